Context: an optimization exercise on an open-source flow, tuned for small area. The choices shown serve that exercise and are no tape-out recipe. At most, simulation tests tie the RTL to the original design; equivalence was not proved. The runs stand in the order in which they began. Some may have run side by side, so a run need not build on the results above it, and the first need not be the original design. Not every run is shown, and edits may drop behaviour that the tests do not exercise. No functional check of the RTL was part of runs 1 to 3. Power figures rest on the tool's default switching activity, not on a simulated workload.

## run.sh

```bash
#!/bin/bash
# synth_recipe.tcl (not shown) runs the flow's synth.tcl, then flattens the netlist and writes it again
# the make line also repeats each setting of config.mk as NAME=value (left out here)
make -C /OpenROAD-flow-scripts/flow DESIGN_CONFIG=/design/flow/config.mk WORK_HOME=/design/flow/orfs CLKGATE_MAP_FILE= SYNTH_SCRIPT=/design/flow/synth_recipe.tcl finish
```

## config.mk

```make
export PLATFORM = sky130hd
export DESIGN_NAME = ex_subsystem
export DESIGN_NICKNAME = ex_subsystem
export VERILOG_FILES = /design/flow/design.v
export SDC_FILE = /design/flow/constraint.sdc
export NUM_CORES = 4
export LEC_CHECK = 0
export CAP_MARGIN = 20
export CORE_MARGIN = 2
export CORE_UTILIZATION = 40
export SLEW_MARGIN = 20
```

## constraint.sdc

```tcl
create_clock -name core_clock -period 10.0 [get_ports {clk}]
set_input_delay 2.0000 -clock core_clock [delete_from_list [all_inputs] [get_ports {clk}]]
set_output_delay 2.0000 -clock core_clock [all_outputs]
set_load 0.01 [all_outputs]
```

## design.v

```verilog
package rv32i_pkg;
  typedef logic [31:0] rv32i_word;
  typedef enum logic [6:0] {
    op_lui   = 7'b0110111,
    op_auipc = 7'b0010111,
    op_jal   = 7'b1101111,
    op_jalr  = 7'b1100111,
    op_br    = 7'b1100011,
    op_load  = 7'b0000011,
    op_store = 7'b0100011,
    op_imm   = 7'b0010011,
    op_reg   = 7'b0110011
  } rv32i_opcode_t;
  typedef enum logic [3:0] {
    alu_add,
    alu_sub,
    alu_sll,
    alu_slt,
    alu_sltu,
    alu_xor,
    alu_srl,
    alu_sra,
    alu_or,
    alu_and,
    alu_pass_b
  } alu_ops_t;
  typedef enum logic [2:0] {
    beq  = 3'b000,
    bne  = 3'b001,
    blt  = 3'b100,
    bge  = 3'b101,
    bltu = 3'b110,
    bgeu = 3'b111
  } branch_funct3_t;
  typedef enum logic [2:0] {
    lb  = 3'b000,
    lh  = 3'b001,
    lw  = 3'b010,
    lbu = 3'b100,
    lhu = 3'b101
  } load_funct3_t;
  typedef enum logic [1:0] {
    pc_plus4,
    alu_out,
    alu_mod2
  } pcmux_sel_t;
  typedef struct packed {
    rv32i_opcode_t  opcode;
    alu_ops_t       aluop;
    branch_funct3_t cmpop;
    logic [2:0]     funct3;
    pcmux_sel_t     pcmux_sel;
    logic           cmp_imm;    
    logic           mem_read;
    logic           mem_write;
    logic [4:0]     rd;
  } rv32i_ctrl_t;
endpackage
`timescale 1ns/1ps
module ex_subsystem #(
  parameter int FIFO_DEPTH = 4
) (
  input  logic        clk,
  input  logic        rst,
  input  logic        in_valid,
  input  logic [31:0] in_pc,
  input  logic [31:0] in_instruction,
  input  logic [31:0] in_rs1_data,
  input  logic [31:0] in_rs2_data,
  output logic        in_ready,
  output logic        br_taken,
  output logic [1:0]  pcmux_sel,
  output logic [31:0] alu_out_to_pc,
  input  logic        mem_ready,
  output logic        mem_valid,
  output logic [31:0] mem_addr,
  output logic        mem_read,
  output logic        mem_write,
  output logic [3:0]  mem_byte_enable,
  output logic [31:0] mem_wdata
);
  logic [31:0] ins, rs1, rs2;
  logic [6:0]  op;
  logic [2:0]  f3;
  assign ins = in_instruction;
  assign rs1 = in_rs1_data;
  assign rs2 = in_rs2_data;
  assign op  = ins[6:0];
  assign f3  = ins[14:12];
  logic is_lui, is_auipc, is_jal, is_jalr, is_br, is_load, is_store, is_opimm, is_op;
  assign is_lui   = (op == 7'b0110111);
  assign is_auipc = (op == 7'b0010111);
  assign is_jal   = (op == 7'b1101111);
  assign is_jalr  = (op == 7'b1100111);
  assign is_br    = (op == 7'b1100011);
  assign is_load  = (op == 7'b0000011);
  assign is_store = (op == 7'b0100011);
  assign is_opimm = (op == 7'b0010011);
  assign is_op    = (op == 7'b0110011);
  logic is_arith, is_mem;
  assign is_arith = is_opimm | is_op;
  assign is_mem   = is_load | is_store;
  logic [31:0] imm_i, imm_s, imm_b, imm_u, imm_j, imm;
  assign imm_i = {{20{ins[31]}}, ins[31:20]};
  assign imm_s = {{20{ins[31]}}, ins[31:25], ins[11:7]};
  assign imm_b = {{19{ins[31]}}, ins[31], ins[7], ins[30:25], ins[11:8], 1'b0};
  assign imm_u = {ins[31:12], 12'h000};
  assign imm_j = {{11{ins[31]}}, ins[31], ins[19:12], ins[20], ins[30:21], 1'b0};
  always_comb begin
    if (is_lui | is_auipc) imm = imm_u;
    else if (is_jal)       imm = imm_j;
    else if (is_br)        imm = imm_b;
    else if (is_store)     imm = imm_s;
    else                   imm = imm_i;
  end
  logic [31:0] a, b, sum;
  logic        sub;
  assign a   = (is_auipc | is_jal | is_br) ? in_pc : (is_lui ? 32'd0 : rs1);
  assign b   = is_op ? rs2 : imm;
  assign sub = is_op & (f3 == 3'b000) & ins[30];
  assign sum = a + (b ^ {32{sub}}) + {31'd0, sub};
  logic [31:0] sll_r, sr_r;
  logic        sra;
  assign sra   = ins[30];
  assign sll_r = rs1 << b[4:0];
  assign sr_r  = 32'($signed({sra & rs1[31], rs1}) >>> b[4:0]);
  logic [31:0] cb;
  logic        ltu, lts, eq, cond;
  assign cb  = is_opimm ? imm_i : rs2;
  assign ltu = rs1 < cb;
  assign lts = ltu ^ rs1[31] ^ cb[31];
  assign eq  = (rs1 == cb);
  always_comb begin
    case (f3[2:1])
      2'b00:   cond = eq ^ f3[0];
      2'b10:   cond = lts ^ f3[0];
      2'b11:   cond = ltu ^ f3[0];
      default: cond = 1'b0;
    endcase
  end
  logic [31:0] f;
  always_comb begin
    if (!is_arith) f = sum;
    else begin
      case (f3)
        3'b000:  f = sum;
        3'b001:  f = sll_r;
        3'b010:  f = {31'd0, lts};
        3'b011:  f = {31'd0, ltu};
        3'b100:  f = rs1 ^ b;
        3'b101:  f = sr_r;
        3'b110:  f = rs1 | b;
        default: f = rs1 & b;
      endcase
    end
  end
  assign alu_out_to_pc = in_valid ? {f[31:1], f[0] & ~is_jalr} : 32'd0;
  assign br_taken      = in_valid & (is_jal | is_jalr | (is_br & cond));
  assign pcmux_sel     = {in_valid & is_jalr, in_valid & (is_jal | (is_br & cond))};
  logic [3:0]  be_base, be_in;
  logic [31:0] wd_in;
  always_comb begin
    case (f3[1:0])
      2'b00:   be_base = 4'b0001;
      2'b01:   be_base = 4'b0011;
      default: be_base = 4'b1111;
    endcase
  end
  assign be_in = be_base << sum[1:0];
  assign wd_in = rs2 << {sum[1:0], 3'b000};
  localparam int EW = 1 + 4 + 30 + 32;
  logic [EW-1:0] e_in;
  assign e_in = {is_store, be_in, sum[31:2], wd_in};
  logic [EW-1:0] q [4];
  logic [1:0]    wp, rp;
  logic [2:0]    cnt;
  logic          pcr;     
  logic          push, pop, deq_valid, deq_ready;
  assign in_ready  = ~(cnt[2] | (cnt[1] & cnt[0] & pcr));
  assign push      = in_valid & is_mem & in_ready;
  assign deq_valid = (cnt != 3'd0);
  assign deq_ready = ~mem_valid | mem_ready;
  assign pop       = deq_valid & deq_ready;
  always_ff @(posedge clk) begin
    if (push) q[wp] <= e_in;
  end
  always_ff @(posedge clk) begin
    if (rst) begin
      wp  <= '0;
      rp  <= '0;
      cnt <= '0;
      pcr <= 1'b0;
    end else begin
      if (push) wp <= wp + 2'd1;
      if (pop)  rp <= rp + 2'd1;
      cnt <= cnt + {2'd0, push} - {2'd0, pop};
      pcr <= pop;
    end
  end
  logic [EW-1:0] head;
  logic          o_rd, o_wr;
  logic [3:0]    o_be;
  logic [29:0]   o_addr;
  logic [31:0]   o_wdata;
  assign head = q[rp];
  always_ff @(posedge clk) begin
    if (rst) begin
      o_rd <= 1'b0;
      o_wr <= 1'b0;
      o_be <= 4'b0000;
    end else if (deq_ready) begin
      o_rd <= deq_valid & ~head[EW-1];
      o_wr <= deq_valid & head[EW-1];
      o_be <= deq_valid ? head[EW-2 -: 4] : 4'b0000;
    end
  end
  always_ff @(posedge clk) begin
    if (deq_ready) begin
      o_addr  <= head[61:32];
      o_wdata <= head[31:0];
    end
  end
  assign mem_valid       = o_rd | o_wr;
  assign mem_read        = o_rd;
  assign mem_write       = o_wr;
  assign mem_byte_enable = o_be;
  assign mem_addr        = {o_addr, 2'b00};
  assign mem_wdata       = o_wdata;
endmodule
```

==> key figures, run 1 <==
Run status
  • Run status: timing/DRC/antenna clean

STA
  • Slew @ Worst Pin: around 1.1 ns
  • Setup-failing EPs final: 0
  • Worst Setup Slack, final: approximately 0.28 ns
  • FMAX: between 100 and 150 MHz
  • Unrepaired setup endpoints after global routing: false
  • Final hold vios: 0
  • Setup TNS: 0 ns
  • Final Cycle Share: roughly 100%
  • Final Max Slew Viols: 0
  • Final min period: 9.72 ns
  • Skew final: approximately 0.015 ns
  • Slew margin rel.: a little under a quarter
  • Worst hold margin: ~0.48 ns

Final layout
  • Fillers: slightly above 5000
  • Reg area: roughly 10000 µm²
  • Nets: about 2700
  • Ratio of cells with drive above 1 in the final layout: between 10% and 20%
  • Area delta synth->final: 21.8%
  • Multi-input logic area: between 10000 and 15000 µm²
  • Fin cells: roughly 3200
  • Final core utilization: between 40 and 50%

Clocking
  • Cts bufs inserted: 36
  • Clock latency on the worst-skew pair: roughly 0.55 ns
  • TritonCTS clock tree: done
  • Clock Tree Root: clkbuf_16
  • Deepest clock path buffer count: 3
  • H-tree levels: 2
  • Clock sink count: ~350
  • Worst-path clk slew: approximately 0.06 ns

Synth
  • Syn avg cell area: about 11 µm²
  • Post-Syn Instances: about 2100
  • Top post-synthesis cells by area: edfxtp_1 43%, ha_1 7.3%, mux4_2 6.7%
  • Main synth FF type: edfxtp_1
  • Seq/Total Area, Yosys: between 40% and 50%
  • Most frequent cell after synthesis: edfxtp_1
  • Dominant cell type by area after synthesis: edfxtp_1
  • Yosys reg bits: ~350
  • Synth warn: 1
  • Post-synth top area share: a little over two fifths
  • EDFF count, synth: 330
  • Ys async rst share: 0%
  • Library cells used by synthesis: between 80 and 90
  • Synthesized cell area: around 23000 µm²
  • Top cell types by occurrence after synthesis: 330 x edfxtp_1, 187 x nand2_1, 162 x a21oi_1, 133 x ha_1

Floorplan
  • Die Y: about 240 µm
  • Die width: 243 µm
  • Core area: approximately 56000 µm²
  • Num rows: 87
  • # IOs: roughly 240
  • Die area: 59100 µm²
  • Starting density of the core: approximately two fifths

Detailed routing
  • DR pass1 iterations: 6
  • Total Routed Length: ~96000 µm
  • Vias: about 20000
  • DRT antenna net count: 0
  • Vias/cell: approximately 6.2
  • Initial detailed-routing violation count: between 1500 and 2000
  • Wire per inst: ~30 µm
  • Drt drc: 0

Critical path
  • Crit. Startpoint: in_instruction[6]
  • CP max stage delay: around 0.70 ns
  • R2R Path Start: cnt[1]
  • CP Class: in -> out
  • Reg-to-Reg End: q[2][56]
  • CP Launch Type: primary input
  • CP top delay family: compound AO/OA/AOI/OAI gates
  • Critical Path Sink Type: primary output
  • Slowest CP cell: o21ai_0
  • Reg2reg setup slack: between 7 and 8 ns
  • Critical Path Fanout Max: 18
  • CP most frequent cell: a21o_1
  • CP Cell Sequence: clkdlybuf4s50_1, nand2b_4, nor3_2, buf_4, nor2_1, a21oi_1, o21ai_0, xnor2_1, ha_1, a21o_1, a21o_1, a21o_1, a21o_1, a21o_1, a2bb2oi_1, o21ai_1, o211ai_1, or3b_1, o2bb2ai_1, clkdlybuf4s50_1
  • Critical Path AT: approximately 7.7 ns
  • Worst Reg2Reg Path Length in Cells: 4
  • Bufs and invs on worst path: 3
  • Worst path required time: approximately 8.0 ns

Min path
  • WHS Endpoint: o_be[2]
  • Worst hold stages: 1
  • Type of the most critical hold path: reg -> reg
  • Hold wc startpoint: o_be[2]

Pwr
  • Pleak: ~10 nW
  • P per Cell Area: 183 nW/µm²
  • Maximum vdd drop: 0.000114 V

Place
  • GP Congestion: 1.05
  • I/O Buffers: about 240
  • Inst Count DP: 3110
  • Post-DP HPWL: between 70000 and 80000 µm
  • DP Worst Slack: about 0.25 ns

GRT
  • Remaining global-route overflow: 0
  • Vias in the first global route: slightly below 20000
  • GRT Total Usage: 32.0%
  • First-pass GRT wire length: between 100000 and 150000 µm
  • Initial antenna violation count: 2
  • Largest net degree at the start of global routing: 57

Flow run
  • Max cap viols: 0
## metrics by stage
step / cell area (µm²) / power [mW]
final: 27900 / 5.09
after global routing: 27800 / 5.31
after CTS: 27800 / 5.12
after detailed placement: 26600 / 3.71
after global placement: 26600 / 3.70
after floorplan: 22900 / 2.87
## cell type report
type	count	share of cell area [%]
clock buffer	45	3.47
timing repair buffer	363	12.0
clock inverter	19	0.948
tap	756	3.40
inverter	88	1.20
sequential	346	36.7
antenna	3	0.0270
multi-input combinational	1557	42.2
## worst max path at each step
stage,endpoint,slack [ns],depth (start not counted)
5_1_grt,alu_out_to_pc[29],0.05,20
2_1_floorplan,alu_out_to_pc[30],1.78,19
3_5_place_dp,alu_out_to_pc[28],0.25,20
4_1_cts,alu_out_to_pc[28],0.20,20
6_report,alu_out_to_pc[29],0.28,20
3_3_place_gp,alu_out_to_pc[30],0.28,21
## registers in the layout, indices dropped and copies added, names as in the netlist, named ones only
| register | cells |
|---|---|
| o_addr | 30 |
| pcr | 1 |
| o_be | 4 |
| q | 268 |
| rp | 2 |
| o_wdata | 32 |
| o_rd | 1 |
| wp | 2 |
| cnt | 3 |
| o_wr | 1 |
## kinds of logic after synthesis
logic type      after synthesis  synth area share [%]
buf+inv                     231                  4.15
xor+xnor                     66                  2.53
compound gates              605                  17.2
simple gates                544                  11.2
flops                       346                  44.7
other cells                   1                0.0164
fa+ha+maj                   135                  7.45
mux                         205                  12.7
## per-layer routing
metal | up-vias | global-route usage, % | part of all wire (%) | wire length [µm]
li1 | 8648 | - | - | -
met1 | 9807 | 43.6 | 41 | 39400
met2 | 1098 | 50.3 | 45 | 43300
met3 | 205 | 6.34 | 9.4 | 8990
met4 | 0 | 12.5 | 4.2 | 4020
met5 | - | 0 | 0 | 0
## worst reg2reg max path: stages (launching register included)
cell and delay, ns:
dfxtp_1 0.36, a31oi_1 0.30, and4_1 0.38, and2_2 0.48
buf_4 0.76
## cell usage in the layout, fill, tap and decap left out, types with 8 or more instances in the layout
| cell type | count |
|---|---|
| o22ai_1 | 22 |
| o221ai_1 | 9 |
| or3_1 | 8 |
| a221oi_1 | 10 |
| o21ai_1 | 10 |
| xor2_1 | 13 |
| a21oi_1 | 162 |
| o31ai_1 | 8 |
| nor2_1 | 126 |
| clkbuf_16 | 37 |
| nand3_1 | 62 |
| o211ai_1 | 58 |
| nand2b_1 | 11 |
| o21ai_0 | 128 |
| a22o_1 | 18 |
| a211oi_1 | 30 |
| a31oi_1 | 20 |
| a21o_1 | 32 |
| a22oi_1 | 10 |
| nand4_1 | 15 |
| buf_4 | 125 |
| dfxtp_1 | 14 |
| edfxtp_1 | 330 |
| inv_1 | 85 |
| and3_1 | 8 |
| clkdlybuf4s50_1 | 236 |
| mux4_2 | 68 |
| nor3_1 | 48 |
| ha_1 | 133 |
| nand2_1 | 187 |
| nor2b_1 | 11 |
| a21boi_0 | 17 |
| mux2_2 | 9 |
| nor4_1 | 11 |
| xnor2_1 | 53 |
| and2_1 | 21 |
| mux2i_1 | 128 |
## report_power, final
| group | total, mW | internal [mW] | switching [mW] |
|---|---|---|---|
| Sequential | 1.96 | 1.86 | 0.102 |
| Combinational | 1.73 | 0.785 | 0.950 |
| Clock | 1.40 | 0.845 | 0.554 |
| Total | 5.09 | 3.49 | 1.61 |
## what timing repair did
| item | CTS | global route |
|---|---|---|
| resized for setup | 0 | 3 |
| setup endpoints to repair | 0 | 4 |
| endpoints found under the hold margin | 0 | 0 |
| setup buffers | 0 | 0 |
| hold buffers | 0 | 0 |
==> inputs of run 2 (changes only) <==
==> flow/run.sh (new file) <==
#!/bin/bash
# Standard ORFS layout with smaller port buffers and no CTS dummy loads.
set -euo pipefail
bash standard.sh \
  "BUFFER_PORTS_ARGS=-buffer_cell sky130_fd_sc_hd__buf_1" \
  "CTS_ARGS=-sink_clustering_enable -repair_clock_nets -dont_use_dummy_load" \
  finish > standard.log 2>&1
==> standard.sh (new file) <==
#!/bin/bash
# synth_recipe.tcl (not shown) runs the flow's synth.tcl, then flattens the netlist and writes it again
# the make line also repeats each setting of config.mk as NAME=value (left out here)
make -C /OpenROAD-flow-scripts/flow DESIGN_CONFIG=/design/flow/config.mk WORK_HOME=/design/flow/orfs CLKGATE_MAP_FILE= SYNTH_SCRIPT=/design/flow/synth_recipe.tcl "${@:-finish}"
removed: run.sh
==> run 2 against run 1 <==
Net effect:
- still clean on timing, DRC and antenna
- sequential share of layout area grew 3.0 points
- sequential power is essentially flat
- critical path depth grew 1
- cell count shrank 2.1%
- first-iteration DRC count grew 13%
- critical endpoint unchanged
==> key figures, run 2 <==
Critical path
  • R2R Path Start: cnt[1]
  • CP Launch Type: primary input
  • Worst Reg2Reg Path Length in Cells: 4 (unchanged)
  • CP endpoint: alu_out_to_pc[29]
  • Crit. Startpoint: in_instruction[5]
  • Worst path required time: 8.00 ns (about the same)
  • Reg2reg setup slack: 7.27 ns (about the same)
  • CP Cell Sequence: buf_1, nand3b_1, nor2_1, nand3_1, nand2_1, nor3_1, buf_4, nor3_1, xnor2_1, ha_1, a21oi_1, nor2b_1, o21ai_0, a31oi_1, o41ai_1, a2bb2oi_1, o21ai_1, o211ai_1, or3b_1, o2bb2ai_1, buf_1
  • CP max stage delay: 0.70 ns (about the same)
  • Critical Path AT: 7.31 ns (-0.41 ns)
  • Reg-to-Reg End: q[0][54]
  • CP Class: in -> out
  • Critical Path Fanout Max: 13 (-5)
  • Slowest CP cell: o41ai_1
  • Critical Path Sink Type: primary output

Synth
  • Seq/Total Area, Yosys: 44.7% (unchanged)
  • Top post-synthesis cells by area: edfxtp_1 43%, ha_1 7.3%, mux4_2 6.7%
  • Top cell types by occurrence after synthesis: 330 x edfxtp_1, 187 x nand2_1, 162 x a21oi_1, 133 x ha_1
  • Post-Syn Instances: 2133 (unchanged)
  • Library cells used by synthesis: 86 (unchanged)
  • Synth warn: 1 (unchanged)
  • Yosys reg bits: 346 (unchanged)
  • Syn avg cell area: 10.7 µm² (unchanged)
  • Ys async rst share: 0% (unchanged)
  • Dominant cell type by area after synthesis: edfxtp_1
  • Synthesized cell area: 22900 µm² (unchanged)
  • Post-synth top area share: 43.3% (unchanged)
  • Most frequent cell after synthesis: edfxtp_1
  • Main synth FF type: edfxtp_1
  • EDFF count, synth: 330 (unchanged)

Detailed routing
  • Wire per inst: 29.2 µm (-3.0%)
  • DR pass1 iterations: 6 (unchanged)
  • DRT antenna net count: 0 (unchanged)
  • Vias/cell: 6.29 (+1.2%)
  • Drt drc: 0 (unchanged)
  • Initial detailed-routing violation count: 2242 (+13%)
  • Vias: 19600 (-0.97%)
  • Total Routed Length: 90800 µm (-5.1%)

Clocking
  • Post-CTS Setup Inserts: 0 (unchanged)
  • Cts bufs inserted: 36 (unchanged)
  • Deepest clock path buffer count: 3 (unchanged)
  • TritonCTS clock tree: done
  • H-tree levels: 2 (unchanged)
  • Clock latency on the worst-skew pair: 0.55 ns (about the same)
  • Clock Tree Root: clkbuf_16
  • CTS resizes: 0 (unchanged)
  • Clock sink count: 346 (unchanged)
  • CTS Hold Bufs: 0 (unchanged)
  • Worst-path clk slew: 0.06 ns (about the same)

Place
  • Inst Count DP: 3071 (-1.3%)
  • GP Congestion: 1.02 (-3.0%)
  • I/O Buffers: 236 (unchanged)
  • Post-DP HPWL: 67300 µm (-7.4%)
  • Area after DPL: 24800 µm² (-6.7%)

Final layout
  • Most frequent cells in the layout: 330 x edfxtp_1, 235 x buf_1, 187 x nand2_1, 162 x a21oi_1, 133 x ha_1
  • Most flop-heavy register: q
  • Max reg flops: 268 (unchanged)
  • Multi-input logic area: 11800 µm² (about the same)
  • Top flop regs: q: 268 flops, o_wdata: 32 flops, o_addr: 30 flops
  • Fin cells: 3110 (-2.1%)
  • Ratio of cells with drive above 1 in the final layout: 10.2% (-2.0 points)
  • Nets: 2620 (-1.5%)
  • Commonest non-fill, non-tap cell in the layout: edfxtp_1
  • Area delta synth->final: 12.6%
  • Design Area, Final: 25700 µm² (-7.6%)
  • Reg area: 10200 µm² (unchanged)
  • Fillers: 5307 (+4.5%)

STA
  • Unrepaired setup endpoints after global routing: false
  • Setup-failing EPs final: 0 (unchanged)
  • Setup TNS: 0 ns (unchanged)
  • Worst hold margin: 0.490 ns (+0.0102 ns)
  • FMAX: 107 MHz (+4.5%)
  • Skew final: 0.0431 ns (+0.0276 ns)
  • Final Max Slew Viols: 0 (unchanged)
  • Slew margin rel.: 19.4% (-4.6 points)
  • Final min period: 9.31 ns (-0.416 ns)
  • Slew @ Worst Pin: 1.20 ns (+0.0759 ns)
  • Final Cycle Share: 93.1% (-4.2 points)
  • Final hold vios: 0 (unchanged)

Floorplan
  • Die area: 59100 µm² (unchanged)
  • Core area: 56500 µm² (unchanged)
  • Starting density of the core: 40.5% (unchanged)
  • Num rows: 87 (unchanged)
  • # IOs: 239 (unchanged)
  • Die width: 243 µm (unchanged)
  • Die Y: 243 µm (unchanged)

Min path
  • Type of the most critical hold path: reg -> reg

Flow run
  • Max cap viols: 0 (unchanged)

GRT
  • Met2 Usage GRT: 46.7% (-3.6 points)
  • First-pass GRT wire length: 130000 µm (-5.4%)
  • Initial antenna violation count: 1 (-1)
  • Global Route met3 Usage: 5.34% (-1.0 points)
  • GRT Total Usage: 30.1% (-2.0 points)
  • Met1 Resource Use GR: 42.0% (-1.6 points)
  • Remaining global-route overflow: 0 (unchanged)
  • Largest net degree at the start of global routing: 58 (+1.8%)
  • Vias in the first global route: 19000 (-3.2%)
  • Busiest layer in global routing: met2

Pwr
  • Pleak: 9.49 nW (-9.3%)
  • P per Cell Area: 176 nW/µm² (-3.6%)
  • Maximum vdd drop: 0.000156 V (+36%)

Run status
  • Run status: timing/DRC/antenna clean
[run 2: worst min path at each step]
stage / endpoint / startpoint / depth (start not counted)
floorplan: register / rp[1] / 2
global placement: o_rd / o_rd / 2
detailed placement: o_be[2] / o_be[2] / 1
CTS: o_rd / o_rd / 2
global route: o_be[2] / o_be[2] / 1
finish: o_be[2] / o_be[2] / 1
[run 2: power breakdown]
part / total, mW / switching [mW] / leakage [nW] / internal (mW)
Sequential: 1.95 / 0.0879 / 3.20 / 1.86
Combinational: 1.46 / 0.928 / 5.84 / 0.530
Clock: 1.14 / 0.504 / 0.444 / 0.632
[run 2: logic make-up after synthesis]
group	Yosys count	share of synthesized area, %
AO/OA/AOI/OAI	605	17.2
AND/OR/NAND/NOR	544	11.2
flip-flops	346	44.7
buffers and inverters	231	4.15
multiplexers	205	12.7
adder cells (fa/ha/maj)	135	7.45
XOR/XNOR	66	2.53
other	1	0.0164
[run 2: routing by layer]
| layer | up-vias | wire [µm] |
|---|---|---|
| met5 | - | 17 |
| met4 | 2 | 3670 |
| met3 | 174 | 8610 |
| met2 | 1088 | 40400 |
| met1 | 9759 | 38100 |
| li1 | 8543 | - |
[run 2: area by class of cell]
type / count / area share (%)
multi-input combinational: 1557 / 45.7
sequential: 346 / 39.8
timing repair buffer: 324 / 6.06
tap: 756 / 3.67
clock buffer: 36 / 3.50
inverter: 88 / 1.29
antenna: 3 / 0.0292
[run 2: critical path: cells and delay by family]
family	cells	cell delay, ns
buffers and inverters	3	0.72
AND/OR/NAND/NOR	8	1.93
AO/OA/AOI/OAI	8	2.14
XOR/XNOR	1	0.12
adder cells (fa/ha/maj)	1	0.38
[run 2: metrics by stage]
stage | utilization [%] | setup slack [ns] | power, mW
floorplan | - | 1.78 | 2.87
global placement | 44.0 | 0.912 | 3.41
detailed placement | 44.0 | 0.794 | 3.42
CTS | 45.6 | 0.752 | 4.57
global route | 45.6 | 0.250 | 4.74
finish | 45.6 | 0.691 | 4.54
==> inputs of run 3 (changes only) <==
==> flow/run.sh (replaced) <==
#!/bin/bash
# Standard ORFS layout with smaller port buffers, no CTS dummy loads, small clock buffers,
# no timing-driven placement.
set -euo pipefail
bash standard.sh \
  "BUFFER_PORTS_ARGS=-buffer_cell sky130_fd_sc_hd__buf_1" \
  "CTS_ARGS=-sink_clustering_enable -repair_clock_nets -dont_use_dummy_load -buf_list {sky130_fd_sc_hd__clkbuf_4 sky130_fd_sc_hd__clkbuf_8}" \
  GPL_TIMING_DRIVEN=0 \
  finish > standard.log 2>&1
==> run 3 against run 2 <==
Net effect:
- worst setup slack worse by 0.51 ns
- still clean on timing, DRC and antenna
- flip-flop and latch count unchanged
- combinational power grew 8%
- highest routed layer unchanged
- register-to-register slack lost 0.33 ns
- core utilization is the same
- hold slack lost 0.0086 ns
- critical path type unchanged
- routed wire length up 14%
==> key figures, run 3 <==
Run status
  • Run status: timing/DRC/antenna clean

Place
  • Post-DP HPWL: 82900 µm (+23%)
  • I/O Buffers: 233 (-1.3%)
  • GP Congestion: 1.09 (+6.7%)
  • Area after DPL: 24900 µm² (+0.18%)
  • Inst Count DP: 3130 (+1.9%)

Min path
  • Hold wc startpoint: o_be[0]
  • Worst hold stages: 1 (unchanged)
  • Type of the most critical hold path: reg -> reg

STA
  • Skew final: 0.0415 ns (-0.00161 ns)
  • Final hold vios: 0 (unchanged)
  • Worst hold margin: 0.481 ns (-0.00856 ns)
  • FMAX: 102 MHz (-5.2%)
  • Final Max Slew Viols: 0 (unchanged)
  • Final min period: 9.82 ns (+0.511 ns)
  • Slew @ Worst Pin: 1.20 ns (-0.00108 ns)
  • Setup-failing EPs final: 0 (unchanged)
  • Slew margin rel.: 19.2% (-0.25 points)
  • Unrepaired setup endpoints after global routing: true
  • Final Cycle Share: 98.2% (+5.1 points)

Critical path
  • Critical Path Sink Type: primary output
  • Worst Reg2Reg Path Length in Cells: 4 (unchanged)
  • Crit. Startpoint: in_instruction[4]
  • CP max stage delay: 0.54 ns (-0.16 ns)
  • Critical Path AT: 7.82 ns (+0.51 ns)
  • Reg2reg setup slack: 6.94 ns (-0.33 ns)
  • CP most frequent cell: buf_1
  • CP Launch Type: primary input
  • CP top delay family: simple AND/OR/NAND/NOR gates
  • Worst path required time: 8.00 ns (about the same)
  • Critical Path Fanout Max: 10 (-3)
  • Slowest CP cell: buf_1
  • CP Cell Sequence: buf_1, buf_2, nand3b_2, nor2_2, nand3_1, buf_1, xnor2_1, ha_1, nand2_1, nor2_1, a21boi_1, a21o_1, a2111oi_2, nor3_1, o31ai_1, xnor2_2, a21oi_1, o31ai_1, buf_1
  • Bufs and invs on worst path: 4 (+1)
  • WP depth: 19 (-9.5%)
  • CP Class: in -> out

Final layout
  • Ratio of cells with drive above 1 in the final layout: 8.96% (-1.2 points)
  • Most frequent cells in the layout: 330 x edfxtp_1, 249 x buf_1, 187 x nand2_1, 162 x a21oi_1, 133 x ha_1
  • Most flop-heavy register: q
  • Design Area, Final: 25700 µm² (unchanged)
  • Nets: 2701 (+3.1%)
  • Max reg flops: 268 (unchanged)
  • Area delta synth->final: 12.6% (unchanged)
  • Top flop regs: q: 268 flops, o_wdata: 32 flops, o_addr: 30 flops
  • Commonest non-fill, non-tap cell in the layout: edfxtp_1
  • Fin cells: 3193 (+2.7%)

Pwr
  • Pleak: 9.39 nW (-0.98%)
  • Maximum vdd drop: 0.000163 V (+4.5%)
  • Final Total Pwr: 4.43 mW (-2.5%)
  • P per Cell Area: 172 nW/µm² (-2.5%)

Clocking
  • TritonCTS clock tree: done
  • Clock sink count: 346 (unchanged)
  • Clock Tree Root: clkbuf_8
  • H-tree levels: 2 (unchanged)
  • Cts bufs inserted: 53 (+47%)
  • Clock latency on the worst-skew pair: 0.62 ns (+0.07 ns)
  • Deepest clock path buffer count: 3 (unchanged)
  • Worst-path clk slew: 0.06 ns (about the same)

GRT
  • GRT Total Usage: 34.5% (+4.5 points)
  • Initial antenna violation count: 7 (+6)
  • Vias in the first global route: 19800 (+4.2%)
  • Largest net degree at the start of global routing: 52 (-10%)
  • Remaining global-route overflow: 0 (unchanged)
  • First-pass GRT wire length: 145000 µm (+11%)

Synth
  • Synthesized cell area: 22900 µm² (unchanged)
  • Post-synth top area share: 43.3% (unchanged)
  • Ys async rst share: 0% (unchanged)
  • Top cell types by occurrence after synthesis: 330 x edfxtp_1, 187 x nand2_1, 162 x a21oi_1, 133 x ha_1
  • Post-Syn Instances: 2133 (unchanged)
  • Synth warn: 1 (unchanged)
  • Dominant cell type by area after synthesis: edfxtp_1
  • Main synth FF type: edfxtp_1
  • EDFF count, synth: 330 (unchanged)
  • Seq/Total Area, Yosys: 44.7% (unchanged)
  • Top post-synthesis cells by area: edfxtp_1 43%, ha_1 7.3%, mux4_2 6.7%
  • Yosys reg bits: 346 (unchanged)
  • Syn avg cell area: 10.7 µm² (unchanged)
  • Most frequent cell after synthesis: edfxtp_1
  • Library cells used by synthesis: 86 (unchanged)

Detailed routing
  • DR pass1 iterations: 5 (-1)
  • Vias: 20200 (+3.3%)
  • Initial detailed-routing violation count: 2225 (-0.76%)
  • Wire per inst: 32.6 µm (+12%)
  • DRT antenna net count: 0 (unchanged)
  • Total Routed Length: 104000 µm (+14%)
  • Vias/cell: 6.33 (+0.59%)
  • Drt drc: 0 (unchanged)

Floorplan
  • Starting density of the core: 40.5% (unchanged)
  • Die area: 59100 µm² (unchanged)
  • # IOs: 239 (unchanged)
  • Core area: 56500 µm² (unchanged)
  • Die Y: 243 µm (unchanged)
  • Die width: 243 µm (unchanged)
  • Num rows: 87 (unchanged)

Flow run
  • Max cap viols: 0 (unchanged)
-- run 3: final timing paths --
check | end
min | o_be[0]
max | alu_out_to_pc[28]
max reg2reg | o_addr[21]
min reg2reg | o_be[0]
-- run 3: power by group --
part	internal, mW	switching, mW	total (mW)
sequential	1.86	0.0507	1.91
clock	0.465	0.471	0.936
combinational	0.536	1.05	1.58
total	2.86	1.57	4.43
-- run 3: area by class of cell --
type	instances	area (µm²)
inverter	88	333
tap	756	946
buffer	142	623
multi-input combinational	1557	11800
clock buffer	53	729
fill	5397	30800
timing repair buffer	246	1070
sequential	346	10200
antenna	5	12.5
-- run 3: worst reg2reg max path, stage by stage, from the launching register on --
cell and delay (ns):
dfxtp_1 0.30, clkbuf_1 0.25, clkbuf_1 0.84, buf_1 0.77, mux4_2 0.62
-- run 3: metrics by stage --
step	utilization [%]	TNS (ns)	setup WS, ns
after detailed placement	44.0	-12.13	-1.16
after global routing	45.6	-0.00503	-0.00503
after CTS	45.4	0	0.0182
final	45.6	0	0.180
after floorplan	-	0	1.78
after global placement	43.7	-23.54	-1.51
-- run 3: kinds of logic (layout without fill, tap and decap cells) --
group	count (synthesis)	count (layout)	synth area share, %
AOI/OAI and AO/OA	605	605	17.2
xor gates and xnor gates	66	66	2.53
adders and majority gates	135	135	7.45
buffers and inverters	231	529	4.15
DFF	346	346	44.7
muxes	205	205	12.7
other	1	7	0.0164
and+or+nand+nor	544	544	11.2
-- run 3: timing repair --
action                     4_1_cts  5_1_grt
setup endpoints to repair       25        8
gates cloned                     0        0
hold buffers                     0        0
setup buffers                    1        5
pin swaps                        1        3
gates resized for setup          8       11
-- run 3: routing by layer --
layer  up-vias  global-route usage [%]  share of wire (%)
met5         -                       0              0.048
met4         8                    17.1                5.7
met1     10100                    45.2                 40
li1       8736                       -                  -
met2      1122                    55.3                 46
met3       267                    6.19                8.8
==> inputs of run 4 (changes only) <==
--- a/design.v
+++ b/design.v
@@ -113,17 +113,41 @@
     else if (is_store)     imm = imm_s;
     else                   imm = imm_i;
   end
-  logic [31:0] a, b, sum;
+  logic [31:0] a, b, bx, p, g, c, sum;
   logic        sub;
   assign a   = (is_auipc | is_jal | is_br) ? in_pc : (is_lui ? 32'd0 : rs1);
   assign b   = is_op ? rs2 : imm;
   assign sub = is_op & (f3 == 3'b000) & ins[30];
-  assign sum = a + (b ^ {32{sub}}) + {31'd0, sub};
-  logic [31:0] sll_r, sr_r;
-  logic        sra;
-  assign sra   = ins[30];
-  assign sll_r = rs1 << b[4:0];
-  assign sr_r  = 32'($signed({sra & rs1[31], rs1}) >>> b[4:0]);
+  assign bx  = b ^ {32{sub}};
+  assign p   = a ^ bx;
+  assign g   = a & bx;
+  always_comb begin
+    logic [31:0] gg, pp;
+    gg = g;
+    pp = p;
+    gg[0] = g[0] | (p[0] & sub);
+    for (int i = 1; i <= 5; i++)
+      for (int j = 2**i - 1; j < 32; j += 2**i) begin
+        gg[j] = gg[j] | (pp[j] & gg[j - 2**(i-1)]);
+        pp[j] = pp[j] & pp[j - 2**(i-1)];
+      end
+    for (int i = 5; i > 0; i--)
+      for (int j = 2**i + 2**(i-1) - 1; j < 32; j += 2**i) begin
+        gg[j] = gg[j] | (pp[j] & gg[j - 2**(i-1)]);
+        pp[j] = pp[j] & pp[j - 2**(i-1)];
+      end
+    c = {gg[30:0], sub};
+  end
+  assign sum = p ^ c;
+  logic [31:0] rs1_rev, sh_in, sh_out, sh_rev;
+  logic        fill;
+  always_comb
+    for (int i = 0; i < 32; i++) rs1_rev[i] = rs1[31-i];
+  assign sh_in  = f3[2] ? rs1 : rs1_rev;
+  assign fill   = f3[2] & ins[30] & rs1[31];
+  assign sh_out = 32'($signed({fill, sh_in}) >>> b[4:0]);
+  always_comb
+    for (int i = 0; i < 32; i++) sh_rev[i] = sh_out[31-i];
   logic [31:0] cb;
   logic        ltu, lts, eq, cond;
   assign cb  = is_opimm ? imm_i : rs2;
@@ -138,23 +162,22 @@
       default: cond = 1'b0;
     endcase
   end
+  logic s_sum, s_p, s_g, s_sll, s_sr, s_slt, s_sltu;
+  assign s_sum  = in_valid & (~is_arith | (f3 == 3'b000));
+  assign s_p    = in_valid & (~is_arith | (f3 == 3'b000) | (f3 == 3'b100) | (f3 == 3'b110));
+  assign s_g    = in_valid & is_arith & (f3[2:1] == 2'b11);
+  assign s_sll  = in_valid & is_arith & (f3 == 3'b001);
+  assign s_sr   = in_valid & is_arith & (f3 == 3'b101);
+  assign s_slt  = in_valid & is_arith & (f3 == 3'b010);
+  assign s_sltu = in_valid & is_arith & (f3 == 3'b011);
+  logic [31:0] msum, mp;
+  assign msum = {{31{s_sum}}, s_sum & ~is_jalr};
+  assign mp   = {{31{s_p}},   s_p & ~is_jalr};
   logic [31:0] f;
-  always_comb begin
-    if (!is_arith) f = sum;
-    else begin
-      case (f3)
-        3'b000:  f = sum;
-        3'b001:  f = sll_r;
-        3'b010:  f = {31'd0, lts};
-        3'b011:  f = {31'd0, ltu};
-        3'b100:  f = rs1 ^ b;
-        3'b101:  f = sr_r;
-        3'b110:  f = rs1 | b;
-        default: f = rs1 & b;
-      endcase
-    end
-  end
-  assign alu_out_to_pc = in_valid ? {f[31:1], f[0] & ~is_jalr} : 32'd0;
+  assign f = ((p & mp) ^ ((c & msum) | (g & {32{s_g}})))
+           | (sh_rev & {32{s_sll}}) | (sh_out & {32{s_sr}})
+           | {31'd0, (lts & s_slt) | (ltu & s_sltu)};
+  assign alu_out_to_pc = f;
   assign br_taken      = in_valid & (is_jal | is_jalr | (is_br & cond));
   assign pcmux_sel     = {in_valid & is_jalr, in_valid & (is_jal | (is_br & cond))};
   logic [3:0]  be_base, be_in;
@@ -198,11 +221,14 @@
     end
   end
   logic [EW-1:0] head;
+  logic [3:0]    sel;
   logic          o_rd, o_wr;
   logic [3:0]    o_be;
-  logic [29:0]   o_addr;
-  logic [31:0]   o_wdata;
-  assign head = q[rp];
+  logic [61:0]   o_data;    
+  always_comb
+    for (int k = 0; k < 4; k++) sel[k] = deq_ready & (rp == 2'(k));
+  assign head = (q[0] & {EW{sel[0]}}) | (q[1] & {EW{sel[1]}})
+              | (q[2] & {EW{sel[2]}}) | (q[3] & {EW{sel[3]}});
   always_ff @(posedge clk) begin
     if (rst) begin
       o_rd <= 1'b0;
@@ -214,16 +240,12 @@
       o_be <= deq_valid ? head[EW-2 -: 4] : 4'b0000;
     end
   end
-  always_ff @(posedge clk) begin
-    if (deq_ready) begin
-      o_addr  <= head[61:32];
-      o_wdata <= head[31:0];
-    end
-  end
+  always_ff @(posedge clk)
+    o_data <= head[61:0] | (o_data & {62{~deq_ready}});
   assign mem_valid       = o_rd | o_wr;
   assign mem_read        = o_rd;
   assign mem_write       = o_wr;
   assign mem_byte_enable = o_be;
-  assign mem_addr        = {o_addr, 2'b00};
-  assign mem_wdata       = o_wdata;
+  assign mem_addr        = {o_data[61:32], 2'b00};
+  assign mem_wdata       = o_data[31:0];
 endmodule
==> flow/run.sh (replaced) <==
#!/bin/bash
# Layout flow: the standard ORFS flow with
#  - the standard synthesis script, but ABC maps combinational logic for area
#    (flow/area.abc) and Yosys's full-adder extraction is skipped; registers are
#    untouched, so they match the standard synthesis;
#  - sky130_fd_sc_hd__buf_1 as the port buffers;
#  - clock tree synthesis without dummy loads.
set -euo pipefail
W=$PWD
FH=${FLOW_HOME:-/OpenROAD-flow-scripts/flow}
sed "s#source \$::env(SCRIPTS_DIR)/synth.tcl#source $W/my_synth_body.tcl#" synth_recipe.tcl > my_synth.tcl
sed "/source .*synth_preamble.tcl/a set abc_args [lreplace \$abc_args 1 1 $W/flow/area.abc]" \
  "$FH/scripts/synth.tcl" > my_synth_body.tcl
bash standard.sh \
  "SYNTH_SCRIPT=$W/my_synth.tcl" \
  "ADDER_MAP_FILE=" \
  "BUFFER_PORTS_ARGS=-buffer_cell sky130_fd_sc_hd__buf_1" \
  "CTS_ARGS=-sink_clustering_enable -repair_clock_nets -dont_use_dummy_load" \
  ${RUN_TARGETS:-finish} > standard.log 2>&1
==> flow/area.abc (new file) <==
strash
dc2
dch -f
amap
==> run 4 against run 3 <==
Net effect:
- the layout now fails its checks (negative setup slack)
- clock-buffer cell count is 17 lower
- synthesized area is 25% lower
- worst setup slack worse by 2.2 ns
- cell count is 12% lower
- non-clock buffer count is 140 higher
- critical path type unchanged
- largest power group unchanged
==> key figures, run 4 <==
Run status
  • Run status: finished with violations
  • Layout Check Fails: negative setup slack

Critical path
  • Critical Path Fanout Max: 3 (-7)
  • Worst path required time: 8.00 ns (about the same)
  • CP most frequent cell: nor2_2
  • CP Class: in -> out
  • CP Launch Type: primary input
  • Reg2reg setup slack: 6.89 ns (-0.05 ns)
  • Worst Reg2Reg Path Length in Cells: 6 (+2)
  • Slowest CP cell: o31ai_2
  • Critical Path AT: 10.00 ns (+2.18 ns)
  • Critical Path Sink Type: primary output
  • CP max stage delay: 0.29 ns (-0.25 ns)

GRT
  • Remaining global-route overflow: 0 (unchanged)
  • GRT Total Usage: 29.8% (-4.8 points)
  • Initial antenna violation count: 10 (+3)
  • Largest net degree at the start of global routing: 68 (+31%)
  • First-pass GRT wire length: 99600 µm (-31%)
  • Vias in the first global route: 16200 (-18%)

Synth
  • Post-synth top area share: 46.9% (+3.5 points)
  • Top cell types by occurrence after synthesis: 268 x edfxtp_1, 245 x nor2_1, 191 x nand2_1, 164 x o21ai_0, 130 x o22ai_1
  • Yosys reg bits: 344 (-0.58%)
  • Library cells used by synthesis: 40 (-53%)
  • Seq/Total Area, Yosys: 55.8% (+11 points)
  • Synth warn: 1 (unchanged)
  • Ys async rst share: 0% (unchanged)
  • Most frequent cell after synthesis: edfxtp_1
  • EDFF count, synth: 268 (-19%)
  • Top post-synthesis cells by area: edfxtp_1 47%, dfxtp_1 8.9%, nor2_1 5.4%
  • Synthesized cell area: 17200 µm² (-25%)
  • Syn avg cell area: 10.0 µm² (-6.5%)
  • Main synth FF type: edfxtp_1
  • Dominant cell type by area after synthesis: edfxtp_1
  • Post-Syn Instances: 1712 (-20%)

Floorplan
  • Num rows: 75 (-14%)
  • Starting density of the core: 40.7% (+0.27 points)
  • Die Y: 211 µm (-13%)
  • Core area: 42100 µm² (-25%)
  • Die width: 211 µm (-13%)
  • # IOs: 239 (unchanged)
  • Die area: 44600 µm² (-25%)

Pwr
  • Net Sw Frac: 34.6% (-0.87 points)
  • Sequential Power Share: 40.9% (-2.2 points)
  • Maximum vdd drop: 0.000326 V (+100%)
  • Switching pwr: 1.55 mW (-1.2%)
  • Pleak: 7.88 nW (-16%)
  • Clock power frac: 25.0% (+3.9 points)
  • Combinational fraction of design power: 34.1% (-1.7 points)
  • Int Power: 2.93 mW (+2.6%)
  • P per Cell Area: 200 nW/µm² (+16%)

Min path
  • Type of the most critical hold path: reg -> reg
  • Worst hold stages: 2 (+1)

Final layout
  • Ratio of cells with drive above 1 in the final layout: 20.0% (+11 points)
  • Design Area, Final: 22400 µm² (-13%)
  • Most frequent cells in the layout: 288 x buf_4, 268 x edfxtp_1, 222 x buf_1, 211 x nor2_1, 189 x nand2_1
  • Fillers: 3902 (-28%)
  • Final core utilization: 53.3% (+7.7 points)
  • Fin cells: 2820 (-12%)
  • Top flop regs: q: 268 flops, o_data: 62 flops, o_be: 4 flops
  • Area delta synth->final: 30.8%
  • Max reg flops: 268 (unchanged)
  • Nets: 2409 (-11%)
  • Commonest non-fill, non-tap cell in the layout: buf_4
  • Most flop-heavy register: q

Detailed routing
  • DRT antenna net count: 0 (unchanged)
  • Total Routed Length: 67100 µm (-35%)
  • Initial detailed-routing violation count: 1809 (-19%)
  • Vias: 17100 (-15%)
  • Wire per inst: 23.8 µm (-27%)
  • Vias/cell: 6.06 (-4.2%)
  • Drt drc: 0 (unchanged)
  • DR pass1 iterations: 6 (+1)

STA
  • Setup-failing EPs final: 13 (+13)
  • Unrepaired setup endpoints after global routing: true
  • Setup TNS: -12.84 ns (-12.84 ns)
  • Final hold vios: 0 (unchanged)
  • Slew @ Worst Pin: 1.02 ns (-0.186 ns)
  • FMAX: 83.3 MHz (-18%)
  • Final Max Slew Viols: 0 (unchanged)
  • Worst Setup Slack, final: -2.00 ns (-2.18 ns)
  • Final min period: 12.00 ns (+2.18 ns)
  • Slew margin rel.: 32.2% (+13 points)
  • Skew final: 0.0546 ns (+0.0131 ns)
  • Final Cycle Share: 120% (+22 points)

Clocking
  • Clock sink count: 344 (-0.58%)
  • Worst-path clk slew: 0.05 ns (about the same)
  • Clock latency on the worst-skew pair: 0.56 ns (-0.06 ns)
  • Clock Tree Root: clkbuf_16
  • TritonCTS clock tree: done
  • Deepest clock path buffer count: 3 (unchanged)
  • Cts bufs inserted: 36 (-32%)
  • H-tree levels: 2 (unchanged)

Flow run
  • Max cap viols: 0 (unchanged)

Place
  • GP Congestion: 0.953 (-13%)
  • Inst Count DP: 2699 (-14%)
  • DP Worst Slack: -2.16 ns (-1.00 ns)
  • Post-DP HPWL: 47800 µm (-42%)
  • I/O Buffers: 236 (+1.3%)
  • Area after DPL: 20700 µm² (-17%)
==> run 4: changes by cell type in the layout (fill, tap and decap cells not counted), sizes merged, moves of 86 or more <==
cell	before	now
mux2i	128	0
ha	133	0
inv	87	1
nor2	129	245
clkbuf	147	40
o22ai	22	130
buf	294	524
clkinv	1	98
==> run 4: cells by family (layout without fill, tap and decap cells) <==
| group | Yosys count | after routing | share of synthesized area, % |
|---|---|---|---|
| buffers and inverters | 102 | 664 | 2.27 |
| AOI/OAI and AO/OA | 736 | 736 | 29.3 |
| DFF | 344 | 344 | 55.8 |
| other | 1 | 8 | 0.0219 |
| and+or+nand+nor | 529 | 529 | 12.7 |
==> run 4: path summary, 6_finish.rpt <==
kind	to	start
worst max register to register	q[3][60]	cnt[0]
worst min register to register	o_data[25]	q[0][25]
worst min-delay path	o_data[25]	q[0][25]
worst max-delay path	alu_out_to_pc[31]	in_instruction[2]
==> run 4: cell type report <==
class / instances / area [µm²] / share of cell area (%)
Inverter: 100 / 402 / 1.79
Clock buffer: 36 / 901 / 4.01
Tap cell: 539 / 674 / 3.00
Sequential cell: 344 / 9570 / 42.6
Antenna cell: 6 / 15.0 / 0.0669
Multi-Input combinational cell: 1267 / 7760 / 34.6
Timing Repair Buffer: 528 / 3130 / 13.9
==> run 4: repair_timing <==
| item | 4_1_cts | 5_1_grt |
|---|---|---|
| setup endpoints to repair | 13 | 31 |
| hold buffers | 0 | 0 |
| setup buffers | 88 | 28 |
| gates resized for setup | 25 | 60 |
| gates cloned | 0 | 0 |
| pin swaps | 20 | 50 |
==> run 4: power by group through the flow <==
stage,logic [mW],clock network (mW),registers [mW]
2_1_floorplan,0.797,0,1.91
4_1_cts,1.51,1.14,1.84
6_report,1.53,1.12,1.83
3_5_place_dp,1.44,0,1.86
5_1_grt,1.67,1.19,1.85
3_3_place_gp,1.43,0,1.86
==> run 4: critical path, delay by kind of cell <==
| family | cells | cell delay (ns) |
|---|---|---|
| AO/OA/AOI/OAI | 27 | 4.28 |
| AND/OR/NAND/NOR | 34 | 3.15 |
| buffers and inverters | 5 | 0.57 |
==> run 4: metrics by stage <==
stage / hold slack, ns / power [mW]
6_report: 0.447 / 4.48
5_1_grt: 0.469 / 4.72
4_1_cts: 0.452 / 4.49
3_5_place_dp: 0.440 / 3.31
3_3_place_gp: 0.432 / 3.28
2_1_floorplan: 0.428 / 2.71
==> run 4: per-layer routing <==
layer | vias to the layer above | global-route usage [%] | wire, µm
met5 | - | 0 | 53
met4 | 8 | 10.1 | 2060
met3 | 129 | 4.80 | 5500
met2 | 812 | 48.4 | 31300
met1 | 8186 | 40.6 | 28100
li1 | 7956 | - | -
==> inputs of run 5 (changes only) <==
==> flow/run.sh (replaced) <==
#!/bin/bash
# Standard ORFS layout with smaller port buffers and no CTS dummy loads.
set -euo pipefail
bash standard.sh \
  "BUFFER_PORTS_ARGS=-buffer_cell sky130_fd_sc_hd__buf_1" \
  "CTS_ARGS=-sink_clustering_enable -repair_clock_nets -dont_use_dummy_load" \
  finish > standard.log 2>&1
removed: flow/area.abc
==> run 5 against run 4 <==
Net effect:
- now clean on timing, DRC and antenna
- routed wire length up 18%
- global-route usage down 0.27 points
- clock skew down 0.037 ns
- sequential power up 2%
- total power down 3.6%
- via count up 2.9%
- non-clock buffer count down 252
==> key figures, run 5 <==
Place
  • I/O Buffers: 236 (unchanged)
  • DP Worst Slack: 0.664 ns (+2.83 ns)
  • Post-DP HPWL: 57300 µm (+20%)
  • Area after DPL: 21700 µm² (+4.8%)
  • Inst Count DP: 2790 (+3.4%)
  • GP Congestion: 1.02 (+7.4%)

STA
  • Slew @ Worst Pin: 1.00 ns (-0.0121 ns)
  • Skew final: 0.0171 ns (-0.0375 ns)
  • Setup TNS: 0 ns (+12.84 ns)
  • Worst Setup Slack, final: 0.413 ns (+2.41 ns)
  • Slew margin rel.: 32.6% (+0.35 points)
  • Final Cycle Share: 95.9% (-24 points)
  • FMAX: 104 MHz (+25%)
  • Final hold vios: 0 (unchanged)
  • Final Max Slew Viols: 0 (unchanged)
  • Setup-failing EPs final: 0 (-13)
  • Final min period: 9.59 ns (-2.41 ns)
  • Unrepaired setup endpoints after global routing: false

Synth
  • Most frequent cell after synthesis: nand2_1
  • Synthesized cell area: 20200 µm² (+18%)
  • Library cells used by synthesis: 96 (+140%)
  • Post-synth top area share: 39.7% (-7.1 points)
  • Top post-synthesis cells by area: edfxtp_1 40%, dfxtp_1 7.5%, a22oi_1 5.5%
  • Seq/Total Area, Yosys: 47.3% (-8.5 points)
  • Dominant cell type by area after synthesis: edfxtp_1
  • Ys async rst share: 0% (unchanged)
  • Top cell types by occurrence after synthesis: 276 x nand2_1, 268 x edfxtp_1, 149 x a22oi_1, 116 x a21oi_1, 103 x o21ai_0
  • Yosys reg bits: 344 (unchanged)
  • Syn avg cell area: 10.2 µm² (+1.9%)
  • Post-Syn Instances: 1982 (+16%)
  • EDFF count, synth: 268 (unchanged)
  • Main synth FF type: edfxtp_1
  • Synth warn: 1 (unchanged)

GRT
  • GRT Total Usage: 29.5% (-0.27 points)
  • Remaining global-route overflow: 0 (unchanged)
  • Initial antenna violation count: 3 (-7)
  • Vias in the first global route: 16800 (+3.4%)
  • First-pass GRT wire length: 115000 µm (+16%)
  • Largest net degree at the start of global routing: 68 (unchanged)

Final layout
  • Most frequent cells in the layout: 276 x nand2_1, 268 x edfxtp_1, 235 x buf_1, 149 x a22oi_1, 116 x a21oi_1
  • Fillers: 4840 (+24%)
  • Fin cells: 2820 (unchanged)
  • Ratio of cells with drive above 1 in the final layout: 6.29% (-14 points)
  • Max reg flops: 268 (unchanged)
  • Most flop-heavy register: q
  • Design Area, Final: 22400 µm² (about the same)
  • Nets: 2372 (-1.5%)
  • Commonest non-fill, non-tap cell in the layout: nand2_1
  • Final core utilization: 44.8% (-8.5 points)
  • Top flop regs: q: 268 flops, o_data: 62 flops, o_be: 4 flops
  • Area delta synth->final: 10.8%

Pwr
  • Maximum vdd drop: 0.000168 V (-49%)
  • P per Cell Area: 193 nW/µm² (-3.5%)
  • Combinational fraction of design power: 34.5% (+0.4 points)
  • Pleak: 8.30 nW (+5.3%)
  • Int Power: 2.74 mW (-6.6%)
  • Net Sw Frac: 36.6% (+2.1 points)
  • Switching pwr: 1.58 mW (+2.2%)
  • Clock power frac: 22.2% (-2.8 points)
  • Sequential Power Share: 43.3% (+2.4 points)

Floorplan
  • Num rows: 82 (+9.3%)
  • Die Y: 229 µm (+8.5%)
  • # IOs: 239 (unchanged)
  • Die width: 229 µm (+8.5%)
  • Core area: 50100 µm² (+19%)
  • Starting density of the core: 40.4% (-0.29 points)
  • Die area: 52400 µm² (+18%)

Clocking
  • H-tree levels: 1 (-1)
  • Cts bufs inserted: 29 (-19%)
  • Post-CTS Setup Inserts: 0 (-100%)
  • Clock Tree Root: clkbuf_16
  • Clock latency on the worst-skew pair: 0.55 ns (about the same)
  • Deepest clock path buffer count: 3 (unchanged)
  • TritonCTS clock tree: done
  • Clock sink count: 344 (unchanged)
  • Worst-path clk slew: 0.07 ns (+0.02 ns)

Detailed routing
  • Drt drc: 0 (unchanged)
  • Total Routed Length: 79300 µm (+18%)
  • Vias/cell: 6.24 (+2.9%)
  • Initial detailed-routing violation count: 1991 (+10%)
  • DRT antenna net count: 0 (unchanged)
  • DR pass1 iterations: 6 (unchanged)
  • Vias: 17600 (+2.9%)
  • Wire per inst: 28.1 µm (+18%)

Critical path
  • CP Class: in -> out
  • CP Launch Type: primary input
  • Critical Path Sink Type: primary output
  • Critical Path Fanout Max: 63 (+60)
  • Worst Reg2Reg Path Length in Cells: 5 (-1)
  • Critical Path AT: 7.59 ns (-2.41 ns)
  • Worst path required time: 8.00 ns (about the same)

Flow run
  • Max cap viols: 0 (unchanged)

Run status
  • Run status: timing/DRC/antenna clean

Min path
  • Type of the most critical hold path: reg -> reg
  • Worst hold stages: 2 (unchanged)
[run 5: changes by cell type after synthesis, sizes merged, moves of 74 or more]
cell,delta
a22oi,+80
nor2,-152
mux2i,+79
nand2,+87
o22ai,-121
clkbuf,+87
nand3,+74
ha,+74
clkinv,-100
[run 5: metal layers]
metal | global-route usage [%] | vias up | wire length (µm)
met3 | 4.05 | 189 | 7000
met4 | 14.1 | 2 | 4260
met1 | 39.6 | 8570 | 32000
li1 | - | 7725 | -
met2 | 47.2 | 1097 | 36100
met5 | 0 | - | 14
[run 5: power groups by stage]
stage / clock network (mW) / registers (mW) / logic (mW)
3_3_place_gp: 0 / 1.90 / 1.46
2_1_floorplan: 0 / 1.92 / 0.839
3_5_place_dp: 0 / 1.91 / 1.48
6_report: 0.959 / 1.87 / 1.49
4_1_cts: 0.974 / 1.88 / 1.49
5_1_grt: 1.02 / 1.89 / 1.62
[run 5: final cells by class]
cell class	count	area, µm²	area share, %
inverter	61	229	1.02
clock buffer	29	726	3.24
timing repair buffer	276	1200	5.35
antenna	1	2.50	0.0112
sequential	344	9570	42.7
multi-input combinational	1437	9860	44.0
tap	672	841	3.75
[run 5: cells by family (layout without fill, tap and decap cells)]
logic type / Yosys count / count (layout) / synth area share (%)
simple gates: 585 / 585 / 13.4
compound gates: 566 / 566 / 19.2
flops: 344 / 344 / 47.3
buf+inv: 202 / 366 / 4.29
mux: 109 / 109 / 6.00
fa+ha+maj: 91 / 91 / 6.25
xor+xnor: 84 / 84 / 3.63
other cells: 1 / 3 / 0.0185
[run 5: through the flow]
stage,hold slack (ns),power (mW)
2_1_floorplan,0.418,2.76
3_3_place_gp,0.421,3.36
3_5_place_dp,0.427,3.39
4_1_cts,0.435,4.34
5_1_grt,0.450,4.53
6_report,0.432,4.32
[run 5: worst max-delay path, stage by stage]
cell and delay, ns:
buf_1 0.46, or4bb_1 0.55, a21oi_1 0.16, o21a_2 0.21, buf_12 0.26, a21o_1 0.18
inv_1 0.05, fa_1 0.38, nand2b_1 0.18, a21oi_1 0.25, o2111ai_1 0.22, o21ai_0 0.24
buf_4 0.16, inv_1 0.05, o21ai_0 0.26, a311o_1 0.27, a31oi_1 0.12, o21ba_2 0.22
fa_1 0.45, o21ai_0 0.23, xnor2_1 0.13, a21oi_1 0.15, o21ai_0 0.19, buf_1 0.20
[run 5: repair_timing]
item	CTS	global route
hold endpoints to repair	0	0
resized for setup	0	1
setup endpoints to repair	0	1
hold buffers	0	0
[run 5: final timing paths]
path	slack (ns)	startpoint	end
min	0.43	q[2][25]	o_data[25]
max	0.41	in_instruction[5]	alu_out_to_pc[31]
min reg2reg	0.43	q[2][25]	o_data[25]
max reg2reg	6.28	cnt[1]	q[0][39]
==> inputs of run 6 (changes only) <==
==> design.v (replaced) <==
package rv32i_pkg;
  typedef logic [31:0] rv32i_word;
  typedef enum logic [6:0] {
    op_lui   = 7'b0110111,
    op_auipc = 7'b0010111,
    op_jal   = 7'b1101111,
    op_jalr  = 7'b1100111,
    op_br    = 7'b1100011,
    op_load  = 7'b0000011,
    op_store = 7'b0100011,
    op_imm   = 7'b0010011,
    op_reg   = 7'b0110011
  } rv32i_opcode_t;
  typedef enum logic [3:0] {
    alu_add,
    alu_sub,
    alu_sll,
    alu_slt,
    alu_sltu,
    alu_xor,
    alu_srl,
    alu_sra,
    alu_or,
    alu_and,
    alu_pass_b
  } alu_ops_t;
  typedef enum logic [2:0] {
    beq  = 3'b000,
    bne  = 3'b001,
    blt  = 3'b100,
    bge  = 3'b101,
    bltu = 3'b110,
    bgeu = 3'b111
  } branch_funct3_t;
  typedef enum logic [2:0] {
    lb  = 3'b000,
    lh  = 3'b001,
    lw  = 3'b010,
    lbu = 3'b100,
    lhu = 3'b101
  } load_funct3_t;
  typedef enum logic [1:0] {
    pc_plus4,
    alu_out,
    alu_mod2
  } pcmux_sel_t;
  typedef struct packed {
    rv32i_opcode_t  opcode;
    alu_ops_t       aluop;
    branch_funct3_t cmpop;
    logic [2:0]     funct3;
    pcmux_sel_t     pcmux_sel;
    logic           cmp_imm;    
    logic           mem_read;
    logic           mem_write;
    logic [4:0]     rd;
  } rv32i_ctrl_t;
endpackage
`timescale 1ns/1ps
module ex_alu (
  input  logic [31:0] in_instruction,
  input  logic [31:0] in_pc,
  input  logic [31:0] in_rs1_data,
  input  logic [31:0] in_rs2_data,
  input  logic        in_valid,
  output logic [31:0] f_al,       
  output logic [31:0] sum,        
  output logic [4:0]  shamt,
  output logic        s_sll,
  output logic        s_sr,
  output logic        br_taken,
  output logic [1:0]  pcmux_sel,
  output logic        is_mem,
  output logic        is_store
);
  logic [31:0] ins, rs1, rs2;
  logic [6:0]  op;
  logic [2:0]  f3;
  assign ins = in_instruction;
  assign rs1 = in_rs1_data;
  assign rs2 = in_rs2_data;
  assign op  = ins[6:0];
  assign f3  = ins[14:12];
  logic is_lui, is_auipc, is_jal, is_jalr, is_br, is_load, is_opimm, is_op;
  assign is_lui   = (op == 7'b0110111);
  assign is_auipc = (op == 7'b0010111);
  assign is_jal   = (op == 7'b1101111);
  assign is_jalr  = (op == 7'b1100111);
  assign is_br    = (op == 7'b1100011);
  assign is_load  = (op == 7'b0000011);
  assign is_store = (op == 7'b0100011);
  assign is_opimm = (op == 7'b0010011);
  assign is_op    = (op == 7'b0110011);
  logic is_arith;
  assign is_arith = is_opimm | is_op;
  assign is_mem   = is_load | is_store;
  logic [31:0] imm_i, imm_s, imm_b, imm_u, imm_j, imm;
  assign imm_i = {{20{ins[31]}}, ins[31:20]};
  assign imm_s = {{20{ins[31]}}, ins[31:25], ins[11:7]};
  assign imm_b = {{19{ins[31]}}, ins[31], ins[7], ins[30:25], ins[11:8], 1'b0};
  assign imm_u = {ins[31:12], 12'h000};
  assign imm_j = {{11{ins[31]}}, ins[31], ins[19:12], ins[20], ins[30:21], 1'b0};
  always_comb begin
    if (is_lui | is_auipc) imm = imm_u;
    else if (is_jal)       imm = imm_j;
    else if (is_br)        imm = imm_b;
    else if (is_store)     imm = imm_s;
    else                   imm = imm_i;
  end
  logic [31:0] a, b, bx, p, g, c;
  logic        sub;
  assign a   = (is_auipc | is_jal | is_br) ? in_pc : (is_lui ? 32'd0 : rs1);
  assign b   = is_op ? rs2 : imm;
  assign sub = is_op & (f3 == 3'b000) & ins[30];
  assign bx  = b ^ {32{sub}};
  assign p   = a ^ bx;
  assign g   = a & bx;
  always_comb begin
    logic [31:0] gg, pp;
    gg = g;
    pp = p;
    gg[0] = g[0] | (p[0] & sub);
    for (int i = 1; i <= 5; i++)
      for (int j = 2**i - 1; j < 32; j += 2**i) begin
        gg[j] = gg[j] | (pp[j] & gg[j - 2**(i-1)]);
        pp[j] = pp[j] & pp[j - 2**(i-1)];
      end
    for (int i = 5; i > 0; i--)
      for (int j = 2**i + 2**(i-1) - 1; j < 32; j += 2**i) begin
        gg[j] = gg[j] | (pp[j] & gg[j - 2**(i-1)]);
        pp[j] = pp[j] & pp[j - 2**(i-1)];
      end
    c = {gg[30:0], sub};
  end
  assign sum = p ^ c;
  logic [31:0] cb;
  logic        ltu, lts, eq, cond;
  assign cb  = is_opimm ? imm_i : rs2;
  assign ltu = rs1 < cb;
  assign lts = ltu ^ rs1[31] ^ cb[31];
  assign eq  = (rs1 == cb);
  always_comb begin
    case (f3[2:1])
      2'b00:   cond = eq ^ f3[0];
      2'b10:   cond = lts ^ f3[0];
      2'b11:   cond = ltu ^ f3[0];
      default: cond = 1'b0;
    endcase
  end
  logic s_sum, s_p, s_g, s_slt, s_sltu;
  assign s_sum  = in_valid & (~is_arith | (f3 == 3'b000));
  assign s_p    = in_valid & (~is_arith | (f3 == 3'b000) | (f3 == 3'b100) | (f3 == 3'b110));
  assign s_g    = in_valid & is_arith & (f3[2:1] == 2'b11);
  assign s_sll  = in_valid & is_arith & (f3 == 3'b001);
  assign s_sr   = in_valid & is_arith & (f3 == 3'b101);
  assign s_slt  = in_valid & is_arith & (f3 == 3'b010);
  assign s_sltu = in_valid & is_arith & (f3 == 3'b011);
  logic [31:0] msum, mp;
  assign msum = {{31{s_sum}}, s_sum & ~is_jalr};
  assign mp   = {{31{s_p}},   s_p & ~is_jalr};
  assign f_al  = ((p & mp) ^ ((c & msum) | (g & {32{s_g}})))
               | {31'd0, (lts & s_slt) | (ltu & s_sltu)};
  assign shamt = b[4:0];
  assign br_taken      = in_valid & (is_jal | is_jalr | (is_br & cond));
  assign pcmux_sel     = {in_valid & is_jalr, in_valid & (is_jal | (is_br & cond))};
endmodule
`timescale 1ns/1ps
module ex_subsystem #(
  parameter int FIFO_DEPTH = 4
) (
  input  logic        clk,
  input  logic        rst,
  input  logic        in_valid,
  input  logic [31:0] in_pc,
  input  logic [31:0] in_instruction,
  input  logic [31:0] in_rs1_data,
  input  logic [31:0] in_rs2_data,
  output logic        in_ready,
  output logic        br_taken,
  output logic [1:0]  pcmux_sel,
  output logic [31:0] alu_out_to_pc,
  input  logic        mem_ready,
  output logic        mem_valid,
  output logic [31:0] mem_addr,
  output logic        mem_read,
  output logic        mem_write,
  output logic [3:0]  mem_byte_enable,
  output logic [31:0] mem_wdata
);
  logic [31:0] ins, rs1, rs2, f_al, sum;
  logic [2:0]  f3;
  logic [4:0]  shamt;
  logic        s_sll, s_sr, is_mem, is_store;
  assign ins = in_instruction;
  assign rs1 = in_rs1_data;
  assign rs2 = in_rs2_data;
  assign f3  = ins[14:12];
  ex_alu u_alu (
    .in_instruction (in_instruction),
    .in_pc          (in_pc),
    .in_rs1_data    (in_rs1_data),
    .in_rs2_data    (in_rs2_data),
    .in_valid       (in_valid),
    .f_al           (f_al),
    .sum            (sum),
    .shamt          (shamt),
    .s_sll          (s_sll),
    .s_sr           (s_sr),
    .br_taken       (br_taken),
    .pcmux_sel      (pcmux_sel),
    .is_mem         (is_mem),
    .is_store       (is_store)
  );
  logic [31:0] rs1_rev, sh_in, sh_out, sh_rev;
  logic        fill;
  always_comb
    for (int i = 0; i < 32; i++) rs1_rev[i] = rs1[31-i];
  assign sh_in  = f3[2] ? rs1 : rs1_rev;
  assign fill   = f3[2] & ins[30] & rs1[31];
  assign sh_out = 32'($signed({fill, sh_in}) >>> shamt);
  always_comb
    for (int i = 0; i < 32; i++) sh_rev[i] = sh_out[31-i];
  assign alu_out_to_pc = f_al | (sh_rev & {32{s_sll}}) | (sh_out & {32{s_sr}});
  logic [3:0]  be_base, be_in;
  logic [31:0] wd_in;
  always_comb begin
    case (f3[1:0])
      2'b00:   be_base = 4'b0001;
      2'b01:   be_base = 4'b0011;
      default: be_base = 4'b1111;
    endcase
  end
  assign be_in = be_base << sum[1:0];
  assign wd_in = rs2 << {sum[1:0], 3'b000};
  localparam int EW = 1 + 4 + 30 + 32;
  logic [EW-1:0] e_in;
  assign e_in = {is_store, be_in, sum[31:2], wd_in};
  logic [EW-1:0] q [4];
  logic [1:0]    wp, rp;
  logic [2:0]    cnt;
  logic          pcr;     
  logic          push, pop, deq_valid, deq_ready;
  assign in_ready  = ~(cnt[2] | (cnt[1] & cnt[0] & pcr));
  assign push      = in_valid & is_mem & in_ready;
  assign deq_valid = (cnt != 3'd0);
  assign deq_ready = ~mem_valid | mem_ready;
  assign pop       = deq_valid & deq_ready;
  always_ff @(posedge clk) begin
    if (push) q[wp] <= e_in;
  end
  always_ff @(posedge clk) begin
    if (rst) begin
      wp  <= '0;
      rp  <= '0;
      cnt <= '0;
      pcr <= 1'b0;
    end else begin
      if (push) wp <= wp + 2'd1;
      if (pop)  rp <= rp + 2'd1;
      cnt <= cnt + {2'd0, push} - {2'd0, pop};
      pcr <= pop;
    end
  end
  logic [EW-1:0] head;
  logic [3:0]    sel;
  logic          o_rd, o_wr;
  logic [3:0]    o_be;
  logic [61:0]   o_data;    
  always_comb
    for (int k = 0; k < 4; k++) sel[k] = deq_ready & (rp == 2'(k));
  assign head = (q[0] & {EW{sel[0]}}) | (q[1] & {EW{sel[1]}})
              | (q[2] & {EW{sel[2]}}) | (q[3] & {EW{sel[3]}});
  always_ff @(posedge clk) begin
    if (rst) begin
      o_rd <= 1'b0;
      o_wr <= 1'b0;
      o_be <= 4'b0000;
    end else if (deq_ready) begin
      o_rd <= deq_valid & ~head[EW-1];
      o_wr <= deq_valid & head[EW-1];
      o_be <= deq_valid ? head[EW-2 -: 4] : 4'b0000;
    end
  end
  always_ff @(posedge clk)
    o_data <= head[61:0] | (o_data & {62{~deq_ready}});
  assign mem_valid       = o_rd | o_wr;
  assign mem_read        = o_rd;
  assign mem_write       = o_wr;
  assign mem_byte_enable = o_be;
  assign mem_addr        = {o_data[61:32], 2'b00};
  assign mem_wdata       = o_data[31:0];
endmodule
==> flow/run.sh (replaced) <==
#!/bin/bash
# Layout flow: the standard ORFS flow (standard.sh) with these changes:
#  - synthesis is the standard script except for the ABC step: the modules named
#    in SPEED_MODULES keep their hierarchy through synthesis and are mapped with
#    ORFS's speed script; the rest is mapped for area with flow/area.abc;
#    full-adder extraction is kept. Registers are not touched by ABC, so they
#    keep the standard synthesis's names and cells. The design is flattened at
#    the end as synth_recipe.tcl does;
#  - sky130_fd_sc_hd__buf_1 as the port buffers;
#  - clock tree synthesis with clkbuf_8 and no dummy loads.
# Each tool's output is in standard.log and in orfs/logs.
set -euo pipefail
W=$PWD
FH=${FLOW_HOME:-/OpenROAD-flow-scripts/flow}
export MY_AREA_ABC=${MY_AREA_ABC:-$W/flow/area.abc}
export MY_SPEED_MODULES=${SPEED_MODULES-ex_alu}
sed "s#source \$::env(SCRIPTS_DIR)/synth.tcl#source $W/my_synth_body.tcl#" synth_recipe.tcl > my_synth.tcl
sed "s#^  log_cmd abc {\*}\$abc_args\$#  source $W/flow/abc_step.tcl#" "$FH/scripts/synth.tcl" > my_synth_body.tcl
grep -q "abc_step.tcl" my_synth_body.tcl
CTS="-sink_clustering_enable -repair_clock_nets -dont_use_dummy_load"
CTS="$CTS -buf_list sky130_fd_sc_hd__clkbuf_8 -sink_clustering_size 15 -sink_clustering_max_diameter 100"
FA=("ADDER_MAP_FILE=")
if [[ "${USE_FA:-1}" == 1 ]]; then FA=(); fi
KEEP=()
if [[ -n "$MY_SPEED_MODULES" ]]; then KEEP=("SYNTH_KEEP_MODULES=$MY_SPEED_MODULES"); fi
bash standard.sh \
  "SYNTH_SCRIPT=$W/my_synth.tcl" \
  "${FA[@]}" \
  "${KEEP[@]}" \
  "BUFFER_PORTS_ARGS=-buffer_cell sky130_fd_sc_hd__buf_1" \
  "CTS_ARGS=$CTS" \
  ${RUN_TARGETS:-finish} > standard.log 2>&1
==> flow/abc_step.tcl (new file) <==
# ABC step of flow/run.sh: speed mapping for $MY_SPEED_MODULES, area mapping for the rest.
set area_args [lreplace $abc_args 1 1 $::env(MY_AREA_ABC)]
set speed_args [lreplace $abc_args 1 1 $::env(SCRIPTS_DIR)/abc_speed.script]
if { $::env(MY_SPEED_MODULES) ne "" } {
  foreach m $::env(MY_SPEED_MODULES) {
    log_cmd abc {*}$speed_args $m
  }
  log_cmd abc {*}$area_args $::env(DESIGN_NAME)
} else {
  log_cmd abc {*}$area_args
}
==> flow/area.abc (new file) <==
strash
dch -f
amap
==> run 6 against run 5 <==
Net effect:
- die area shrank 7.7%
- clock skew grew 0.034 ns
- flip-flop and latch count is the same
- register-to-register slack lost 0.58 ns
- synthesized cell count shrank 12%
- core utilization grew 0.45 points
- highest routed layer unchanged
- sequential power is essentially flat
- maximum frequency grew 1.8%
- routed wire length shrank 13%
- total power shrank 8.3%
- synthesized area shrank 7.9%
==> key figures, run 6 <==
Run status
  • Run status: timing/DRC/antenna clean

Synth
  • Post-synth top area share: 43.1% (+3.4 points)
  • Main synth FF type: edfxtp_1
  • EDFF count, synth: 268 (unchanged)
  • Synth warn: 2 (+1)
  • Seq/Total Area, Yosys: 51.3% (+4.0 points)
  • Syn avg cell area: 10.8 µm² (+5.3%)
  • Dominant cell type by area after synthesis: edfxtp_1
  • Library cells used by synthesis: 71 (-26%)
  • Top post-synthesis cells by area: edfxtp_1 43%, dfxtp_1 8.2%, ha_1 5.0%
  • Yosys reg bits: 344 (unchanged)
  • Top cell types by occurrence after synthesis: 268 x edfxtp_1, 199 x nand2_1, 111 x nor2_1, 95 x clkinv_1, 83 x o21ai_0
  • Synthesized cell area: 18700 µm² (-7.9%)
  • Most frequent cell after synthesis: edfxtp_1
  • Post-Syn Instances: 1735 (-12%)
  • Ys async rst share: 0% (unchanged)

Final layout
  • Commonest non-fill, non-tap cell in the layout: edfxtp_1
  • Nets: 2217 (-6.5%)
  • Ratio of cells with drive above 1 in the final layout: 4.77% (-1.5 points)
  • Fin cells: 2602 (-7.7%)
  • Top flop regs: q: 268 flops, o_data: 62 flops, o_be: 4 flops
  • Final core utilization: 45.2% (+0.45 points)
  • Most frequent cells in the layout: 268 x edfxtp_1, 235 x buf_1, 198 x nand2_1, 111 x nor2_1, 95 x clkinv_1
  • Most flop-heavy register: q
  • Design Area, Final: 20900 µm² (-6.7%)
  • Area delta synth->final: 12.2%
  • Max reg flops: 268 (unchanged)

Place
  • GP Congestion: 1.02 (-0.43%)
  • Inst Count DP: 2571 (-7.8%)
  • Post-DP HPWL: 49800 µm (-13%)
  • Area after DPL: 20500 µm² (-5.4%)
  • I/O Buffers: 236 (unchanged)
  • DP Worst Slack: 0.820 ns (+0.156 ns)

Detailed routing
  • Initial detailed-routing violation count: 2132 (+7.1%)
  • Drt drc: 0 (unchanged)
  • DR pass1 iterations: 7 (+1)
  • Vias: 16100 (-8.5%)
  • Total Routed Length: 69100 µm (-13%)
  • Vias/cell: 6.18 (-0.84%)
  • Wire per inst: 26.6 µm (-5.5%)
  • DRT antenna net count: 0 (unchanged)

Flow run
  • Max cap viols: 0 (unchanged)

GRT
  • First-pass GRT wire length: 98900 µm (-14%)
  • Remaining global-route overflow: 0 (unchanged)
  • GRT Total Usage: 27.9% (-1.6 points)
  • Largest net degree at the start of global routing: 71 (+4.4%)
  • Global Route met3 Usage: 4.61% (+0.56 points)
  • Met2 Usage GRT: 42.8% (-4.4 points)
  • Vias in the first global route: 14600 (-13%)
  • Initial antenna violation count: 4 (+1)
  • Met1 Resource Use GR: 40.6% (+1.0 points)
  • Busiest layer in global routing: met2

STA
  • Setup TNS: 0 ns (unchanged)
  • Final hold vios: 0 (unchanged)
  • Unrepaired setup endpoints after global routing: false
  • Skew final: 0.0512 ns (+0.0341 ns)
  • Setup-failing EPs final: 0 (unchanged)
  • Final Max Slew Viols: 0 (unchanged)
  • Slew margin rel.: 24.1% (-8.5 points)
  • Final Cycle Share: 94.2% (-1.7 points)
  • Final min period: 9.42 ns (-0.168 ns)
  • Slew @ Worst Pin: 1.14 ns (+0.134 ns)
  • FMAX: 106 MHz (+1.8%)
  • Worst Setup Slack, final: 0.581 ns (+0.168 ns)
  • Worst hold margin: 0.451 ns (+0.0189 ns)

Floorplan
  • # IOs: 239 (unchanged)
  • Core area: 46300 µm² (-7.6%)
  • Die Y: 220 µm (-3.9%)
  • Num rows: 79 (-3.7%)
  • Die area: 48400 µm² (-7.7%)
  • Die width: 220 µm (-3.9%)
  • Starting density of the core: 40.3% (-0.11 points)

Clocking
  • TritonCTS clock tree: done
  • CTS Hold Bufs: 0 (unchanged)
  • Clock latency on the worst-skew pair: 0.61 ns (+0.06 ns)
  • Post-CTS Setup Inserts: 0 (unchanged)
  • H-tree levels: 1 (unchanged)
  • Clock Tree Root: clkbuf_8
  • Worst-path clk slew: 0.10 ns (+0.03 ns)
  • CTS resizes: 0 (unchanged)
  • Cts bufs inserted: 27 (-6.9%)
  • Deepest clock path buffer count: 3 (unchanged)
  • Clock sink count: 344 (unchanged)

Critical path
  • WP depth: 21 (-13%)
  • R2R Path Start: o_rd
  • Critical Path Fanout Max: 12 (-81%)
  • Bufs and invs on worst path: 2 (-4)
  • CP top delay family: compound AO/OA/AOI/OAI gates
  • Worst path required time: 8.00 ns (about the same)
  • Reg-to-Reg End: cnt[2]
  • Critical Path AT: 7.42 ns (-0.17 ns)
  • Critical Path Sink Type: primary output
  • Crit. Startpoint: in_instruction[6]
  • Worst Reg2Reg Path Length in Cells: 14 (+9)
  • CP endpoint: alu_out_to_pc[31]
  • CP max stage delay: 0.61 ns (+0.06 ns)
  • Slowest CP cell: and3_1
  • CP Cell Sequence: buf_1, and4bb_1, nand3_1, and3_1, nand3_1, a21oi_2, nor2_1, fa_1, a211oi_2, o211ai_1, a31oi_1, a31oi_1, a221o_1, a21oi_1, o21a_1, fa_1, o21ai_0, xnor2_1, nor2_1, o21ai_0, buf_1
  • CP Launch Type: primary input
  • Reg2reg setup slack: 5.70 ns (-0.58 ns)
  • CP Class: in -> out

Pwr
  • Pleak: 7.13 nW (-14%)
  • P per Cell Area: 189 nW/µm² (-1.8%)
  • Final Total Pwr: 3.96 mW (-8.3%)
  • Maximum vdd drop: 0.000170 V (+1.1%)

Min path
  • Type of the most critical hold path: reg -> reg
  • Worst hold stages: 2 (unchanged)
## run 6: final cells by class
type                       instances  area [µm²]
inverter                         142         533
clock buffer                      27         372
multi-input combinational       1210        8540
fill                            4471       25300
antenna                            3        7.51
timing repair buffer             269        1150
sequential                       344        9570
tap                              607         759
## run 6: logic make-up after synthesis
group | synth area share [%]
XOR/XNOR | 3.71
buffers and inverters | 3.78
adder cells (fa/ha/maj) | 6.79
other | 0.0201
multiplexers | 0.925
AO/OA/AOI/OAI | 24.1
AND/OR/NAND/NOR | 9.36
flip-flops | 51.3
## run 6: routing by layer
metal	part of all wire, %	wire [µm]
met1	43	29900
met2	45	30900
met3	8.9	6140
met4	3.2	2180
met5	0.059	41
## run 6: worst reg2reg max path: cells and delay by family (launching register included)
kind	cells	cell delay, ns
AOI/OAI and AO/OA	4	0.85
adders and majority gates	3	0.95
buffers and inverters	5	1.87
DFF	1	0.38
and+or+nand+nor	2	0.12
## run 6: Yosys stat by module, one instance, submodules excluded
module        cells inside  cell area, µm²
ex_subsystem          1079           14000
ex_alu                 656            4690
## run 6: worst min path at each step
stage	endpoint	slack (ns)	startpoint
final	o_data[32]	0.45	q[3][32]
after global routing	o_data[7]	0.50	q[3][7]
after CTS	o_data[32]	0.46	q[3][32]
after detailed placement	o_be[0]	0.47	o_be[0]
after global placement	o_data[6]	0.46	o_data[6]
after floorplan	o_data[0]	0.46	q[3][0]
## run 6: where the power goes
group | total [mW] | switching (mW) | internal [mW]
clock network | 0.665 | 0.424 | 0.241
logic | 1.45 | 0.963 | 0.486
registers | 1.85 | 0.0932 | 1.76
==> inputs of run 7 (changes only) <==
--- a/design.v
+++ b/design.v
@@ -115,30 +115,13 @@
   assign bx  = b ^ {32{sub}};
   assign p   = a ^ bx;
   assign g   = a & bx;
-  always_comb begin
-    logic [31:0] gg, pp;
-    gg = g;
-    pp = p;
-    gg[0] = g[0] | (p[0] & sub);
-    for (int i = 1; i <= 5; i++)
-      for (int j = 2**i - 1; j < 32; j += 2**i) begin
-        gg[j] = gg[j] | (pp[j] & gg[j - 2**(i-1)]);
-        pp[j] = pp[j] & pp[j - 2**(i-1)];
-      end
-    for (int i = 5; i > 0; i--)
-      for (int j = 2**i + 2**(i-1) - 1; j < 32; j += 2**i) begin
-        gg[j] = gg[j] | (pp[j] & gg[j - 2**(i-1)]);
-        pp[j] = pp[j] & pp[j - 2**(i-1)];
-      end
-    c = {gg[30:0], sub};
-  end
+  ex_carry u_carry (.p(p), .g(g), .cin(sub), .c(c));
   assign sum = p ^ c;
   logic [31:0] cb;
   logic        ltu, lts, eq, cond;
   assign cb  = is_opimm ? imm_i : rs2;
-  assign ltu = rs1 < cb;
+  ex_cmp u_cmp (.a(rs1), .b(cb), .ltu(ltu), .eq(eq));
   assign lts = ltu ^ rs1[31] ^ cb[31];
-  assign eq  = (rs1 == cb);
   always_comb begin
     case (f3[2:1])
       2'b00:   cond = eq ^ f3[0];
@@ -164,6 +147,49 @@
   assign br_taken      = in_valid & (is_jal | is_jalr | (is_br & cond));
   assign pcmux_sel     = {in_valid & is_jalr, in_valid & (is_jal | (is_br & cond))};
 endmodule
+module ex_carry (
+  input  logic [31:0] p,
+  input  logic [31:0] g,
+  input  logic        cin,
+  output logic [31:0] c
+);
+  always_comb begin
+    logic [31:0] gg, pp;
+    gg = g;
+    pp = p;
+    gg[0] = g[0] | (p[0] & cin);
+    for (int i = 1; i <= 5; i++)
+      for (int j = 2**i - 1; j < 32; j += 2**i) begin
+        gg[j] = gg[j] | (pp[j] & gg[j - 2**(i-1)]);
+        pp[j] = pp[j] & pp[j - 2**(i-1)];
+      end
+    for (int i = 5; i > 0; i--)
+      for (int j = 2**i + 2**(i-1) - 1; j < 32; j += 2**i) begin
+        gg[j] = gg[j] | (pp[j] & gg[j - 2**(i-1)]);
+        pp[j] = pp[j] & pp[j - 2**(i-1)];
+      end
+    c = {gg[30:0], cin};
+  end
+endmodule
+module ex_cmp (
+  input  logic [31:0] a,
+  input  logic [31:0] b,
+  output logic        ltu,
+  output logic        eq
+);
+  always_comb begin
+    logic [31:0] l, e;
+    l = ~a & b;
+    e = ~(a ^ b);
+    for (int w = 16; w >= 1; w = w / 2)
+      for (int j = 0; j < w; j++) begin
+        l[j] = l[2*j+1] | (e[2*j+1] & l[2*j]);
+        e[j] = e[2*j+1] & e[2*j];
+      end
+    ltu = l[0];
+    eq  = e[0];
+  end
+endmodule
 `timescale 1ns/1ps
 module ex_subsystem #(
   parameter int FIFO_DEPTH = 4
==> flow/run.sh (replaced) <==
#!/bin/bash
# Layout flow: the standard ORFS flow (standard.sh) with these changes:
#  - synthesis is the standard script except for the ABC step: the modules named
#    in ABC_PLAN keep their hierarchy through synthesis and are each mapped with
#    their own ABC script (the carry and comparator trees with flow/keep.abc,
#    which keeps their structure; the rest of the ALU with flow/area.abc); the
#    top module is mapped for area with flow/area.abc. Registers are not touched by ABC, so they
#    keep the standard synthesis's names and cells. The design is flattened at
#    the end as synth_recipe.tcl does;
#  - sky130_fd_sc_hd__buf_1 as the port buffers;
#  - clock tree synthesis with clkbuf_8 and no dummy loads.
# Each tool's output is in standard.log and in orfs/logs.
set -euo pipefail
W=$PWD
FH=${FLOW_HOME:-/OpenROAD-flow-scripts/flow}
export MY_AREA_ABC=${MY_AREA_ABC:-$W/flow/area.abc}
export MY_ABC_PLAN=${ABC_PLAN-ex_alu=$W/flow/area.abc ex_carry=$W/flow/keep.abc ex_cmp=$W/flow/keep.abc}
sed "s#source \$::env(SCRIPTS_DIR)/synth.tcl#source $W/my_synth_body.tcl#" synth_recipe.tcl > my_synth.tcl
sed "s#^  log_cmd abc {\*}\$abc_args\$#  source $W/flow/abc_step.tcl#" "$FH/scripts/synth.tcl" > my_synth_body.tcl
grep -q "abc_step.tcl" my_synth_body.tcl
CTS="-sink_clustering_enable -repair_clock_nets -dont_use_dummy_load"
CTS="$CTS -buf_list sky130_fd_sc_hd__clkbuf_8 -sink_clustering_size 15 -sink_clustering_max_diameter 100"
FA=("ADDER_MAP_FILE=")
if [[ "${USE_FA:-1}" == 1 ]]; then FA=(); fi
KEEP=()
MODS=""
for it in $MY_ABC_PLAN; do MODS="$MODS ${it%%=*}"; done
if [[ -n "$MODS" ]]; then KEEP=("SYNTH_KEEP_MODULES=${MODS# }"); fi
bash standard.sh \
  "SYNTH_SCRIPT=$W/my_synth.tcl" \
  "${FA[@]}" \
  "${KEEP[@]}" \
  "BUFFER_PORTS_ARGS=-buffer_cell sky130_fd_sc_hd__buf_1" \
  "CTS_ARGS=$CTS" \
  ${EXTRA_ARGS:-} ${RUN_TARGETS:-finish} > standard.log 2>&1
==> flow/abc_step.tcl (replaced) <==
# ABC step of flow/run.sh. MY_ABC_PLAN lists module=script pairs: each such
# module (kept as its own module through synthesis) is mapped with that ABC
# script; the top module is mapped with MY_AREA_ABC.
foreach item $::env(MY_ABC_PLAN) {
  lassign [split $item =] m script
  log_cmd abc {*}[lreplace $abc_args 1 1 $script] $m
}
log_cmd abc {*}[lreplace $abc_args 1 1 $::env(MY_AREA_ABC)] $::env(DESIGN_NAME)
==> flow/keep.abc (new file) <==
strash
amap
==> run 7 against run 6 <==
Net effect:
- highest routed layer unchanged
- die area is 1.7% lower
- maximum frequency is 1.9% lower
- still clean on timing, DRC and antenna
- cell area is 0.36% lower
- synthesized cell count is 4.1% higher
- clock skew is 0.11 ns higher
- core utilization is 0.81 points higher
- largest power group unchanged
- critical path type unchanged
==> key figures, run 7 <==
Run status
  • Run status: timing/DRC/antenna clean

Critical path
  • Critical Path Sink Type: primary output
  • Crit. Startpoint: in_instruction[5]
  • CP endpoint: alu_out_to_pc[29]
  • Reg2reg setup slack: 6.47 ns (+0.77 ns)
  • Critical Path AT: 7.60 ns (+0.18 ns)
  • Worst Reg2Reg Path Length in Cells: 14 (unchanged)
  • Worst path required time: 8.00 ns (about the same)
  • Reg-to-Reg End: cnt[2]
  • Slowest CP cell: or3_1
  • CP max stage delay: 0.44 ns (-0.17 ns)
  • Critical Path Fanout Max: 31 (+19)
  • R2R Path Start: o_rd
  • CP Launch Type: primary input
  • CP most frequent cell: clkinv_1
  • CP Class: in -> out

Place
  • GP Congestion: 0.981 (-3.8%)
  • I/O Buffers: 236 (unchanged)
  • DP Worst Slack: -0.00839 ns (-0.828 ns)
  • Post-DP HPWL: 49100 µm (-1.5%)
  • Area after DPL: 20400 µm² (-0.71%)

STA
  • Setup TNS: 0 ns (unchanged)
  • Unrepaired setup endpoints after global routing: false
  • Final Cycle Share: 96.0% (+1.8 points)
  • FMAX: 104 MHz (-1.9%)
  • Skew final: 0.158 ns (+0.107 ns)
  • Setup-failing EPs final: 0 (unchanged)
  • Final min period: 9.60 ns (+0.185 ns)
  • Slew margin rel.: 31.1% (+7.0 points)
  • Worst Setup Slack, final: 0.396 ns (-0.185 ns)
  • Slew @ Worst Pin: 1.03 ns (-0.105 ns)
  • Final hold vios: 0 (unchanged)
  • Final Max Slew Viols: 0 (unchanged)

Synth
  • Ys async rst share: 0% (unchanged)
  • Top post-synthesis cells by area: edfxtp_1 44%, dfxtp_1 8.3%, clkinv_1 5.2%
  • Library cells used by synthesis: 42 (-41%)
  • Post-Syn Instances: 1807 (+4.1%)
  • EDFF count, synth: 268 (unchanged)
  • Yosys reg bits: 344 (unchanged)
  • Post-synth top area share: 43.9% (+0.74 points)
  • Dominant cell type by area after synthesis: edfxtp_1
  • Syn avg cell area: 10.2 µm² (-5.6%)
  • Most frequent cell after synthesis: edfxtp_1
  • Seq/Total Area, Yosys: 52.2% (+0.88 points)
  • Main synth FF type: edfxtp_1
  • Synthesized cell area: 18300 µm² (-1.7%)
  • Synth warn: 4 (+2)
  • Top cell types by occurrence after synthesis: 268 x edfxtp_1, 254 x clkinv_1, 215 x nor2_1, 156 x nand2_1, 113 x o22ai_1

Final layout
  • Fillers: 4393 (-1.7%)
  • Most flop-heavy register: q
  • Nets: 2319 (+4.6%)
  • Ratio of cells with drive above 1 in the final layout: 4.79% (+0.018 points)
  • Area delta synth->final: 13.7%
  • Max reg flops: 268 (unchanged)
  • Design Area, Final: 20900 µm² (-0.36%)
  • Top flop regs: q: 268 flops, o_data: 62 flops, o_be: 4 flops
  • Most frequent cells in the layout: 268 x edfxtp_1, 250 x clkinv_1, 235 x buf_1, 211 x nor2_1, 153 x nand2_1
  • Commonest non-fill, non-tap cell in the layout: edfxtp_1
  • Final core utilization: 46.1% (+0.81 points)

Pwr
  • Final Total Pwr: 3.93 mW (-0.95%)
  • Maximum vdd drop: 0.000168 V (-0.83%)
  • Pleak: 6.87 nW (-3.5%)
  • P per Cell Area: 188 nW/µm² (-0.58%)

Detailed routing
  • DR pass1 iterations: 6 (-1)
  • Vias: 16200 (+0.98%)
  • DRT antenna net count: 0 (unchanged)
  • Initial detailed-routing violation count: 1754 (-18%)
  • Drt drc: 0 (unchanged)
  • Total Routed Length: 67200 µm (-2.9%)
  • Vias/cell: 5.98 (-3.3%)
  • Wire per inst: 24.7 µm (-7.0%)

GRT
  • Initial antenna violation count: 6 (+2)
  • GRT Total Usage: 27.4% (-0.53 points)
  • Vias in the first global route: 14800 (+1.2%)
  • First-pass GRT wire length: 96300 µm (-2.7%)
  • Remaining global-route overflow: 0 (unchanged)
  • Largest net degree at the start of global routing: 68 (-4.2%)

Clocking
  • H-tree levels: 1 (unchanged)
  • Worst-path clk slew: 0.09 ns (about the same)
  • TritonCTS clock tree: done
  • Clock Tree Root: clkbuf_8
  • Cts bufs inserted: 28 (+3.7%)
  • Deepest clock path buffer count: 3 (unchanged)
  • Clock latency on the worst-skew pair: 0.66 ns (+0.05 ns)
  • Clock sink count: 344 (unchanged)
  • CTS Hold Bufs: 0 (unchanged)

Min path
  • Type of the most critical hold path: reg -> reg

Floorplan
  • Die Y: 218 µm (-0.83%)
  • Starting density of the core: 40.5% (+0.18 points)
  • # IOs: 239 (unchanged)
  • Die area: 47600 µm² (-1.7%)
  • Core area: 45300 µm² (-2.1%)
  • Die width: 218 µm (-0.83%)
  • Num rows: 78 (-1.3%)

Flow run
  • Max cap viols: 0 (unchanged)
==> run 7: repair_timing <==
item / in CTS / in global routing
setup buffers: 0 / 1
pin swaps: 0 / 1
gates resized for setup: 1 / 12
setup endpoints to repair: 1 / 9
==> run 7: cells by family after synthesis <==
logic type	share of synthesized area, %
and+or+nand+nor	9.47
buffers and inverters	5.32
AOI/OAI and AO/OA	27.9
adders and majority gates	5.16
other	0.0204
DFF	52.2
==> run 7: per-module statistics from Yosys, one instance, submodules excluded <==
| module | times used | cell area [µm²] |
|---|---|---|
| ex_carry | 1 | 474 |
| ex_cmp | 1 | 787 |
| ex_alu | 1 | 3110 |
| ex_subsystem | 1 | 14000 |
==> run 7: where the power goes <==
group          switching [mW]  leakage, nW  internal (mW)
Combinational           0.938         3.60          0.479
Clock                   0.428        0.201          0.249
Sequential             0.0896         3.07           1.74
==> run 7: final cells by class <==
class	count	area, µm²	area share (%)
Clock buffer	28	385	1.85
Antenna cell	7	17.5	0.0840
Inverter	254	956	4.58
Timing Repair Buffer	277	1200	5.75
Multi-Input combinational cell	1207	7980	38.2
Sequential cell	344	9570	45.9
Tap cell	600	751	3.60
==> run 7: worst min-delay path by stage <==
stage	startpoint	endpoint	cells past startpoint	slack [ns]
floorplan	q[3][0]	o_data[0]	2	0.46
global placement	o_data[5]	o_data[5]	2	0.46
detailed placement	o_be[1]	o_be[1]	2	0.47
CTS	q[3][34]	o_data[34]	2	0.39
global route	q[3][34]	o_data[34]	2	0.40
finish	q[3][34]	o_data[34]	2	0.39
==> run 7: layer usage <==
metal	global-route usage, %	vias up	part of all wire, %
met5	0	-	0.019
met4	7.98	2	3.0
met3	4.70	107	7.7
met2	44.9	637	47
met1	37.2	7835	42
li1	-	7665	-
==> run 7: worst max-delay path: cells and delay by family <==
family	cells	cell delay [ns]
buffers and inverters	8	1.25
adders and majority gates	1	0.38
AOI/OAI and AO/OA	11	2.73
and+or+nand+nor	7	1.22
==> run 7: metrics by stage <==
step | std cells | hold WS (ns)
floorplan | 1808 | 0.457
global placement | 2681 | 0.462
detailed placement | 2681 | 0.467
CTS | 2709 | 0.393
global route | 2713 | 0.402
finish | 2717 | 0.390
==> inputs of run 8 (changes only) <==
--- a/design.v
+++ b/design.v
@@ -132,16 +132,15 @@
   end
   logic s_sum, s_p, s_g, s_slt, s_sltu;
   assign s_sum  = in_valid & (~is_arith | (f3 == 3'b000));
-  assign s_p    = in_valid & (~is_arith | (f3 == 3'b000) | (f3 == 3'b100) | (f3 == 3'b110));
+  assign s_p    = in_valid & is_arith & (f3[2] & ~f3[0]);
   assign s_g    = in_valid & is_arith & (f3[2:1] == 2'b11);
   assign s_sll  = in_valid & is_arith & (f3 == 3'b001);
   assign s_sr   = in_valid & is_arith & (f3 == 3'b101);
   assign s_slt  = in_valid & is_arith & (f3 == 3'b010);
   assign s_sltu = in_valid & is_arith & (f3 == 3'b011);
-  logic [31:0] msum, mp;
+  logic [31:0] msum;
   assign msum = {{31{s_sum}}, s_sum & ~is_jalr};
-  assign mp   = {{31{s_p}},   s_p & ~is_jalr};
-  assign f_al  = ((p & mp) ^ ((c & msum) | (g & {32{s_g}})))
+  assign f_al  = (sum & msum) | (p & {32{s_p}}) | (g & {32{s_g}})
                | {31'd0, (lts & s_slt) | (ltu & s_sltu)};
   assign shamt = b[4:0];
   assign br_taken      = in_valid & (is_jal | is_jalr | (is_br & cond));
==> run 8 against run 7 <==
Net effect:
- routed wire length decreased by 0.52%
- die area fell by 2.4%
- total power down 0.80%
- critical path depth increased by 1
- hold slack improved by 0.080 ns
- maximum frequency increased by 0.46%
- clock skew is 0.064 ns lower
- cell count shrank 3.9%
- cell area shrank 1.7%
- sequential power is essentially flat
- non-clock buffer count grew 4
- critical path type unchanged
- highest routed layer is now met4
==> key figures, run 8 <==
Synth
  • Syn avg cell area: 10.5 µm² (+3.1%)
  • Synthesized cell area: 17900 µm² (-2.4%)
  • Most frequent cell after synthesis: edfxtp_1
  • Top post-synthesis cells by area: edfxtp_1 45%, dfxtp_1 8.5%, a222oi_1 5.3%
  • Main synth FF type: edfxtp_1
  • Ys async rst share: 0% (unchanged)
  • Seq/Total Area, Yosys: 53.4% (+1.3 points)
  • EDFF count, synth: 268 (unchanged)
  • Library cells used by synthesis: 43 (+2.4%)
  • Dominant cell type by area after synthesis: edfxtp_1
  • Synth warn: 4 (unchanged)
  • Top cell types by occurrence after synthesis: 268 x edfxtp_1, 219 x clkinv_1, 185 x nor2_1, 161 x nand2_1, 107 x a21oi_1
  • Yosys reg bits: 344 (unchanged)
  • Post-Syn Instances: 1711 (-5.3%)
  • Post-synth top area share: 45.0% (+1.1 points)

Floorplan
  • Die width: 216 µm (-1.2%)
  • Die area: 46500 µm² (-2.4%)
  • Starting density of the core: 40.5% (about the same)
  • Num rows: 77 (-1.3%)
  • Core area: 44200 µm² (-2.3%)
  • Die Y: 216 µm (-1.2%)
  • # IOs: 239 (unchanged)

STA
  • Setup TNS: 0 ns (unchanged)
  • Slew margin rel.: 25.2% (-5.9 points)
  • FMAX: 105 MHz (+0.46%)
  • Unrepaired setup endpoints after global routing: false
  • Slew @ Worst Pin: 1.11 ns (+0.0795 ns)
  • Final Max Slew Viols: 0 (unchanged)
  • Final hold vios: 0 (unchanged)
  • Worst hold margin: 0.470 ns (+0.0801 ns)
  • Final min period: 9.56 ns (-0.0444 ns)
  • Skew final: 0.0938 ns (-0.0644 ns)
  • Setup-failing EPs final: 0 (unchanged)
  • Final Cycle Share: 95.6% (-0.44 points)

GRT
  • First-pass GRT wire length: 97300 µm (+1.1%)
  • GRT Total Usage: 27.8% (+0.46 points)
  • Vias in the first global route: 15300 (+3.1%)
  • Largest net degree at the start of global routing: 68 (unchanged)
  • Remaining global-route overflow: 0 (unchanged)
  • Initial antenna violation count: 2 (-4)

Min path
  • Worst hold stages: 2 (unchanged)
  • Type of the most critical hold path: reg -> reg

Critical path
  • CP Class: in -> out
  • Slowest CP cell: a222oi_1
  • Worst Reg2Reg Path Length in Cells: 13 (-1)
  • Critical Path AT: 7.56 ns (-0.04 ns)
  • Critical Path Fanout Max: 59 (+90%)
  • Worst path required time: 8.00 ns (about the same)
  • Critical Path Sink Type: primary output
  • CP max stage delay: 0.45 ns (about the same)
  • CP Launch Type: primary input

Clocking
  • CTS Hold Bufs: 0 (unchanged)
  • TritonCTS clock tree: done
  • H-tree levels: 1 (unchanged)
  • Clock Tree Root: clkbuf_8
  • Deepest clock path buffer count: 3 (unchanged)
  • Worst-path clk slew: 0.09 ns (about the same)
  • Clock latency on the worst-skew pair: 0.65 ns (about the same)
  • Cts bufs inserted: 27 (-3.6%)
  • Clock sink count: 344 (unchanged)

Pwr
  • Maximum vdd drop: 0.000120 V (-29%)
  • P per Cell Area: 190 nW/µm² (+0.89%)
  • Final Total Pwr: 3.89 mW (-0.80%)
  • Switching pwr: 1.45 mW (-0.54%)
  • Combinational fraction of design power: 35.6% (-0.5 points)
  • Net Sw Frac: 37.2% (+0.097 points)
  • Sequential Power Share: 47.1% (+0.4 points)
  • Int Power: 2.45 mW (-0.96%)
  • Clock power frac: 17.3% (about the same)
  • Pleak: 6.65 nW (-3.3%)

Place
  • Post-DP HPWL: 48200 µm (-1.7%)
  • GP Congestion: 0.991 (+1.1%)
  • I/O Buffers: 236 (unchanged)

Final layout
  • Area delta synth->final: 14.5%
  • Multi-input logic area: 7750 µm² (-2.8%)
  • Max reg flops: 268 (unchanged)
  • Most flop-heavy register: q
  • Top flop regs: q: 268 flops, o_data: 62 flops, o_be: 4 flops
  • Fillers: 4202 (-4.3%)
  • Ratio of cells with drive above 1 in the final layout: 5.45% (+0.67 points)
  • Reg area: 9570 µm² (unchanged)
  • Nets: 2226 (-4.0%)
  • Commonest non-fill, non-tap cell in the layout: edfxtp_1
  • Most frequent cells in the layout: 268 x edfxtp_1, 236 x buf_1, 215 x clkinv_1, 182 x nor2_1, 160 x nand2_1

Detailed routing
  • Initial detailed-routing violation count: 1889 (+7.7%)
  • DRT antenna net count: 0 (unchanged)
  • Total Routed Length: 66800 µm (-0.52%)
  • Vias: 16100 (-0.66%)
  • Drt drc: 0 (unchanged)
  • Vias/cell: 6.18 (+3.4%)
  • Wire per inst: 25.6 µm (+3.5%)
  • DR pass1 iterations: 8 (+2)

Flow run
  • Max cap viols: 0 (unchanged)

Run status
  • Run status: timing/DRC/antenna clean
==> run 8: repair_timing <==
action                                 CTS  global route
setup buffers                            0             1
gates resized for setup                  1            17
pin swaps                                0             3
setup endpoints to repair                2            10
endpoints found under the hold margin    0             0
==> run 8: area by class of cell <==
cell class,count,area share [%]
Timing Repair Buffer,281,6.05
Tap cell,592,3.61
Clock buffer,27,1.81
Sequential cell,344,46.7
Antenna cell,2,0.0244
Inverter,219,4.02
Multi-Input combinational cell,1146,37.8
==> run 8: logic make-up after synthesis <==
kind of cell,synth area share (%)
AOI/OAI and AO/OA,27.4
adders and majority gates,5.28
buffers and inverters,4.72
DFF,53.4
other,0.0209
and+or+nand+nor,9.15
==> run 8: worst paths after layout <==
| path | slack [ns] | to | startpoint |
|---|---|---|---|
| worst min register to register | 0.47 | o_data[23] | q[0][23] |
| worst max register to register | 6.36 | cnt[2] | o_rd |
| worst min-delay path | 0.47 | o_data[23] | q[0][23] |
| worst max-delay path | 0.44 | alu_out_to_pc[29] | in_instruction[1] |
==> run 8: routing by layer <==
metal / share of wire, % / GRT usage, % / vias to the layer above
li1: - / - / 7370
met1: 42 / 38.1 / 7860
met2: 45 / 43.8 / 771
met3: 7.8 / 4.05 / 138
met4: 4.9 / 12.9 / 0
met5: 0 / 0 / -
==> run 8: per-stage QoR <==
step	std cells	setup slack, ns	utilization [%]	cell area, µm²
after floorplan	1712	0.0471	-	18000
after global placement	2581	0.115	45.3	20000
after detailed placement	2581	-0.0206	45.3	20000
after CTS	2608	0.0680	46.2	20400
after global routing	2611	0.00313	46.4	20500
final	2611	0.441	46.4	20500
==> run 8: modules after synthesis, one instance, submodules excluded <==
module	cells inside	copies in the design	area, µm²	flops+latches
ex_carry	84	1	474	0
ex_alu	435	1	2670	0
ex_subsystem	1079	1	14000	344
ex_cmp	113	1	787	0
==> run 8: power by group through the flow <==
stage          logic, mW  registers (mW)  clock network (mW)
6_report            1.39            1.83               0.674
5_1_grt             1.51            1.85               0.737
4_1_cts             1.38            1.84               0.688
3_5_place_dp        1.38            1.87                   0
3_3_place_gp        1.36            1.87                   0
2_1_floorplan      0.766            1.91                   0
==> run 8: worst max-delay path, delay by kind of cell <==
kind,cells,cell delay (ns)
buffers and inverters,7,1.06
and+or+nand+nor,9,1.52
AOI/OAI and AO/OA,11,2.55
adders and majority gates,1,0.38
==> inputs of run 9 (changes only) <==
--- a/flow/run.sh
+++ b/flow/run.sh
@@ -4,7 +4,7 @@
 #    in ABC_PLAN keep their hierarchy through synthesis and are each mapped with
 #    their own ABC script (the carry and comparator trees with flow/keep.abc,
 #    which keeps their structure; the rest of the ALU with flow/area.abc); the
-#    top module is mapped for area with flow/area.abc. Registers are not touched by ABC, so they
+#    top module is mapped for area with flow/area_top.abc. Registers are not touched by ABC, so they
 #    keep the standard synthesis's names and cells. The design is flattened at
 #    the end as synth_recipe.tcl does;
 #  - sky130_fd_sc_hd__buf_1 as the port buffers;
@@ -13,7 +13,7 @@
 set -euo pipefail
 W=$PWD
 FH=${FLOW_HOME:-/OpenROAD-flow-scripts/flow}
-export MY_AREA_ABC=${MY_AREA_ABC:-$W/flow/area.abc}
+export MY_AREA_ABC=${MY_AREA_ABC:-$W/flow/area_top.abc}
 export MY_ABC_PLAN=${ABC_PLAN-ex_alu=$W/flow/area.abc ex_carry=$W/flow/keep.abc ex_cmp=$W/flow/keep.abc}
 sed "s#source \$::env(SCRIPTS_DIR)/synth.tcl#source $W/my_synth_body.tcl#" synth_recipe.tcl > my_synth.tcl
 sed "s#^  log_cmd abc {\*}\$abc_args\$#  source $W/flow/abc_step.tcl#" "$FH/scripts/synth.tcl" > my_synth_body.tcl
==> flow/area_top.abc (new file) <==
strash
dc2
dc2
dch -f
amap
==> run 9 against run 8 <==
Net effect:
- hold slack worse by 0.071 ns
- combinational power is 4% higher
- core utilization is 0.078 points higher
- highest routed layer is now met5
==> key figures, run 9 <==
Detailed routing
  • DR pass1 iterations: 6 (-2)
  • Drt drc: 0 (unchanged)
  • DRT antenna net count: 0 (unchanged)
  • Vias: 16000 (-0.63%)
  • Vias/cell: 6.22 (+0.61%)
  • Wire per inst: 26.5 µm (+3.7%)
  • Total Routed Length: 68400 µm (+2.4%)
  • Initial detailed-routing violation count: 1966 (+4.1%)

Final layout
  • Nets: 2193 (-1.5%)
  • Ratio of cells with drive above 1 in the final layout: 5.80% (+0.34 points)
  • Max reg flops: 268 (unchanged)
  • Most flop-heavy register: q
  • Commonest non-fill, non-tap cell in the layout: edfxtp_1
  • Final core utilization: 46.4% (+0.078 points)
  • Fillers: 4303 (+2.4%)
  • Fin cells: 2579 (-1.2%)
  • Most frequent cells in the layout: 268 x edfxtp_1, 236 x buf_1, 220 x nor2_1, 148 x clkinv_1, 121 x nand2_1
  • Top flop regs: q: 268 flops, o_data: 62 flops, o_be: 4 flops
  • Area delta synth->final: 14.9%

Critical path
  • Worst path required time: 8.00 ns (about the same)
  • Critical Path Fanout Max: 19 (-68%)
  • Reg-to-Reg End: o_wr
  • Critical Path Sink Type: primary output
  • R2R Path Start: o_wr
  • Worst Reg2Reg Path Length in Cells: 10 (-3)
  • Critical Path AT: 7.77 ns (+0.21 ns)
  • CP Class: in -> out
  • CP Launch Type: primary input
  • Reg2reg setup slack: 6.14 ns (-0.22 ns)

Min path
  • WHS Endpoint: o_data[46]
  • Worst hold stages: 2 (unchanged)
  • Type of the most critical hold path: reg -> reg
  • Hold wc startpoint: q[0][46]

STA
  • Final Cycle Share: 97.7% (+2.1 points)
  • Setup TNS: 0 ns (unchanged)
  • Final min period: 9.77 ns (+0.211 ns)
  • Final hold vios: 0 (unchanged)
  • Worst hold margin: 0.399 ns (-0.0706 ns)
  • Skew final: 0.0580 ns (-0.0358 ns)
  • FMAX: 102 MHz (-2.2%)
  • Slew @ Worst Pin: 1.04 ns (-0.0705 ns)
  • Slew margin rel.: 30.5% (+5.3 points)
  • Setup-failing EPs final: 0 (unchanged)
  • Final Max Slew Viols: 0 (unchanged)

Run status
  • Run status: timing/DRC/antenna clean

GRT
  • Largest net degree at the start of global routing: 68 (unchanged)
  • Vias in the first global route: 14900 (-2.5%)
  • First-pass GRT wire length: 98900 µm (+1.6%)
  • Initial antenna violation count: 4 (+2)
  • GRT Total Usage: 28.5% (+0.62 points)
  • Remaining global-route overflow: 0 (unchanged)

Floorplan
  • Die Y: 215 µm (-0.27%)
  • Core area: 44000 µm² (-0.44%)
  • Num rows: 77 (unchanged)
  • Starting density of the core: 40.4% (-0.047 points)
  • # IOs: 239 (unchanged)
  • Die area: 46200 µm² (-0.54%)
  • Die width: 215 µm (-0.27%)

Synth
  • Ys async rst share: 0% (unchanged)
  • Synth warn: 4 (unchanged)
  • Library cells used by synthesis: 46 (+7.0%)
  • Post-synth top area share: 45.2% (+0.25 points)
  • Post-Syn Instances: 1681 (-1.8%)
  • Seq/Total Area, Yosys: 53.7% (+0.30 points)
  • Yosys reg bits: 344 (unchanged)
  • EDFF count, synth: 268 (unchanged)
  • Top post-synthesis cells by area: edfxtp_1 45%, dfxtp_1 8.5%, a222oi_1 5.3%
  • Top cell types by occurrence after synthesis: 268 x edfxtp_1, 224 x nor2_1, 153 x clkinv_1, 124 x nand2_1, 102 x a21oi_1
  • Dominant cell type by area after synthesis: edfxtp_1
  • Main synth FF type: edfxtp_1
  • Syn avg cell area: 10.6 µm² (+1.2%)
  • Most frequent cell after synthesis: edfxtp_1
  • Synthesized cell area: 17800 µm² (-0.55%)

Clocking
  • TritonCTS clock tree: done
  • Cts bufs inserted: 27 (unchanged)
  • H-tree levels: 1 (unchanged)
  • Clock sink count: 344 (unchanged)
  • Deepest clock path buffer count: 3 (unchanged)
  • Worst-path clk slew: 0.10 ns (about the same)
  • Clock latency on the worst-skew pair: 0.61 ns (-0.04 ns)
  • Clock Tree Root: clkbuf_8

Pwr
  • Maximum vdd drop: 0.000132 V (+10%)
  • Net Sw Frac: 37.9% (+0.78 points)
  • Sequential Power Share: 46.3% (-0.8 points)
  • Pleak: 6.80 nW (+2.2%)
  • Switching pwr: 1.50 mW (+3.8%)
  • P per Cell Area: 194 nW/µm² (+2.0%)
  • Int Power: 2.46 mW (+0.43%)
  • Clock power frac: 17.1% (-0.2 points)
  • Combinational fraction of design power: 36.6% (+1.0 points)

Place
  • Inst Count DP: 2548 (-1.3%)
  • GP Congestion: 0.949 (-4.3%)
  • I/O Buffers: 236 (unchanged)
  • Post-DP HPWL: 49900 µm (+3.5%)

Flow run
  • Max cap viols: 0 (unchanged)
## run 9: repair_timing
item / in CTS / in global routing
setup endpoints to repair: 3 / 8
setup buffers: 0 / 1
pin swaps: 1 / 2
gates resized for setup: 2 / 27
hold buffers: 0 / 0
## run 9: how the worst max path moves through the flow
stage | start | slack, ns | end | cells past startpoint
final | in_instruction[0] | 0.23 | alu_out_to_pc[31] | 26
after global routing | in_instruction[4] | -0.06 | alu_out_to_pc[31] | 29
after CTS | in_instruction[0] | 0.007 | alu_out_to_pc[31] | 31
after detailed placement | in_instruction[1] | -0.14 | alu_out_to_pc[31] | 31
after global placement | in_instruction[1] | -0.07 | alu_out_to_pc[31] | 31
after floorplan | in_instruction[3] | 0.05 | alu_out_to_pc[31] | 29
## run 9: final cells by class
cell class                 instances  area, µm²  area share [%]
inverter                         153        577            2.82
antenna                            3       7.51          0.0367
clock buffer                      27        372            1.82
multi-input combinational       1182       7950            38.9
sequential                       344       9570            46.8
timing repair buffer             278       1230            6.03
tap                              592        741            3.62
## run 9: cells by family after synthesis
group | count (synthesis) | share of synthesized area [%]
flops | 344 | 53.7
other cells | 1 | 0.0211
simple gates | 487 | 11.6
buf+inv | 156 | 3.35
compound gates | 618 | 26.0
fa+ha+maj | 75 | 5.31
## run 9: layer usage
| layer | routed length (µm) | up-vias | part of all wire (%) | GRT usage (%) |
|---|---|---|---|---|
| met5 | 24 | - | 0.035 | 0 |
| met4 | 2060 | 4 | 3.0 | 8.76 |
| met3 | 4880 | 102 | 7.1 | 3.65 |
| met2 | 31700 | 694 | 46 | 45.7 |
| met1 | 29700 | 7870 | 43 | 40.2 |
| li1 | - | 7368 | - | - |
## run 9: through the flow
step / total power [mW] / cell area [µm²] / setup slack, ns
after global routing: 4.17 / 20400 / -0.0625
final: 3.96 / 20400 / 0.230
after global placement: 3.28 / 19900 / -0.0653
after floorplan: 2.70 / 17900 / 0.0474
after detailed placement: 3.30 / 19900 / -0.138
after CTS: 3.96 / 20300 / 0.00690
## run 9: power by group through the flow
stage / logic, mW / clock network, mW / registers, mW
global route: 1.57 / 0.743 / 1.85
floorplan: 0.792 / 0 / 1.91
CTS: 1.44 / 0.694 / 1.83
detailed placement: 1.43 / 0 / 1.86
finish: 1.45 / 0.678 / 1.83
global placement: 1.42 / 0 / 1.86
## run 9: worst max-delay path: stages
cell and delay (ns):
buf_1 0.07, nand2_1 0.10, or3_4 0.39, or2_0 0.27, nor2_4 0.19, buf_4 0.28
nor3_2 0.16, a221oi_1 0.51, a21oi_1 0.25, ha_1 0.41, clkinv_1 0.10, nor3_1 0.41
clkinv_1 0.12, o221ai_1 0.29, a31o_1 0.25, nand4_1 0.12, nand3_1 0.19, nand3_1 0.11
nand2_1 0.10, a21o_1 0.14, a21oi_1 0.18, a222oi_1 0.50, clkinv_1 0.13, nor2_1 0.11
o21ai_0 0.18, buf_1 0.19
## run 9: modules after synthesis, one instance, submodules excluded
module        cells  flops+latches  copies in the design  area [µm²]
ex_carry         84              0                     1         474
ex_subsystem   1049            344                     1       13900
ex_cmp          113              0                     1         787
ex_alu          435              0                     1        2670
==> inputs of run 10 (changes only) <==
--- a/design.v
+++ b/design.v
@@ -190,6 +190,19 @@
   end
 endmodule
 `timescale 1ns/1ps
+module ex_slot (
+  input  logic [66:0]  d,
+  input  logic [267:0] q,
+  input  logic [3:0]   we,
+  input  logic [3:0]   hold,
+  output logic [267:0] n
+);
+  localparam int EW = 67;
+  always_comb
+    for (int k = 0; k < 4; k++)
+      n[k*EW +: EW] = (d & {EW{we[k]}}) | (q[k*EW +: EW] & {EW{hold[k]}});
+endmodule
+`timescale 1ns/1ps
 module ex_subsystem #(
   parameter int FIFO_DEPTH = 4
 ) (
@@ -270,9 +283,17 @@
   assign deq_valid = (cnt != 3'd0);
   assign deq_ready = ~mem_valid | mem_ready;
   assign pop       = deq_valid & deq_ready;
-  always_ff @(posedge clk) begin
-    if (push) q[wp] <= e_in;
-  end
+  logic [3:0]      we, hold;
+  logic [4*EW-1:0] q_flat, q_next;
+  always_comb
+    for (int k = 0; k < 4; k++) begin
+      we[k]   = in_valid & is_mem & ~cnt[2] & (wp == 2'(k));
+      hold[k] = ~(push & (wp == 2'(k)));
+      q_flat[k*EW +: EW] = q[k];
+    end
+  ex_slot u_slot (.d(e_in), .q(q_flat), .we(we), .hold(hold), .n(q_next));
+  always_ff @(posedge clk)
+    for (int k = 0; k < 4; k++) q[k] <= q_next[k*EW +: EW];
   always_ff @(posedge clk) begin
     if (rst) begin
       wp  <= '0;
@@ -280,8 +301,8 @@
       cnt <= '0;
       pcr <= 1'b0;
     end else begin
-      if (push) wp <= wp + 2'd1;
-      if (pop)  rp <= rp + 2'd1;
+      wp  <= wp + {1'b0, push};
+      rp  <= rp + {1'b0, pop};
       cnt <= cnt + {2'd0, push} - {2'd0, pop};
       pcr <= pop;
     end
--- a/flow/run.sh
+++ b/flow/run.sh
@@ -4,7 +4,8 @@
 #    in ABC_PLAN keep their hierarchy through synthesis and are each mapped with
 #    their own ABC script (the carry and comparator trees with flow/keep.abc,
 #    which keeps their structure; the rest of the ALU with flow/area.abc); the
-#    top module is mapped for area with flow/area_top.abc. Registers are not touched by ABC, so they
+#    top module is mapped for area with flow/area_top.abc; the queue slots'
+#    AND-OR (ex_slot) is mapped to a22o cells only (see flow/abc_step.tcl). Registers are not touched by ABC, so they
 #    keep the standard synthesis's names and cells. The design is flattened at
 #    the end as synth_recipe.tcl does;
 #  - sky130_fd_sc_hd__buf_1 as the port buffers;
@@ -14,7 +15,8 @@
 W=$PWD
 FH=${FLOW_HOME:-/OpenROAD-flow-scripts/flow}
 export MY_AREA_ABC=${MY_AREA_ABC:-$W/flow/area_top.abc}
-export MY_ABC_PLAN=${ABC_PLAN-ex_alu=$W/flow/area.abc ex_carry=$W/flow/keep.abc ex_cmp=$W/flow/keep.abc}
+export MY_ABC_PLAN=${ABC_PLAN-ex_alu=$W/flow/area.abc ex_carry=$W/flow/keep.abc ex_cmp=$W/flow/keep.abc ex_slot=$W/flow/keep.abc}
+export MY_AO_MODULES=${AO_MODULES-ex_slot}
 sed "s#source \$::env(SCRIPTS_DIR)/synth.tcl#source $W/my_synth_body.tcl#" synth_recipe.tcl > my_synth.tcl
 sed "s#^  log_cmd abc {\*}\$abc_args\$#  source $W/flow/abc_step.tcl#" "$FH/scripts/synth.tcl" > my_synth_body.tcl
 grep -q "abc_step.tcl" my_synth_body.tcl
==> flow/abc_step.tcl (replaced) <==
# ABC step of flow/run.sh. MY_ABC_PLAN lists module=script pairs: each such
# module (kept as its own module through synthesis) is mapped with that ABC
# script; the top module is mapped with MY_AREA_ABC. The modules in
# MY_AO_MODULES (queue slot selects, a pure AND-OR) are mapped to a22o cells
# only, which ABC would otherwise build from two gates and shared inverters.
set ao_dont_use {}
foreach c {o21ai nand2 o22ai a22oi a21oi o2bb2ai o2bb2a a2bb2oi a2bb2o} {
  lappend ao_dont_use -dont_use "sky130_fd_sc_hd__${c}_*"
}
foreach item $::env(MY_ABC_PLAN) {
  lassign [split $item =] m script
  set extra {}
  if { [lsearch -exact $::env(MY_AO_MODULES) $m] >= 0 } { set extra $ao_dont_use }
  log_cmd abc {*}[lreplace $abc_args 1 1 $script] {*}$extra $m
}
log_cmd abc {*}[lreplace $abc_args 1 1 $::env(MY_AREA_ABC)] $::env(DESIGN_NAME)
==> run 10 against run 9 <==
Net effect:
- worst setup slack better by 0.12 ns
- non-clock buffer count is 1 higher
- synthesized area is 2.9% lower
- critical path type unchanged
- highest routed layer unchanged
- still clean
- total power is 16% lower
- cell area is 2.8% lower
- combinational power is 26% lower
- cell count is 8.8% higher
- first-iteration DRC count is 13% higher
- sequential share of layout area is 12 points lower
- die area is 2.9% lower
==> key figures, run 10 <==
Synth
  • Proportion of synthesized area in mux cells: 0% (unchanged)
  • Simple-Gate Fraction of Synth Area: 10.3% (-1.3 points)
  • Synthesized cell area: 17300 µm² (-2.9%)
  • Top post-synthesis cells by area: dfxtp_1 40%, a22o_1 14%, a222oi_1 5.5%
  • Syn avg cell area: 9.02 µm² (-15%)
  • Compound-gate portion of the synthesized area: 41.4% (+15 points)
  • Largest family of logic cells by synthesized area: compound AO/OA/AOI/OAI gates
  • XOR/XNOR Fraction of Synth Area: 0% (unchanged)
  • EDFF count, synth: 0 (-100%)
  • Main synth FF type: dfxtp_1
  • Dominant cell type by area after synthesis: dfxtp_1
  • Yosys reg bits: 344 (unchanged)
  • Post-synth top area share: 39.8% (-5.4 points)
  • Post-Syn Instances: 1916 (+14%)
  • Post-synthesis adder-cell area fraction: 5.04% (-0.28 points)
  • Library cells used by synthesis: 46 (unchanged)
  • Top cell types by occurrence after synthesis: 344 x dfxtp_1, 270 x a22o_1, 226 x nor2_1, 150 x clkinv_1, 130 x nand2_1
  • Seq/Total Area, Yosys: 39.8% (-14 points)
  • Ys async rst share: 0% (unchanged)
  • Synth warn: 6 (+2)
  • Most frequent cell after synthesis: dfxtp_1

Min path
  • Hold wc startpoint: q[0][32]
  • Worst hold stages: 2 (unchanged)
  • WHS Endpoint: o_data[32]
  • Type of the most critical hold path: reg -> reg

Run status
  • Run status: timing/DRC/antenna clean

STA
  • Skew final: 0.0358 ns (-0.0222 ns)
  • Final Cycle Share: 96.5% (-1.2 points)
  • Slew @ Worst Pin: 1.11 ns (+0.0703 ns)
  • Final min period: 9.65 ns (-0.123 ns)
  • FMAX: 104 MHz (+1.3%)
  • Final hold vios: 0 (unchanged)
  • Worst hold margin: 0.437 ns (+0.0374 ns)
  • Setup-failing EPs final: 0 (unchanged)
  • Final Max Slew Viols: 0 (unchanged)
  • Slew margin rel.: 25.8% (-4.7 points)
  • Setup TNS: 0 ns (unchanged)

Final layout
  • Commonest non-fill, non-tap cell in the layout: dfxtp_1
  • Top flop regs: q: 268 flops, o_data: 62 flops, o_be: 4 flops
  • Ratio of cells with drive above 1 in the final layout: 4.95% (-0.84 points)
  • Most flop-heavy register: q
  • Area delta synth->final: 15.0% (about the same)
  • Final core utilization: 46.3% (-0.11 points)
  • Max reg flops: 268 (unchanged)
  • Nets: 2423 (+10%)
  • Most frequent cells in the layout: 344 x dfxtp_1, 270 x a22o_1, 236 x buf_1, 217 x nor2_1, 146 x clkinv_1

Critical path
  • Crit. Startpoint: in_instruction[1]
  • R2R Path Start: o_wr
  • CP Launch Type: primary input
  • Critical Path AT: 7.65 ns (-0.12 ns)
  • Worst Reg2Reg Path Length in Cells: 8 (-2)
  • Critical Path Fanout Max: 11 (-8)
  • Reg2reg setup slack: 6.35 ns (+0.21 ns)
  • CP max stage delay: 0.68 ns (+0.17 ns)
  • CP Class: in -> out
  • Worst path required time: 8.00 ns (about the same)
  • Reg-to-Reg End: o_be[2]
  • Critical Path Sink Type: primary output
  • Slowest CP cell: a222oi_1

Pwr
  • P per Cell Area: 167 nW/µm² (-14%)
  • Maximum vdd drop: 0.000103 V (-22%)
  • Final Total Pwr: 3.33 mW (-16%)
  • Pleak: 7.41 nW (+9.1%)

Clocking
  • Post-CTS Setup Inserts: 0 (unchanged)
  • Worst-path clk slew: 0.10 ns (about the same)
  • CTS Hold Bufs: 0 (unchanged)
  • H-tree levels: 1 (unchanged)
  • Clock latency on the worst-skew pair: 0.62 ns (about the same)
  • Deepest clock path buffer count: 3 (unchanged)
  • Cts bufs inserted: 27 (unchanged)
  • Clock sink count: 344 (unchanged)
  • Clock Tree Root: clkbuf_8
  • CTS resizes: 0 (-2)
  • TritonCTS clock tree: done

GRT
  • First-pass GRT wire length: 108000 µm (+8.9%)
  • Remaining global-route overflow: 0 (unchanged)
  • Largest net degree at the start of global routing: 68 (unchanged)
  • GRT Total Usage: 31.4% (+2.9 points)
  • Vias in the first global route: 16700 (+12%)
  • Initial antenna violation count: 6 (+2)

Detailed routing
  • Vias/cell: 6.44 (+3.5%)
  • Vias: 18100 (+13%)
  • Drt drc: 0 (unchanged)
  • DR pass1 iterations: 10 (+4)
  • Initial detailed-routing violation count: 2226 (+13%)
  • Total Routed Length: 73400 µm (+7.3%)
  • DRT antenna net count: 0 (unchanged)
  • Wire per inst: 26.2 µm (-1.4%)

Floorplan
  • Die width: 212 µm (-1.4%)
  • Die Y: 212 µm (-1.4%)
  • Core area: 42900 µm² (-2.6%)
  • # IOs: 239 (unchanged)
  • Die area: 44900 µm² (-2.9%)
  • Starting density of the core: 40.3% (-0.13 points)
  • Num rows: 76 (-1.3%)

Place
  • Post-DP HPWL: 51300 µm (+2.9%)
  • GP Congestion: 0.968 (+2.1%)
  • I/O Buffers: 236 (unchanged)

Flow run
  • Max cap viols: 0 (unchanged)
[run 10: changes by cell type in the layout (fill, tap and decap cells not counted), sizes merged, moves of 7 or more]
cell / previous run / this run
edfxtp: 268 / 0
a22oi: 1 / 67
a22o: 1 / 270
a32oi: 40 / 6
nor2b: 17 / 10
nand3: 74 / 8
dfxtp: 76 / 344
[run 10: final cells by class]
type / count / area [µm²]
fill: 4209 / 23000
multi-input combinational: 1420 / 10100
sequential: 344 / 6890
timing repair buffer: 279 / 1210
tap: 585 / 732
inverter: 150 / 569
clock buffer: 27 / 372
antenna: 2 / 5.00
[run 10: worst max-delay path by stage]
stage                             end  slack, ns  cells after the start
floorplan           alu_out_to_pc[31]       0.04                     29
global placement    alu_out_to_pc[29]       0.34                     30
detailed placement  alu_out_to_pc[29]       0.23                     30
CTS                 alu_out_to_pc[29]       0.19                     30
global route        alu_out_to_pc[31]      -0.05                     29
finish              alu_out_to_pc[29]       0.35                     27
[run 10: Yosys stat by module (local to each module, per instance)]
module	copies in the design	cell area [µm²]	flip-flops and latches	cells inside
ex_cmp	1	787	0	113
ex_slot	1	2350	0	268
ex_alu	1	2670	0	435
ex_subsystem	1	11000	344	1016
ex_carry	1	474	0	84
[run 10: kinds of logic (layout without fill, tap and decap cells)]
group	Yosys count	after routing
buffers and inverters	153	456
flip-flops	344	344
AND/OR/NAND/NOR	432	432
other	1	4
AO/OA/AOI/OAI	917	917
adder cells (fa/ha/maj)	69	69
[run 10: report_power, final]
group | internal [mW] | total (mW) | switching, mW | leakage (nW)
logic | 0.331 | 1.08 | 0.750 | 4.43
registers | 1.48 | 1.56 | 0.0732 | 2.79
clock network | 0.241 | 0.689 | 0.448 | 0.194
total | 2.05 | 3.33 | 1.27 | 7.41
[run 10: worst max-delay path: cells and delay by family]
kind	cells	cell delay [ns]
fa+ha+maj	1	0.34
compound gates	10	2.66
buf+inv	6	0.75
simple gates	10	1.89
[run 10: metal layers]
| layer | part of all wire [%] | vias to the layer above | GRT usage, % | wire, µm |
|---|---|---|---|---|
| met4 | 2.3 | 8 | 7.33 | 1660 |
| met2 | 45 | 875 | 50.4 | 33200 |
| met5 | 0.082 | - | 0 | 60 |
| met3 | 8.2 | 104 | 3.98 | 6010 |
| met1 | 44 | 8766 | 44.7 | 32500 |
| li1 | - | 8321 | - | - |
[run 10: stage by stage]
step           area (µm²)  setup WS (ns)  instances
2_1_floorplan       17400         0.0411       1917
3_3_place_gp        19400          0.337       2778
3_5_place_dp        19400          0.229       2778
4_1_cts             19800          0.187       2805
5_1_grt             19900        -0.0452       2805
6_report            19900          0.353       2807

## separate check: timing with driven ports
Ports are ideal in the flow. The routed layouts listed here were re-timed in OpenROAD. Step 1 assumes that a clkbuf_16 drives the clock port and a buf_2 every other input. Step 2 times the ports against the registers' clock, not the clock port: input delays grow and output delays shrink by t, the midpoint of the rising clock arrivals with the driver on. a / b / c = no drivers / after step 1 / after step 2; a / b = the first two.
run	shift t [ns]	setup slack, ns	slew at the worst register clock pin (ns)	pins driven straight from the clock port
run 1	0.603	0.275 / 0.253 / 0.253	0.07 / 0.07	1
run 2	0.584	0.691 / 0.668 / 0.668	0.06 / 0.06	1
run 3	0.657	0.180 / 0.131 / 0.131	0.06 / 0.06	1
run 4	0.582	-2.001 / -2.032 / -2.032	0.06 / 0.06	1
run 5	0.589	0.413 / 0.387 / 0.387	0.07 / 0.07	1
run 6	0.638	0.581 / 0.520 / 0.520	0.10 / 0.10	1
run 7	0.639	0.396 / 0.342 / 0.342	0.10 / 0.10	1
run 8	0.650	0.441 / 0.405 / 0.405	0.10 / 0.10	1
run 9	0.634	0.230 / 0.206 / 0.206	0.11 / 0.11	1
run 10	0.655	0.353 / 0.328 / 0.328	0.11 / 0.11	1
The setup slack of run 6, which loses most, moves by -0.061 ns with the drivers and by -0.061 ns with both steps.
